What follows belongs to an exercise in optimizing a design on an open flow for small area; a production flow would make more cautious choices.
Only simulation tests tie the RTL to the original design; equivalence was not proved.
Runs are listed by start time; runs that overlapped did not see each other's results, and the first one shown may already differ from the original design.
Some runs may be left out. An edit can pass the tests and still lose a function that they never use.
No activity file was given, so power comes from the tool's default toggle rates.

<file path="run.sh">
#!/bin/bash
# synth_recipe.tcl (not shown) runs the flow's synth.tcl, then flattens the netlist and writes it again
# the make line also repeats each setting of config.mk as NAME=value (left out here)
make -C /OpenROAD-flow-scripts/flow DESIGN_CONFIG=/design/flow/config.mk WORK_HOME=/design/flow/orfs CLKGATE_MAP_FILE= SYNTH_SCRIPT=/design/flow/synth_recipe.tcl finish
</file>
<file path="config.mk">
export PLATFORM = sky130hd
export DESIGN_NAME = branch_predict_ctrl
export DESIGN_NICKNAME = branch_predict_ctrl
export VERILOG_FILES = /design/flow/design.v
export SDC_FILE = /design/flow/constraint.sdc
export NUM_CORES = 4
export LEC_CHECK = 0
export CAP_MARGIN = 20
export CORE_MARGIN = 2
export CORE_UTILIZATION = 40
export SLEW_MARGIN = 20
</file>
<file path="constraint.sdc">
create_clock -name core_clock -period 10.0 [get_ports {clk}]
set_input_delay 2.0000 -clock core_clock [delete_from_list [all_inputs] [get_ports {clk}]]
set_output_delay 2.0000 -clock core_clock [all_outputs]
set_load 0.01 [all_outputs]
</file>
<file path="design.v">
package branch_predict_ctrl_pkg;
  typedef enum logic [1:0] {
    SNT = 2'b00,
    WNT = 2'b01,
    WT  = 2'b10,
    ST  = 2'b11
  } ctr_t;
  localparam ctr_t CTR_RESET = WNT;
  localparam ctr_t CTR_ALLOC = WT;
  function automatic logic ctr_predicts_taken(input ctr_t c);
    ctr_predicts_taken = (c == branch_predict_ctrl_pkg::WT) || (c == branch_predict_ctrl_pkg::ST);
  endfunction
endpackage
module sat_ctr2 (
  input  branch_predict_ctrl_pkg::ctr_t cur,
  input  logic up,
  output branch_predict_ctrl_pkg::ctr_t nxt
);
  always_comb begin
    nxt = cur;
    unique case (cur)
      branch_predict_ctrl_pkg::SNT: nxt = up ? branch_predict_ctrl_pkg::WNT : branch_predict_ctrl_pkg::SNT;
      branch_predict_ctrl_pkg::WNT: nxt = up ? branch_predict_ctrl_pkg::WT  : branch_predict_ctrl_pkg::SNT;
      branch_predict_ctrl_pkg::WT:  nxt = up ? branch_predict_ctrl_pkg::ST  : branch_predict_ctrl_pkg::WNT;
      branch_predict_ctrl_pkg::ST:  nxt = up ? branch_predict_ctrl_pkg::ST  : branch_predict_ctrl_pkg::WT;
      default: nxt = cur;
    endcase
  end
endmodule
module branch_predict_ctrl #(
  parameter int unsigned IDX_BITS = 4,
  parameter int unsigned CNT_W    = 16
) (
  input  logic             clk,
  input  logic             rst_n,
  input  logic [31:0]      if_pc,
  output logic             pred_taken,
  output logic [31:0]      pred_target,
  input  logic             ex_branch,
  input  logic             ex_stall,
  input  logic [31:0]      ex_pc,
  input  logic             ex_taken,
  input  logic [31:0]      ex_target,
  input  logic             ex_pred_taken,
  input  logic [31:0]      ex_pred_target,
  output logic             redirect,
  output logic [31:0]      redirect_pc,
  output logic             flush_if_id,
  output logic             flush_id_ex,
  output logic [CNT_W-1:0] branch_count,
  output logic [CNT_W-1:0] mispredict_count
);
  localparam int unsigned ENTRIES = 1 << IDX_BITS;
  localparam int unsigned TAG_W   = 30 - IDX_BITS;
  logic [ENTRIES-1:0] btb_valid;
  logic [TAG_W-1:0]   btb_tag    [ENTRIES];
  logic [31:0]        btb_target [ENTRIES];
  branch_predict_ctrl_pkg::ctr_t               btb_ctr    [ENTRIES];
  logic [IDX_BITS-1:0] if_idx, ex_idx;
  logic [TAG_W-1:0]    if_tag, ex_tag;
  logic                if_hit, ex_hit;
  logic                resolve, mispredict;
  branch_predict_ctrl_pkg::ctr_t                ctr_next;
  assign if_idx = if_pc[IDX_BITS+1:2];
  assign if_tag = if_pc[31:IDX_BITS+2];
  assign ex_idx = ex_pc[IDX_BITS+1:2];
  assign ex_tag = ex_pc[31:IDX_BITS+2];
  assign if_hit      = btb_valid[if_idx] && (btb_tag[if_idx] == if_tag);
  assign pred_taken  = if_hit && branch_predict_ctrl_pkg::ctr_predicts_taken(btb_ctr[if_idx]);
  assign pred_target = if_hit ? btb_target[if_idx] : (if_pc + 32'd4);
  assign ex_hit     = btb_valid[ex_idx] && (btb_tag[ex_idx] == ex_tag);
  assign resolve    = ex_branch && !ex_stall;
  assign mispredict = resolve &&
                      ((ex_taken != ex_pred_taken) ||
                       (ex_taken && (ex_pred_target != ex_target)));
  assign redirect    = rst_n && mispredict;
  assign redirect_pc = ex_taken ? ex_target : (ex_pc + 32'd4);
  assign flush_if_id = redirect;
  assign flush_id_ex = redirect;
  sat_ctr2 u_sat_ctr2 (
    .cur (btb_ctr[ex_idx]),
    .up  (ex_taken),
    .nxt (ctr_next)
  );
  always_ff @(posedge clk or negedge rst_n) begin
    if (!rst_n) begin
      btb_valid        <= '0;
      branch_count     <= '0;
      mispredict_count <= '0;
      for (int unsigned i = 0; i < ENTRIES; i++) begin
        btb_tag[i]    <= '0;
        btb_target[i] <= '0;
        btb_ctr[i]    <= branch_predict_ctrl_pkg::CTR_RESET;
      end
    end else if (resolve) begin
      branch_count <= branch_count + CNT_W'(1);
      if (mispredict) begin
        mispredict_count <= mispredict_count + CNT_W'(1);
      end
      if (ex_hit) begin
        btb_ctr[ex_idx] <= ctr_next;
        if (ex_taken) begin
          btb_target[ex_idx] <= ex_target;
        end
      end else if (ex_taken) begin
        btb_valid[ex_idx]  <= 1'b1;
        btb_tag[ex_idx]    <= ex_tag;
        btb_target[ex_idx] <= ex_target;
        btb_ctr[ex_idx]    <= branch_predict_ctrl_pkg::CTR_ALLOC;
      end
    end
  end
endmodule
</file>
==> results of run 1 <==
per-layer routing:
| metal | GRT usage | up-vias | part of all wire |
|---|---|---|---|
| met4 | 0.172 | 18 | 0.060 |
| met5 | 0 | - | 0.00055 |
| met2 | 0.489 | 2623 | 0.43 |
| met3 | 0.0932 | 724 | 0.11 |
| li1 | - | 17030 | - |
| met1 | 0.450 | 21881 | 0.41 |
cell usage after synthesis, types with 9 or more instances:
cell type	count
a2111oi_0	9
a211o_1	10
a211oi_1	31
a21oi_1	110
a221o_1	12
a221oi_1	139
a222oi_1	54
a22o_1	135
a22oi_1	123
a311oi_1	17
a31o_2	14
a31oi_1	17
a32oi_1	17
and2_1	11
and3_1	38
buf_1	57
buf_2	79
buf_4	20
buf_6	24
clkbuf_1	272
dfrtp_1	992
dfstp_2	16
ha_1	12
inv_1	49
mux2_1	200
mux2_2	747
mux2i_1	99
mux4_2	19
nand2_1	200
nand2b_1	15
nand3_1	135
nand3b_1	15
nand4_1	81
nor2_1	131
nor2b_1	29
nor3_1	48
nor4_1	35
o211ai_1	11
o21ai_0	97
o21ai_4	10
o221ai_1	9
o22ai_1	40
o2bb2ai_1	18
xnor2_1	87
xor2_1	50
worst max-delay path, cell delays in order:
cell and delay [ns]:
clkdlybuf4s50_1 0.52, buf_4 0.29, ha_4 0.22, buf_12 0.23, a222oi_1 0.27, a21oi_1 0.12, o32ai_1 0.78, a21oi_1 0.13
a31oi_1 0.25, nand4_1 0.13, or4_1 0.58, and4b_2 0.70, buf_12 0.25, mux2i_1 0.35, clkdlybuf4s50_1 0.61
kinds of logic (layout without fill, tap and decap cells):
| kind of cell | after synthesis | count (layout) |
|---|---|---|
| DFF | 1008 | 1008 |
| buffers and inverters | 504 | 695 |
| xor gates and xnor gates | 137 | 137 |
| and+or+nand+nor | 780 | 780 |
| AOI/OAI and AO/OA | 941 | 941 |
| muxes | 1065 | 1065 |
| other | 0 | 3 |
| adders and majority gates | 14 | 14 |
registers in the layout, indices dropped and copies added, names as in the netlist:
signal,flops
btb_target,512
btb_tag,416
btb_ctr,32
branch_count,16
btb_valid,16
mispredict_count,16
layout by cell type, fill, tap and decap left out, types with 54 or more instances in the layout:
| cell | n |
|---|---|
| a21oi_1 | 110 |
| a221oi_1 | 139 |
| a222oi_1 | 54 |
| a22o_1 | 135 |
| a22oi_1 | 123 |
| buf_4 | 193 |
| clkbuf_16 | 112 |
| clkdlybuf4s50_1 | 227 |
| dfrtp_1 | 992 |
| mux2_1 | 200 |
| mux2_2 | 747 |
| mux2i_1 | 99 |
| nand2_1 | 199 |
| nand3_1 | 131 |
| nand4_1 | 81 |
| nor2_1 | 115 |
| o21ai_0 | 96 |
| xnor2_1 | 87 |
power groups by stage:
| stage | logic [W] | clock network (W) | registers, W |
|---|---|---|---|
| 6_report | 0.00176 | 0.00417 | 0.00505 |
| 2_1_floorplan | 0.00101 | 0 | 0.00495 |
| 5_1_grt | 0.00185 | 0.00438 | 0.00510 |
| 4_1_cts | 0.00173 | 0.00421 | 0.00503 |
| 3_5_place_dp | 0.00172 | 0 | 0.00510 |
| 3_3_place_gp | 0.00170 | 0 | 0.00509 |
path summary, 6_finish.rpt:
check,slack [ns],depth (start not counted),end
worst max-delay path,0.49,15,pred_target[2]
worst min-delay path,0.48,1,mispredict_count[15]
worst max register to register,5.37,11,btb_tag[14][5]
worst min register to register,0.48,1,mispredict_count[15]
max in group asynchronous,5.33,5,btb_target[15][30]
min in group asynchronous,1.16,1,btb_tag[2][5]
metrics by stage:
step                      hold WS, ns  power [W]   util
after CTS                       0.483     0.0110  0.467
after floorplan                 0.449    0.00595      -
after global placement          0.465    0.00679  0.439
final                           0.477     0.0110  0.467
after detailed placement        0.472    0.00682  0.439
after global routing            0.503     0.0113  0.467
final cells by class:
cell class,instances,area (µm²),area share
antenna,3,7.51,0.000124
clock buffer,164,3250,0.0537
clock inverter,37,409,0.00676
inverter,52,195,0.00323
multi-input combinational,2937,25100,0.414
sequential,1008,25200,0.417
tap,1742,2180,0.0360
timing repair buffer,442,4150,0.0686
==> reports/metrics.yaml, run 1 <==
status:
  status: "finished clean"
global_routing:
  antenna_found_initial: 21
  grt_pass1_wl_um: 318000
  first_global_vias: 41623
  grt_max_degree: 172
  track_usage: 0.334
  globalRouteOverflowTotal: 0
clock_tree:
  cts_buffer_depth: 3
  insertion_delay_ns: 0.77
  h-tree-depth: 3
  numClockSinks: 1008
  ctsResizeCount: 0
  postCtsSetupBuffers: 0
  cts_root_buf: "clkbuf_16"
  hold_buffers: 0
  clk_pin_slew_ns: 0.06
  cts_buffers: 110
  cts_tree: "built"
synthesis:
  synth_compound_area_frac: 0.140
  syn_area_per_cell_um2: 11.7
  yosys.area.top_type_share: 0.475
  synthTopCellsByArea: "dfrtp_1, mux2_2, mux2_1"
  synth.area.mux_share: 0.231
  synthAdderAreaFrac: 0.00326
  synth_edf_count: 0
  yosys.area_share.xor_xnor: 0.0230
  yosys.area_share.simple: 0.0758
  synthesis.instances: 4449
  yosys_most_used_dff: "dfrtp_1"
  synth_seq_cells: 1008
  yosysWarnings: 8
  ys_types: 89
  synth-seq-area-share: 0.483
  yosys.area.top_type: "dfrtp_1"
  synth_comb_area_leader: "multiplexers"
  syn_area_um2: 52200
  async_flop_share: 1.00
critical_path:
  cp_max_fo: 74
  crit_type: "input pin to output pin"
  cp-start-kind: "input pin"
  setup.worst_path.end_class: "output pin"
  reg2reg_from: "btb_tag[0][1]"
  required_ns: 8.00
  startpoint: "if_pc[2]"
  cp_data_arrival_time_ns: 7.51
sta:
  slew_viol_final: 0
  min_period_ns: 9.51
  rsz0062_at_grt: "false"
  tightest_slew_ns: 1.28
  fmax_mhz: 105
  timing.final.hold_violations: 0
  maxSlewHeadroom: 0.140
  final.setup.worst_slack_ns: 0.494
  setup_viol: 0
  finalSetupTns_ns: 0
  period_share: 0.951
  fin_worst_skew_ns: 0.0614
routing:
  wire_per_inst_um: 35.2
  first_pass_iters: 10
  ant_nets: 0
  via_per_inst: 6.62
  post-route-drc-count: 0
  via_count: 42276
  drt_iter0_drc: 5504
  routed_wirelength_um: 225000
place:
  dpl_cell_area_um2: 56800
  dp.cells: 6181
  dp_hpwl_um: 148000
  pre_cts_slack_ns: 0.687
  io_buffers: 233
  gp_congestion: 1.05
floorplanning:
  ios: 234
  die_h_um: 365
  die_w_um: 365
  die_area_um2: 133000
  start_util: 0.403
  rows: 132
  coreArea_um2: 129000
power_and_ir_drop:
  p_clk_frac: 0.380
  powerDensity_nw_per_um2: 181
  peakVddDrop_mv: 0.143
  pwr-share-seq: 0.460
  switching_share: 0.294
  switchingPower_w: 0.00322
  power.internal_w: 0.00775
  p_leak_nw: 26.4
  pwr-share-comb: 0.160
worst_hold_path:
  holdCritStartpoint: "mispredict_count[15]"
  hold_class: "flip-flop to flip-flop"
finish:
  nFillCells: 11947
  stdcell_count: 6385
  finalNetCount: 4697
  area_growth_pct: 15.8
  fin_area_um2: 60500
  drive_gt1_frac: 0.272
run:
  drv_cap: 0
==> run 2: changes to the inputs <==
==> design.v (replaced) <==
package branch_predict_ctrl_pkg;
  localparam logic [1:0] CTR_ALLOC = 2'b10;
endpackage
module sat_ctr2 (
  input  logic [1:0] cur,
  input  logic       up,
  output logic [1:0] nxt
);
  assign nxt[1] = up ? (cur[1] | cur[0]) : (cur[1] & cur[0]);
  assign nxt[0] = up ? (cur[1] | ~cur[0]) : (cur[1] & ~cur[0]);
endmodule
module branch_predict_ctrl #(
  parameter int unsigned IDX_BITS = 4,
  parameter int unsigned CNT_W    = 16
) (
  input  logic             clk,
  input  logic             rst_n,
  input  logic [31:0]      if_pc,
  output logic             pred_taken,
  output logic [31:0]      pred_target,
  input  logic             ex_branch,
  input  logic             ex_stall,
  input  logic [31:0]      ex_pc,
  input  logic             ex_taken,
  input  logic [31:0]      ex_target,
  input  logic             ex_pred_taken,
  input  logic [31:0]      ex_pred_target,
  output logic             redirect,
  output logic [31:0]      redirect_pc,
  output logic             flush_if_id,
  output logic             flush_id_ex,
  output logic [CNT_W-1:0] branch_count,
  output logic [CNT_W-1:0] mispredict_count
);
  localparam int unsigned ENTRIES = 1 << IDX_BITS;
  localparam int unsigned TAG_W   = 30 - IDX_BITS;
  logic [ENTRIES-1:0] btb_valid;
  logic [TAG_W-1:0]   btb_tag    [ENTRIES];
  logic [31:0]        btb_target [ENTRIES];
  logic [1:0]         btb_ctr    [ENTRIES];
  logic [IDX_BITS-1:0] if_idx, ex_idx;
  logic [TAG_W-1:0]    if_tag, ex_tag;
  logic                if_hit, ex_hit;
  logic                resolve, mispredict;
  logic                wr_entry, wr_ctr;
  logic [1:0]          ctr_inc, ctr_next;
  assign if_idx = if_pc[IDX_BITS+1:2];
  assign if_tag = if_pc[31:IDX_BITS+2];
  assign ex_idx = ex_pc[IDX_BITS+1:2];
  assign ex_tag = ex_pc[31:IDX_BITS+2];
  assign if_hit      = btb_valid[if_idx] && (btb_tag[if_idx] == if_tag);
  assign pred_taken  = if_hit && btb_ctr[if_idx][1];
  assign pred_target = if_hit ? btb_target[if_idx] : (if_pc + 32'd4);
  assign ex_hit     = btb_valid[ex_idx] && (btb_tag[ex_idx] == ex_tag);
  assign resolve    = ex_branch && !ex_stall;
  assign mispredict = resolve &&
                      ((ex_taken != ex_pred_taken) ||
                       (ex_taken && (ex_pred_target != ex_target)));
  assign redirect    = rst_n && mispredict;
  assign redirect_pc = ex_taken ? ex_target : (ex_pc + 32'd4);
  assign flush_if_id = redirect;
  assign flush_id_ex = redirect;
  sat_ctr2 u_sat_ctr2 (
    .cur (btb_ctr[ex_idx]),
    .up  (ex_taken),
    .nxt (ctr_inc)
  );
  assign wr_entry = resolve && ex_taken;
  assign wr_ctr   = resolve && (ex_hit || ex_taken);
  assign ctr_next = ex_hit ? ctr_inc : branch_predict_ctrl_pkg::CTR_ALLOC;
  always_ff @(posedge clk) begin
    for (int unsigned i = 0; i < ENTRIES; i++) begin
      if (wr_entry && (ex_idx == IDX_BITS'(i))) begin
        btb_tag[i]    <= ex_tag;
        btb_target[i] <= ex_target;
      end
      if (wr_ctr && (ex_idx == IDX_BITS'(i))) begin
        btb_ctr[i] <= ctr_next;
      end
    end
  end
  always_ff @(posedge clk or negedge rst_n) begin
    if (!rst_n) begin
      btb_valid <= '0;
    end else if (wr_entry) begin
      btb_valid[ex_idx] <= 1'b1;
    end
  end
  always_ff @(posedge clk or negedge rst_n) begin
    if (!rst_n) begin
      branch_count     <= '0;
      mispredict_count <= '0;
    end else if (resolve) begin
      branch_count <= branch_count + CNT_W'(1);
      if (mispredict) begin
        mispredict_count <= mispredict_count + CNT_W'(1);
      end
    end
  end
endmodule
==> run 2 against run 1 <==
Still clean. Final area is 13% lower. Combinational power is 39% lower. Worst setup slack better by 0.065 ns. Sequential cell count stayed put. Maximum frequency is 0.68% higher. Clock power is 2% lower. Clock-buffer cell count is 44 lower. Critical path depth stayed put. Die area is 15% lower. Clock skew is 0.033 ns lower. Register-to-register slack better by 0.54 ns. Global-route usage is 1.1 points lower.
==> reports/metrics.yaml, run 2 <==
finish:
  area_growth_pct: 18.2
  largest_register_ffs: 512
  finalNetCount: 3536
  layout_common_cells: "edfxtp_1, a22oi_1, clkdlybuf4s50_1"
  top_regs: "btb_target (512), btb_tag (416), btb_ctr (32)"
  final_common_cell: "edfxtp_1"
  regMostFlops: "btb_target"
  drive_gt1_frac: 0.114
place:
  pre_cts_slack_ns: 0.310
  gp_congestion: 1.02
  io_buffers: 233
  dp_hpwl_um: 117000
sta:
  rsz0062_at_grt: "false"
  min_period_ns: 9.44
  final.setup.worst_slack_ns: 0.558
  fin_worst_skew_ns: 0.0283
  fmax_mhz: 106
  finalSetupTns_ns: 0
  setup_viol: 0
  timing.final.hold_violations: 0
  slew_viol_final: 0
  period_share: 0.944
  tightest_slew_ns: 1.20
  maxSlewHeadroom: 0.198
run:
  drv_cap: 0
synthesis:
  synthTopCellsByCount: "edfxtp_1, a22oi_1, nand2_1"
  yosys_most_used_dff: "edfxtp_1"
  syn_area_per_cell_um2: 14.1
  async_flop_share: 0.0476
  syn_area_um2: 44400
  synth.most_common_cell: "edfxtp_1"
  synth-seq-area-share: 0.676
  synth_edf_count: 960
  synthTopCellsByArea: "edfxtp_1, a22oi_1, dfrtp_1"
  synth_seq_cells: 1008
  yosys.area.top_type: "edfxtp_1"
  yosys.area.top_type_share: 0.649
  yosysWarnings: 7
  synthesis.instances: 3149
  ys_types: 85
routing:
  post-route-drc-count: 0
  drt_iter0_drc: 5416
  ant_nets: 0
  routed_wirelength_um: 187000
  wire_per_inst_um: 37.5
  via_per_inst: 6.72
  via_count: 33418
  first_pass_iters: 9
critical_path:
  required_ns: 8.00
  ff2ff_setup_slack_ns: 5.91
  r2r_cells: 11
  reg2reg_from: "btb_tag[14][11]"
  max_stage_delay_ns: 0.78
  cp_max_fo: 32
  slowest_stage: "clkdlybuf4s50_1"
  crit_chain: "clkdlybuf4s50_1 > inv_1 > ha_2 > o21ai_1 > a22o_1 > nor4_1 > clkbuf_2 > a211o_1 > nand4_1 > nor4bb_1 > nand4_1 > nor4_4 > buf_12 > mux2i_1 > clkdlybuf4s50_1"
  setup.worst_path.end_class: "output pin"
  reg2reg_to: "btb_ctr[4][1]"
  cp_data_arrival_time_ns: 7.44
  cp-start-kind: "input pin"
  crit_type: "input pin to output pin"
clock_tree:
  cts_buffers: 102
  cts_tree: "built"
  numClockSinks: 1008
  ctsResizeCount: 0
  hold_buffers: 0
  h-tree-depth: 3
  postCtsSetupBuffers: 0
  insertion_delay_ns: 0.72
  clk_pin_slew_ns: 0.06
  cts_buffer_depth: 3
  cts_root_buf: "clkbuf_16"
power_and_ir_drop:
  powerDensity_nw_per_um2: 189
  power.internal_w: 0.00743
  switching_share: 0.251
  peakVddDrop_mv: 0.148
  p_leak_nw: 16.9
  pwr-share-seq: 0.478
  p_total_w: 0.00991
  p_clk_frac: 0.414
  pwr-share-comb: 0.108
  switchingPower_w: 0.00249
floorplanning:
  start_util: 0.403
  die_area_um2: 114000
  rows: 122
  ios: 234
  die_w_um: 337
  die_h_um: 337
  coreArea_um2: 110000
worst_hold_path:
  worstHoldEndpoint: "mispredict_count[15]"
  holdCritStartpoint: "mispredict_count[15]"
  whs_path_depth: 1
  hold_class: "flip-flop to flip-flop"
global_routing:
  globalRouteOverflowTotal: 0
  first_global_vias: 32004
  grt_max_degree: 90
  track_usage: 0.322
  antenna_found_initial: 12
  grt_pass1_wl_um: 255000
status:
  status: "finished clean"
[run 2: cell types whose count changed after synthesis, sizes merged, moves of 18 or more]
cell    previous run  this run
a22o             135        88
edfxtp             0       960
nand2            200       167
o21ai            108        88
clkbuf           272       119
dfrtp            992        48
mux2             947        12
a21o               0        18
buf              180       126
a221oi           139       103
a22oi            123       237
nor2             133        91
[run 2: cell type report]
type	count	area, µm²
diodes	7	17.5
clock buffers	120	2640
clock inverters	72	948
fillers	9651	57900
inverters	57	214
multi-input cells	1839	13300
flip-flops and latches	1008	30000
well taps	1488	1860
repair buffers	381	3500
[run 2: power groups by stage]
stage	logic (W)	registers [W]	clock network, W
2_1_floorplan	0.000465	0.00482	0
3_3_place_gp	0.00103	0.00482	0
3_5_place_dp	0.00103	0.00483	0
4_1_cts	0.00104	0.00474	0.00412
5_1_grt	0.00110	0.00474	0.00427
6_report	0.00107	0.00474	0.00410
[run 2: worst max-delay path: cells and delay by family]
kind                       cells  cell delay (ns)
and+or+nand+nor                5             1.49
muxes                          1             0.27
adders and majority gates      1             0.64
AOI/OAI and AO/OA              3             0.76
buffers and inverters          5             2.20
[run 2: how the worst max path moves through the flow]
stage | slack [ns] | start | endpoint | depth (start not counted)
6_report | 0.56 | if_pc[3] | pred_target[7] | 15
5_1_grt | 0.28 | if_pc[3] | pred_taken | 14
4_1_cts | 0.28 | if_pc[3] | pred_target[12] | 14
3_5_place_dp | 0.31 | if_pc[3] | pred_target[12] | 14
3_3_place_gp | 0.31 | if_pc[3] | pred_target[2] | 14
2_1_floorplan | 2.14 | ex_pc[2] | btb_tag[4][0] | 7
[run 2: stage by stage]
step,hold WS (ns),instance area (µm²),utilization,instances
floorplan,0.439,44400,-,3149
global placement,0.452,48900,0.443,4772
detailed placement,0.461,48900,0.443,4772
CTS,0.475,52500,0.475,4964
global route,0.494,52500,0.476,4966
finish,0.472,52500,0.476,4972
[run 2: cell families (layout without fill, tap and decap cells)]
| group | after synthesis | after routing | share of synthesized area |
|---|---|---|---|
| simple gates | 642 | 642 | 0.0746 |
| other cells | 0 | 7 | 0 |
| compound gates | 937 | 937 | 0.159 |
| fa+ha+maj | 14 | 14 | 0.00389 |
| mux | 113 | 113 | 0.0301 |
| flops | 1008 | 1008 | 0.676 |
| buf+inv | 302 | 630 | 0.0303 |
| xor+xnor | 133 | 133 | 0.0262 |
[run 2: routing by layer]
metal | GRT usage | routed length [µm]
met5 | 0 | 50
met4 | 0.159 | 10200
met3 | 0.106 | 25500
met2 | 0.480 | 80900
met1 | 0.423 | 69900
==> run 3: changes to the inputs <==
--- a/design.v
+++ b/design.v
@@ -8,6 +8,81 @@
 );
   assign nxt[1] = up ? (cur[1] | cur[0]) : (cur[1] & cur[0]);
   assign nxt[0] = up ? (cur[1] | ~cur[0]) : (cur[1] & ~cur[0]);
+endmodule
+module bpc_aoi222 (
+  input  logic a0, b0, a1, b1, a2, b2,
+  output logic y
+);
+  assign y = ~((a0 & b0) | (a1 & b1) | (a2 & b2));
+endmodule
+module bpc_nand2 (
+  input  logic a, b,
+  output logic y
+);
+  assign y = ~(a & b);
+endmodule
+module bpc_nand6 (
+  input  logic [5:0] a,
+  output logic       y
+);
+  assign y = ~(&a);
+endmodule
+module bpc_sel16 (
+  input  logic [15:0] s,
+  input  logic [15:0] d,
+  output logic        y
+);
+  logic [5:0] n;
+  bpc_aoi222 u0 (.a0(s[0]),  .b0(d[0]),  .a1(s[1]),  .b1(d[1]),  .a2(s[2]),  .b2(d[2]),  .y(n[0]));
+  bpc_aoi222 u1 (.a0(s[3]),  .b0(d[3]),  .a1(s[4]),  .b1(d[4]),  .a2(s[5]),  .b2(d[5]),  .y(n[1]));
+  bpc_aoi222 u2 (.a0(s[6]),  .b0(d[6]),  .a1(s[7]),  .b1(d[7]),  .a2(s[8]),  .b2(d[8]),  .y(n[2]));
+  bpc_aoi222 u3 (.a0(s[9]),  .b0(d[9]),  .a1(s[10]), .b1(d[10]), .a2(s[11]), .b2(d[11]), .y(n[3]));
+  bpc_aoi222 u4 (.a0(s[12]), .b0(d[12]), .a1(s[13]), .b1(d[13]), .a2(s[14]), .b2(d[14]), .y(n[4]));
+  bpc_nand2  u5 (.a(s[15]), .b(d[15]), .y(n[5]));
+  bpc_nand6  u6 (.a(n), .y(y));
+endmodule
+module bpc_ha (
+  input  logic a, b,
+  output logic s, c
+);
+  assign {c, s} = a + b;
+endmodule
+module bpc_inc #(
+  parameter int unsigned W = 16
+) (
+  input  logic [W-1:0] a,
+  input  logic         ci,
+  output logic [W-1:0] y
+);
+  logic [W:0] c;
+  assign c[0] = ci;
+  logic unused_c;
+  assign unused_c = c[W];
+  for (genvar i = 0; i < W; i++) begin : g_bit
+    bpc_ha u_ha (.a(a[i]), .b(c[i]), .s(y[i]), .c(c[i+1]));
+  end
+endmodule
+module bpc_mux2 (
+  input  logic a0, a1, s, sn,
+  output logic y
+);
+  assign y = (a1 & s) | (a0 & sn);
+endmodule
+module bpc_eq #(
+  parameter int unsigned W = 26
+) (
+  input  logic [W-1:0] a, b,
+  output logic         y
+);
+  assign y = (a == b);
+endmodule
+module bpc_ne #(
+  parameter int unsigned W = 32
+) (
+  input  logic [W-1:0] a, b,
+  output logic         y
+);
+  assign y = (a != b);
 endmodule
 module branch_predict_ctrl #(
   parameter int unsigned IDX_BITS = 4,
@@ -34,6 +109,8 @@
 );
   localparam int unsigned ENTRIES = 1 << IDX_BITS;
   localparam int unsigned TAG_W   = 30 - IDX_BITS;
+  localparam int unsigned IF_W    = 1 + TAG_W + 32 + 1;
+  localparam int unsigned EX_W    = 1 + TAG_W + 2;
   logic [ENTRIES-1:0] btb_valid;
   logic [TAG_W-1:0]   btb_tag    [ENTRIES];
   logic [31:0]        btb_target [ENTRIES];
@@ -48,20 +125,63 @@
   assign if_tag = if_pc[31:IDX_BITS+2];
   assign ex_idx = ex_pc[IDX_BITS+1:2];
   assign ex_tag = ex_pc[31:IDX_BITS+2];
-  assign if_hit      = btb_valid[if_idx] && (btb_tag[if_idx] == if_tag);
-  assign pred_taken  = if_hit && btb_ctr[if_idx][1];
-  assign pred_target = if_hit ? btb_target[if_idx] : (if_pc + 32'd4);
-  assign ex_hit     = btb_valid[ex_idx] && (btb_tag[ex_idx] == ex_tag);
+  logic [ENTRIES-1:0] if_sel, ex_sel;
+  logic [IF_W-1:0]    if_row [ENTRIES];
+  logic [EX_W-1:0]    ex_row [ENTRIES];
+  logic [IF_W-1:0]    if_rd;
+  logic [EX_W-1:0]    ex_rd;
+  always_comb begin
+    for (int unsigned i = 0; i < ENTRIES; i++) begin
+      if_sel[i] = (if_idx == IDX_BITS'(i));
+      ex_sel[i] = (ex_idx == IDX_BITS'(i));
+      if_row[i] = {btb_ctr[i][1], btb_target[i], btb_tag[i], btb_valid[i]};
+      ex_row[i] = {btb_ctr[i], btb_tag[i], btb_valid[i]};
+    end
+  end
+  for (genvar b = 0; b < IF_W; b++) begin : g_if_rd
+    logic [ENTRIES-1:0] col;
+    for (genvar i = 0; i < ENTRIES; i++) begin : g_col
+      assign col[i] = if_row[i][b];
+    end
+    bpc_sel16 u_sel (.s(if_sel), .d(col), .y(if_rd[b]));
+  end
+  for (genvar b = 0; b < EX_W; b++) begin : g_ex_rd
+    logic [ENTRIES-1:0] col;
+    for (genvar i = 0; i < ENTRIES; i++) begin : g_col
+      assign col[i] = ex_row[i][b];
+    end
+    bpc_sel16 u_sel (.s(ex_sel), .d(col), .y(ex_rd[b]));
+  end
+  logic        if_tag_eq, ex_tag_eq, tgt_ne;
+  logic [29:0] if_pc_inc, ex_pc_inc;
+  bpc_eq #(.W(TAG_W)) u_if_eq (.a(if_rd[TAG_W:1]), .b(if_tag), .y(if_tag_eq));
+  bpc_eq #(.W(TAG_W)) u_ex_eq (.a(ex_rd[TAG_W:1]), .b(ex_tag), .y(ex_tag_eq));
+  bpc_ne #(.W(32))    u_ne    (.a(ex_pred_target), .b(ex_target), .y(tgt_ne));
+  bpc_inc #(.W(30))   u_if_inc (.a(if_pc[31:2]), .ci(1'b1), .y(if_pc_inc));
+  bpc_inc #(.W(30))   u_ex_inc (.a(ex_pc[31:2]), .ci(1'b1), .y(ex_pc_inc));
+  logic if_miss, ex_not_taken;
+  assign if_hit      = if_rd[0] && if_tag_eq;
+  assign if_miss     = !if_hit;
+  assign ex_not_taken = !ex_taken;
+  assign pred_taken  = if_hit && if_rd[IF_W-1];
+  assign ex_hit     = ex_rd[0] && ex_tag_eq;
   assign resolve    = ex_branch && !ex_stall;
   assign mispredict = resolve &&
-                      ((ex_taken != ex_pred_taken) ||
-                       (ex_taken && (ex_pred_target != ex_target)));
+                      ((ex_taken != ex_pred_taken) || (ex_taken && tgt_ne));
   assign redirect    = rst_n && mispredict;
-  assign redirect_pc = ex_taken ? ex_target : (ex_pc + 32'd4);
   assign flush_if_id = redirect;
   assign flush_id_ex = redirect;
+  for (genvar b = 0; b < 32; b++) begin : g_out_mux
+    if (b < 2) begin : g_lo
+      bpc_mux2 u_pt (.a0(if_pc[b]), .a1(if_rd[TAG_W+1+b]), .s(if_hit), .sn(if_miss), .y(pred_target[b]));
+      bpc_mux2 u_rp (.a0(ex_pc[b]), .a1(ex_target[b]), .s(ex_taken), .sn(ex_not_taken), .y(redirect_pc[b]));
+    end else begin : g_hi
+      bpc_mux2 u_pt (.a0(if_pc_inc[b-2]), .a1(if_rd[TAG_W+1+b]), .s(if_hit), .sn(if_miss), .y(pred_target[b]));
+      bpc_mux2 u_rp (.a0(ex_pc_inc[b-2]), .a1(ex_target[b]), .s(ex_taken), .sn(ex_not_taken), .y(redirect_pc[b]));
+    end
+  end
   sat_ctr2 u_sat_ctr2 (
-    .cur (btb_ctr[ex_idx]),
+    .cur (ex_rd[EX_W-1:TAG_W+1]),
     .up  (ex_taken),
     .nxt (ctr_inc)
   );
@@ -70,11 +190,11 @@
   assign ctr_next = ex_hit ? ctr_inc : branch_predict_ctrl_pkg::CTR_ALLOC;
   always_ff @(posedge clk) begin
     for (int unsigned i = 0; i < ENTRIES; i++) begin
-      if (wr_entry && (ex_idx == IDX_BITS'(i))) begin
+      if (wr_entry && ex_sel[i]) begin
         btb_tag[i]    <= ex_tag;
         btb_target[i] <= ex_target;
       end
-      if (wr_ctr && (ex_idx == IDX_BITS'(i))) begin
+      if (wr_ctr && ex_sel[i]) begin
         btb_ctr[i] <= ctr_next;
       end
     end
@@ -86,15 +206,16 @@
       btb_valid[ex_idx] <= 1'b1;
     end
   end
+  logic [CNT_W-1:0] branch_count_nxt, mispredict_count_nxt;
+  bpc_inc #(.W(CNT_W)) u_bc_inc (.a(branch_count), .ci(resolve), .y(branch_count_nxt));
+  bpc_inc #(.W(CNT_W)) u_mc_inc (.a(mispredict_count), .ci(mispredict), .y(mispredict_count_nxt));
   always_ff @(posedge clk or negedge rst_n) begin
     if (!rst_n) begin
       branch_count     <= '0;
       mispredict_count <= '0;
-    end else if (resolve) begin
-      branch_count <= branch_count + CNT_W'(1);
-      if (mispredict) begin
-        mispredict_count <= mispredict_count + CNT_W'(1);
-      end
-    end
-  end
-endmodule
+    end else begin
+      branch_count     <= branch_count_nxt;
+      mispredict_count <= mispredict_count_nxt;
+    end
+  end
+endmodule
--- a/config.mk
+++ b/config.mk
@@ -7,5 +7,8 @@
 export LEC_CHECK = 0
 export CAP_MARGIN = 20
 export CORE_MARGIN = 2
-export CORE_UTILIZATION = 40
+export CORE_UTILIZATION = 60
+export CTS_BUF_LIST = sky130_fd_sc_hd__clkbuf_4 sky130_fd_sc_hd__clkbuf_8
 export SLEW_MARGIN = 20
+export SYNTH_HIERARCHICAL = 1
+export SYNTH_MINIMUM_KEEP_SIZE = 0
==> run 3 against run 2 <==
Still clean on timing, DRC and antenna. Clock skew grew 0.013 ns. Non-clock buffer count shrank 27. Worst setup slack lost 0.45 ns. Via count shrank 17%. Clock power shrank about 20%. Synthesized area shrank 11%. Critical endpoint is now redirect_pc[31].
==> reports/metrics.yaml, run 3 <==
status:
  status: "finished clean"
clock_tree:
  numClockSinks: 1008
  hold_buffers: 0
  postCtsSetupBuffers: 0
  cts_root_buf: "clkbuf_8"
  clk_pin_slew_ns: 0.05
  cts_buffers: 158
  cts_buffer_depth: 3
  h-tree-depth: 4
  insertion_delay_ns: 0.82
  cts_tree: "built"
synthesis:
  synth.most_common_cell: "edfxtp_1"
  ys_types: 40
  synthTopCellsByArea: "edfxtp_1, a222oi_1, ha_1"
  synth-seq-area-share: 0.758
  yosys.area_share.simple: 0.0548
  synth_edf_count: 960
  syn_area_um2: 39600
  synthTopCellsByCount: "edfxtp_1, a222oi_1, nand2_1"
  yosys.area_share.xor_xnor: 0.0186
  synthAdderAreaFrac: 0.0319
  synthesis.instances: 2151
  synth_seq_cells: 1008
  synth_compound_area_frac: 0.133
  synth.area.mux_share: 0
  syn_area_per_cell_um2: 18.4
  synth_comb_area_leader: "compound AO/OA/AOI/OAI gates"
  yosysWarnings: 12
  yosys_most_used_dff: "edfxtp_1"
  yosys.area.top_type_share: 0.728
  async_flop_share: 0.0476
  yosys.area.top_type: "edfxtp_1"
routing:
  via_count: 27575
  via_per_inst: 7.57
  first_pass_iters: 11
  drt_iter0_drc: 5607
  post-route-drc-count: 0
  ant_nets: 0
  routed_wirelength_um: 134000
  wire_per_inst_um: 36.8
sta:
  fmax_mhz: 101
  finalSetupTns_ns: 0
  fin_worst_skew_ns: 0.0410
  slew_viol_final: 0
  maxSlewHeadroom: 0.245
  timing.final.hold_violations: 0
  period_share: 0.989
  tightest_slew_ns: 1.13
  setup_viol: 0
  min_period_ns: 9.89
floorplanning:
  die_area_um2: 68100
  ios: 234
  die_h_um: 261
  coreArea_um2: 65500
  die_w_um: 261
  rows: 94
  start_util: 0.604
power_and_ir_drop:
  p_total_w: 0.00871
  p_leak_nw: 15.5
  powerDensity_nw_per_um2: 184
  peakVddDrop_mv: 0.161
finish:
  regArea_um2: 30000
  nFillCells: 4156
  regMostFlops: "btb_target"
  utilization: 0.723
  finalNetCount: 2891
  fin_area_um2: 47400
  multi_input_area_um2: 9990
  largest_register_ffs: 512
  final_common_cell: "edfxtp_1"
  area_growth_pct: 19.7
  top_regs: "btb_target (512), btb_tag (416), btb_ctr (32)"
  layout_common_cells: "edfxtp_1, a222oi_1, clkdlybuf4s50_1"
  drive_gt1_frac: 0.163
worst_hold_path:
  whs_path_depth: 1
  worstHoldEndpoint: "branch_count[14]"
  holdCritStartpoint: "branch_count[14]"
  hold_class: "flip-flop to flip-flop"
global_routing:
  grt_max_degree: 50
  met1_usage: 0.532
  antenna_found_initial: 3
  first_global_vias: 27196
  top_usage_layer: "met2"
  track_usage: 0.395
  met2_usage: 0.593
  grt.met3_usage: 0.100
  grt_pass1_wl_um: 188000
  globalRouteOverflowTotal: 0
place:
  dpl_cell_area_um2: 44100
  io_buffers: 233
  dp_hpwl_um: 77700
  gp_congestion: 0.854
critical_path:
  reg2reg_from: "btb_tag[9][19]"
  cpMostUsedCell: "ha_2"
  max_stage_delay_ns: 0.27
  cp_max_fo: 2
  reg2reg_to: "btb_ctr[8][1]"
  path_delay_family: "adder cells"
  crit_type: "input pin to output pin"
  ff2ff_setup_slack_ns: 6.36
  startpoint: "ex_pc[2]"
  setup.worst_path.end_class: "output pin"
  cp-start-kind: "input pin"
  cp.depth: 33
  r2r_cells: 10
  path_buf_inv: 2
  slowest_stage: "ha_1"
  required_ns: 8.00
  cp_data_arrival_time_ns: 7.89
run:
  drv_cap: 0
run 3: changes by cell type in the layout (fill, tap and decap cells not counted), sizes merged, moves of 48 or more:
cell,before,now
and4,8,89
o22ai,55,0
nor2,91,43
o21ai,88,1
ha,13,99
clkbuf,121,215
mux2i,86,0
nand4,73,12
a22oi,237,0
nand2,167,109
a222oi,58,445
a21oi,109,0
a221oi,103,0
run 3: final cells by class:
type                    count  share of cell area
diodes                      4            0.000211
clock buffers             215              0.0553
clock inverters            64             0.00673
inverters                  24             0.00190
multi-input cells        1112               0.211
flip-flops and latches   1008               0.634
well taps                 864              0.0228
repair buffers            354              0.0685
run 3: per-module statistics from Yosys, one instance, submodules excluded, excerpt:
module,cell area (µm²),flip-flops and latches
bpc_nand2,3.75,0
bpc_aoi222,10.0,0
bpc_ha,12.5,0
bpc_nand6,13.8,0
sat_ctr2,26.3,0
bpc_mux2,8.76,0
branch_predict_ctrl,30900,1008
run 3: timing repair:
action	in CTS	in global routing
pin swaps	2	2
setup endpoints to repair	12	5
resized for setup	61	23
run 3: where the power goes:
group          internal [W]  total (W)  switching [W]
clock network       0.00172    0.00330        0.00158
registers           0.00468    0.00472      0.0000345
logic              0.000282   0.000694       0.000412
run 3: kinds of logic after synthesis:
logic type,after synthesis
xor gates and xnor gates,84
other,1
buffers and inverters,32
and+or+nand+nor,387
DFF,1008
AOI/OAI and AO/OA,538
adders and majority gates,101
run 3: layer usage:
metal / wire (µm) / vias up / share of wire
met5: 13 / - / 0.000097
met3: 20000 / 451 / 0.15
li1: - / 10954 / -
met1: 45800 / 13668 / 0.34
met4: 8000 / 2 / 0.060
met2: 60500 / 2500 / 0.45
run 3: worst max-delay path by stage:
stage / end / slack (ns)
2_1_floorplan: pred_target[0] / 0.07
3_3_place_gp: redirect_pc[31] / -1.11
3_5_place_dp: redirect_pc[31] / -1.18
4_1_cts: pred_target[31] / 0.007
5_1_grt: redirect_pc[31] / -0.0008
6_report: redirect_pc[31] / 0.11
run 3: per-stage QoR:
stage / hold slack (ns) / setup slack, ns / cells
after detailed placement: 0.493 / -1.18 / 3362
final: 0.499 / 0.109 / 3645
after floorplan: 0.450 / 0.0701 / 2152
after CTS: 0.504 / 0.00670 / 3641
after global placement: 0.484 / -1.11 / 3362
after global routing: 0.522 / -0.000779 / 3643
==> run 4: changes to the inputs <==
==> flow/run.sh (new file) <==
#!/bin/bash
# Standard layout with two changes: ports are buffered with the smallest
# buffer, and clock tree synthesis uses small clock buffers and inserts no
# dummy loads.
set -uo pipefail
export BUFFER_PORTS_ARGS="-buffer_cell sky130_fd_sc_hd__buf_1"
export CTS_ARGS="-sink_clustering_enable -repair_clock_nets -dont_use_dummy_load -buf_list {sky130_fd_sc_hd__clkbuf_4 sky130_fd_sc_hd__clkbuf_8}"
bash standard.sh finish > standard.log 2>&1
status=$?
exit $status
==> standard.sh (new file) <==
#!/bin/bash
# synth_recipe.tcl (not shown) runs the flow's synth.tcl, then flattens the netlist and writes it again
# the make line also repeats each setting of config.mk as NAME=value (left out here)
make -C /OpenROAD-flow-scripts/flow DESIGN_CONFIG=/design/flow/config.mk WORK_HOME=/design/flow/orfs CLKGATE_MAP_FILE= SYNTH_SCRIPT=/design/flow/synth_recipe.tcl "${@:-finish}"
--- a/config.mk
+++ b/config.mk
@@ -8,7 +8,6 @@
 export CAP_MARGIN = 20
 export CORE_MARGIN = 2
 export CORE_UTILIZATION = 60
-export CTS_BUF_LIST = sky130_fd_sc_hd__clkbuf_4 sky130_fd_sc_hd__clkbuf_8
 export SLEW_MARGIN = 20
 export SYNTH_HIERARCHICAL = 1
 export SYNTH_MINIMUM_KEEP_SIZE = 0
removed: run.sh
==> run 4 against run 3 <==
Still clean. Core utilization shrank 3.2 points. Worst setup slack better by 0.034 ns. Sequential power barely moved. Final area is 4.4% lower. Synthesized area unchanged. Critical path type unchanged. Critical endpoint unchanged. Largest power group unchanged. Highest routed layer unchanged.
==> reports/metrics.yaml, run 4 <==
critical_path:
  cpMostUsedCell: "ha_2"
  cp_data_arrival_time_ns: 7.86
  cp_max_fo: 2
  cp-start-kind: "input pin"
  crit_type: "input pin to output pin"
  required_ns: 8.00
  slowest_stage: "ha_1"
  setup.worst_path.end_class: "output pin"
  max_stage_delay_ns: 0.27
place:
  gp_congestion: 0.885
  io_buffers: 233
  dp_hpwl_um: 80700
power_and_ir_drop:
  powerDensity_nw_per_um2: 179
  peakVddDrop_mv: 0.127
  p_leak_nw: 14.6
  p_total_w: 0.00812
routing:
  ant_nets: 0
  wire_per_inst_um: 38.1
  post-route-drc-count: 0
  via_count: 27199
  first_pass_iters: 13
  via_per_inst: 7.69
  routed_wirelength_um: 135000
  drt_iter0_drc: 6050
synthesis:
  synth.most_common_cell: "edfxtp_1"
  syn_area_per_cell_um2: 18.4
  yosys.area.top_type_share: 0.728
  synthTopCellsByCount: "edfxtp_1, a222oi_1, nand2_1"
  yosys_most_used_dff: "edfxtp_1"
  yosysWarnings: 12
  synth-seq-area-share: 0.758
  synth_seq_cells: 1008
  async_flop_share: 0.0476
  synthesis.instances: 2151
  synthTopCellsByArea: "edfxtp_1, a222oi_1, ha_1"
  ys_types: 40
  syn_area_um2: 39600
  synth_edf_count: 960
  yosys.area.top_type: "edfxtp_1"
floorplanning:
  start_util: 0.604
  die_area_um2: 68100
  die_w_um: 261
  ios: 234
  die_h_um: 261
  coreArea_um2: 65500
  rows: 94
clock_tree:
  cts_root_buf: "clkbuf_8"
  postCtsSetupBuffers: 0
  h-tree-depth: 4
  numClockSinks: 1008
  cts_buffer_depth: 3
  hold_buffers: 0
  insertion_delay_ns: 0.79
  clk_pin_slew_ns: 0.05
  cts_buffers: 158
  cts_tree: "built"
worst_hold_path:
  hold_class: "flip-flop to flip-flop"
sta:
  fin_worst_skew_ns: 0.0582
  setup_viol: 0
  slew_viol_final: 0
  period_share: 0.986
  tightest_slew_ns: 1.19
  maxSlewHeadroom: 0.207
  min_period_ns: 9.86
  fmax_mhz: 101
  finalSetupTns_ns: 0
  timing.final.hold_violations: 0
global_routing:
  grt_max_degree: 50
  antenna_found_initial: 11
  first_global_vias: 26384
  globalRouteOverflowTotal: 0
  grt_pass1_wl_um: 187000
  track_usage: 0.397
run:
  drv_cap: 0
finish:
  largest_register_ffs: 512
  final_common_cell: "edfxtp_1"
  top_regs: "btb_target (512), btb_tag (416), btb_ctr (32)"
  regMostFlops: "btb_target"
  nFillCells: 4347
  area_growth_pct: 14.4
  drive_gt1_frac: 0.137
  finalNetCount: 2899
  layout_common_cells: "edfxtp_1, a222oi_1, buf_1"
status:
  status: "finished clean"
run 4: worst max-delay path, delay by kind of cell:
family | cells | cell delay (ns)
AOI/OAI and AO/OA | 1 | 0.19
adders and majority gates | 30 | 5.44
buffers and inverters | 2 | 0.23
run 4: per-layer routing:
| layer | routed length [µm] | GRT usage | vias to the layer above |
|---|---|---|---|
| li1 | - | - | 10863 |
| met1 | 46300 | 0.524 | 13439 |
| met2 | 61100 | 0.599 | 2456 |
| met3 | 20000 | 0.116 | 433 |
| met4 | 7350 | 0.216 | 8 |
| met5 | 54 | 0 | - |
run 4: worst paths after layout:
| kind | start | to | slack [ns] | cells past startpoint |
|---|---|---|---|---|
| min in group asynchronous | rst_n | branch_count[0] | 1.32 | 2 |
| hold reg to reg | mispredict_count[5] | mispredict_count[5] | 0.50 | 1 |
| setup reg to reg | btb_tag[9][19] | btb_ctr[8][1] | 5.99 | 10 |
| max in group asynchronous | rst_n | btb_valid[10] | 8.24 | 2 |
| hold / removal | mispredict_count[5] | mispredict_count[5] | 0.50 | 1 |
| setup / recovery | ex_pc[2] | redirect_pc[31] | 0.14 | 33 |
run 4: stage by stage:
| stage | hold slack, ns | util | cell area [µm²] | std cells | setup WS [ns] |
|---|---|---|---|---|---|
| after floorplan | 0.450 | - | 39600 | 2152 | 0.0701 |
| after CTS | 0.506 | 0.689 | 45200 | 3527 | 0.0227 |
| after detailed placement | 0.490 | 0.655 | 42900 | 3369 | -0.396 |
| after global placement | 0.478 | 0.652 | 42700 | 3362 | -0.288 |
| after global routing | 0.510 | 0.691 | 45300 | 3531 | -0.0132 |
| final | 0.505 | 0.691 | 45300 | 3535 | 0.143 |
run 4: cell type report:
cell class                      instances  area, µm²  area share
Sequential cell                      1008      30000       0.663
Multi-Input combinational cell       1112       9840       0.217
Clock buffer                          158       2170      0.0480
Timing Repair Buffer                  362       2040      0.0450
Tap cell                              864       1080      0.0239
Inverter                               24       90.1     0.00199
Antenna cell                            7       17.5    0.000387
run 4: cell families (layout without fill, tap and decap cells):
logic type,Yosys count,after routing,share of synthesized area
simple gates,387,387,0.0548
buf+inv,32,544,0.00344
xor+xnor,84,84,0.0186
flops,1008,1008,0.758
other cells,1,9,0.0000947
compound gates,538,538,0.133
fa+ha+maj,101,101,0.0319
run 4: report_power, final:
part	internal [W]	leakage [nW]	total, W	switching (W)
logic	0.000198	4.13	0.000612	0.000414
registers	0.00469	9.30	0.00472	0.0000327
clock network	0.00139	1.14	0.00279	0.00140
total	0.00627	14.6	0.00812	0.00185
run 4: what timing repair did:
action,CTS,global route
setup endpoints to repair,5,4
resized for setup,23,22
pin swaps,0,1
run 4: Yosys stat by module (local to each module, per instance), excerpt:
module | times used | flops+latches | cell area, µm²
branch_predict_ctrl | 1 | 1008 | 30900
sat_ctr2 | 1 | 0 | 26.3
bpc_nand6 | 89 | 0 | 13.8
bpc_ha | 92 | 0 | 12.5
bpc_aoi222 | 445 | 0 | 10.0
bpc_mux2 | 64 | 0 | 8.76
bpc_nand2 | 89 | 0 | 3.75
==> run 5: changes to the inputs <==
--- a/design.v
+++ b/design.v
@@ -48,19 +48,33 @@
   assign {c, s} = a + b;
 endmodule
 module bpc_inc #(
-  parameter int unsigned W = 16
+  parameter int unsigned W = 16,
+  parameter int unsigned G = 16
 ) (
   input  logic [W-1:0] a,
   input  logic         ci,
   output logic [W-1:0] y
 );
-  logic [W:0] c;
-  assign c[0] = ci;
-  logic unused_c;
-  assign unused_c = c[W];
-  for (genvar i = 0; i < W; i++) begin : g_bit
-    bpc_ha u_ha (.a(a[i]), .b(c[i]), .s(y[i]), .c(c[i+1]));
-  end
+  localparam int unsigned NG = (W + G - 1) / G;
+  logic [NG:0]   gc;
+  logic [NG-1:0] gp;
+  logic [W:0]    c;
+  assign gc[0] = ci;
+  for (genvar g = 0; g < NG; g++) begin : g_grp
+    localparam int unsigned LO = g * G;
+    localparam int unsigned HI = (LO + G < W) ? LO + G - 1 : W - 1;
+    assign gp[g]   = &a[HI:LO];
+    assign gc[g+1] = gc[g] & gp[g];
+    assign c[LO]   = gc[g];
+    for (genvar i = LO; i <= HI; i++) begin : g_bit
+      logic co;
+      bpc_ha u_ha (.a(a[i]), .b(c[i]), .s(y[i]), .c(co));
+      if (i < HI) begin : g_c
+        assign c[i+1] = co;
+      end
+    end
+  end
+  assign c[W] = gc[NG];
 endmodule
 module bpc_mux2 (
   input  logic a0, a1, s, sn,
@@ -83,6 +97,12 @@
   output logic         y
 );
   assign y = (a != b);
+endmodule
+module bpc_hold (
+  input  logic d, en, q, enn,
+  output logic y
+);
+  assign y = (d & en) | (q & enn);
 endmodule
 module branch_predict_ctrl #(
   parameter int unsigned IDX_BITS = 4,
@@ -157,8 +177,8 @@
   bpc_eq #(.W(TAG_W)) u_if_eq (.a(if_rd[TAG_W:1]), .b(if_tag), .y(if_tag_eq));
   bpc_eq #(.W(TAG_W)) u_ex_eq (.a(ex_rd[TAG_W:1]), .b(ex_tag), .y(ex_tag_eq));
   bpc_ne #(.W(32))    u_ne    (.a(ex_pred_target), .b(ex_target), .y(tgt_ne));
-  bpc_inc #(.W(30))   u_if_inc (.a(if_pc[31:2]), .ci(1'b1), .y(if_pc_inc));
-  bpc_inc #(.W(30))   u_ex_inc (.a(ex_pc[31:2]), .ci(1'b1), .y(ex_pc_inc));
+  bpc_inc #(.W(30), .G(5)) u_if_inc (.a(if_pc[31:2]), .ci(1'b1), .y(if_pc_inc));
+  bpc_inc #(.W(30), .G(5)) u_ex_inc (.a(ex_pc[31:2]), .ci(1'b1), .y(ex_pc_inc));
   logic if_miss, ex_not_taken;
   assign if_hit      = if_rd[0] && if_tag_eq;
   assign if_miss     = !if_hit;
@@ -188,15 +208,30 @@
   assign wr_entry = resolve && ex_taken;
   assign wr_ctr   = resolve && (ex_hit || ex_taken);
   assign ctr_next = ex_hit ? ctr_inc : branch_predict_ctrl_pkg::CTR_ALLOC;
+  logic [ENTRIES-1:0] we_e, we_en, we_c, we_cn;
+  logic [TAG_W-1:0]   tag_nxt [ENTRIES];
+  logic [31:0]        tgt_nxt [ENTRIES];
+  logic [1:0]         ctr_nxt [ENTRIES];
+  for (genvar i = 0; i < ENTRIES; i++) begin : g_entry
+    assign we_e[i]  = wr_entry && ex_sel[i];
+    assign we_en[i] = !we_e[i];
+    assign we_c[i]  = wr_ctr && ex_sel[i];
+    assign we_cn[i] = !we_c[i];
+    for (genvar b = 0; b < TAG_W; b++) begin : g_tag
+      bpc_hold u_h (.d(ex_tag[b]), .en(we_e[i]), .q(btb_tag[i][b]), .enn(we_en[i]), .y(tag_nxt[i][b]));
+    end
+    for (genvar b = 0; b < 32; b++) begin : g_tgt
+      bpc_hold u_h (.d(ex_target[b]), .en(we_e[i]), .q(btb_target[i][b]), .enn(we_en[i]), .y(tgt_nxt[i][b]));
+    end
+    for (genvar b = 0; b < 2; b++) begin : g_ctr
+      bpc_hold u_h (.d(ctr_next[b]), .en(we_c[i]), .q(btb_ctr[i][b]), .enn(we_cn[i]), .y(ctr_nxt[i][b]));
+    end
+  end
   always_ff @(posedge clk) begin
     for (int unsigned i = 0; i < ENTRIES; i++) begin
-      if (wr_entry && ex_sel[i]) begin
-        btb_tag[i]    <= ex_tag;
-        btb_target[i] <= ex_target;
-      end
-      if (wr_ctr && ex_sel[i]) begin
-        btb_ctr[i] <= ctr_next;
-      end
+      btb_tag[i]    <= tag_nxt[i];
+      btb_target[i] <= tgt_nxt[i];
+      btb_ctr[i]    <= ctr_nxt[i];
     end
   end
   always_ff @(posedge clk or negedge rst_n) begin
==> flow/run.sh (replaced) <==
#!/bin/bash
# Standard layout (standard.sh, unchanged synthesis) with two
# changes: ports are buffered with the smallest buffer, and clock tree
# synthesis builds the tree from clkbuf_8 cells over clusters of at most
# 16 sinks and inserts no dummy loads.
set -uo pipefail
export BUFFER_PORTS_ARGS="-buffer_cell sky130_fd_sc_hd__buf_1"
export CTS_ARGS="-sink_clustering_enable -repair_clock_nets -dont_use_dummy_load -buf_list {sky130_fd_sc_hd__clkbuf_8} -sink_clustering_size 16 -sink_clustering_max_diameter 60"
bash standard.sh finish > standard.log 2>&1
==> run 5 against run 4 <==
Clock skew is 0.0050 ns lower. Still clean on timing, DRC and antenna. Clock power decreased by 29%. Combinational power up 88%. Die area is 2.3% lower. Maximum frequency grew 2.7%. Global-route usage rose by 8.6 points. Synthesized area is 2.3% lower. Highest routed layer unchanged. Final area fell by 4.6%. Wire length rose by 24%. Critical path type unchanged. Worst setup slack improved by 0.26 ns. Sequential share of layout area decreased by 19 points.
==> reports/metrics.yaml, run 5 <==
floorplanning:
  die_area_um2: 66500
  ios: 234
  die_h_um: 258
  start_util: 0.603
  coreArea_um2: 64100
  rows: 93
  die_w_um: 258
sta:
  fmax_mhz: 104
  maxSlewHeadroom: 0.225
  finalSetupTns_ns: 0
  setup_viol: 0
  timing.final.hold_violations: 0
  slew_viol_final: 0
  rsz0062_at_grt: "false"
  period_share: 0.960
  min_period_ns: 9.60
  fin_worst_skew_ns: 0.0532
  tightest_slew_ns: 1.16
critical_path:
  path_buf_inv: 6
  cp_max_fo: 14
  max_stage_delay_ns: 0.77
  cp-start-kind: "input pin"
  setup.worst_path.end_class: "output pin"
  required_ns: 8.00
  cp_data_arrival_time_ns: 7.60
  slowest_stage: "nor3_4"
  cpMostUsedCell: "buf_4"
  reg2reg_from: "btb_tag[6][1]"
  startpoint: "if_pc[5]"
  path_delay_family: "simple AND/OR/NAND/NOR gates"
  crit_chain: "buf_1 > nand2b_1 > nor3_4 > buf_4 > buf_4 > a222oi_1 > and4_1 > nand3_1 > xor2_1 > nor4_1 > nand3_1 > nor4_2 > nand2_2 > inv_1 > buf_4 > a22o_1 > buf_1"
  crit_type: "input pin to output pin"
finish:
  area_growth_pct: 11.7
  final_common_cell: "a22o_1"
  finalNetCount: 3859
  top_regs: "btb_target (512), btb_tag (416), btb_ctr (32)"
  regMostFlops: "btb_target"
  largest_register_ffs: 512
  fin_area_um2: 43200
  regArea_um2: 20400
  nFillCells: 4913
  multi_input_area_um2: 18300
  layout_common_cells: "a22o_1, dfxtp_1, a222oi_1"
  drive_gt1_frac: 0.0857
synthesis:
  syn_area_um2: 38700
  async_flop_share: 0.0476
  yosys.area_share.simple: 0.0631
  yosys.area_share.xor_xnor: 0.0201
  yosys_most_used_dff: "dfxtp_1"
  synth_compound_area_frac: 0.351
  synth-seq-area-share: 0.528
  syn_area_per_cell_um2: 12.2
  yosys.area.top_type_share: 0.497
  synth.most_common_cell: "a22o_1"
  synthesis.instances: 3166
  yosysWarnings: 20
  synth.area.mux_share: 0
  synth_seq_cells: 1008
  synth_comb_area_leader: "compound AO/OA/AOI/OAI gates"
  ys_types: 39
  synth_edf_count: 0
  synthTopCellsByCount: "a22o_1, dfxtp_1, a222oi_1"
  synthAdderAreaFrac: 0.0316
  synthTopCellsByArea: "dfxtp_1, a22o_1, a222oi_1"
  yosys.area.top_type: "dfxtp_1"
routing:
  routed_wirelength_um: 167000
  via_count: 37737
  post-route-drc-count: 0
  drt_iter0_drc: 8941
  first_pass_iters: 22
  via_per_inst: 8.40
  ant_nets: 0
  wire_per_inst_um: 37.1
clock_tree:
  numClockSinks: 1008
  hold_buffers: 0
  cts_buffers: 75
  insertion_delay_ns: 0.75
  cts_buffer_depth: 3
  cts_root_buf: "clkbuf_8"
  postCtsSetupBuffers: 0
  cts_tree: "built"
  ctsResizeCount: 0
  h-tree-depth: 3
  clk_pin_slew_ns: 0.09
global_routing:
  grt_max_degree: 60
  grt_pass1_wl_um: 242000
  first_global_vias: 35935
  antenna_found_initial: 9
  globalRouteOverflowTotal: 0
  track_usage: 0.483
power_and_ir_drop:
  peakVddDrop_mv: 0.139
  powerDensity_nw_per_um2: 188
  p_leak_nw: 17.4
place:
  dp_hpwl_um: 101000
  dpl_cell_area_um2: 42100
  io_buffers: 233
  gp_congestion: 0.986
worst_hold_path:
  holdCritStartpoint: "btb_target[6][20]"
  hold_class: "flip-flop to flip-flop"
status:
  status: "finished clean"
run:
  drv_cap: 0
[run 5: cell types whose count changed after synthesis, moves of 8 or more]
cell / before / now
nand2_1: 109 / 117
a31o_2: 0 / 8
dfxtp_1: 0 / 960
o21bai_1: 8 / 0
edfxtp_1: 960 / 0
inv_1: 24 / 41
nor2_1: 42 / 33
a22o_1: 64 / 1024
nand3_1: 97 / 123
[run 5: path summary, 6_finish.rpt]
kind / endpoint / slack, ns / depth (start not counted)
setup / recovery: pred_target[30] / 0.40 / 17
hold / removal: btb_target[6][20] / 0.48 / 1
setup reg to reg: btb_ctr[6][0] / 5.88 / 11
hold reg to reg: btb_target[6][20] / 0.48 / 1
max in group asynchronous: btb_valid[5] / 8.20 / 2
min in group asynchronous: branch_count[0] / 1.37 / 2
[run 5: area by class of cell]
cell class,instances,area share
Antenna cell,10,0.000579
Clock buffer,75,0.0239
Inverter,41,0.00356
Multi-Input combinational cell,2106,0.424
Sequential cell,1008,0.473
Tap cell,855,0.0248
Timing Repair Buffer,397,0.0500
[run 5: stage by stage]
step                       util  power [W]  hold slack, ns  std cells  setup WS (ns)
after floorplan               -    0.00563           0.441       3169         0.0701
after global placement    0.657    0.00611           0.455       4405          0.969
after detailed placement  0.657    0.00616           0.454       4405          0.768
after CTS                 0.673    0.00804           0.477       4480          0.767
after global routing      0.674    0.00835           0.487       4488          0.383
final                     0.674    0.00813           0.481       4492          0.402
[run 5: Yosys stat by module (local to each module, per instance), excerpt]
module	cells inside	copies in the design	cell area (µm²)
bpc_ha	1	92	12.5
bpc_hold	1	960	8.76
bpc_aoi222	1	445	10.0
bpc_mux2	1	64	8.76
sat_ctr2	3	1	26.3
branch_predict_ctrl	1190	1	21400
bpc_nand2	1	89	3.75
bpc_nand6	2	89	13.8
[run 5: where the power goes]
part	total, W	internal, W	switching [W]
Sequential	0.00501	0.00458	0.000426
Clock	0.00197	0.000675	0.00130
Combinational	0.00115	0.000570	0.000583
Total	0.00813	0.00583	0.00231
[run 5: cells by family after synthesis]
group / Yosys count
compound gates: 1487
flops: 1008
simple gates: 430
other cells: 1
xor+xnor: 87
fa+ha+maj: 98
buf+inv: 55
[run 5: metal layers]
layer	vias up	part of all wire	track usage
met2	3908	0.41	0.690
li1	14779	-	-
met5	-	0.000096	0
met4	2	0.081	0.313
met1	18086	0.35	0.625
met3	962	0.16	0.162
==> run 6: changes to the inputs <==
--- a/design.v
+++ b/design.v
@@ -97,12 +97,6 @@
   output logic         y
 );
   assign y = (a != b);
-endmodule
-module bpc_hold (
-  input  logic d, en, q, enn,
-  output logic y
-);
-  assign y = (d & en) | (q & enn);
 endmodule
 module branch_predict_ctrl #(
   parameter int unsigned IDX_BITS = 4,
@@ -208,30 +202,15 @@
   assign wr_entry = resolve && ex_taken;
   assign wr_ctr   = resolve && (ex_hit || ex_taken);
   assign ctr_next = ex_hit ? ctr_inc : branch_predict_ctrl_pkg::CTR_ALLOC;
-  logic [ENTRIES-1:0] we_e, we_en, we_c, we_cn;
-  logic [TAG_W-1:0]   tag_nxt [ENTRIES];
-  logic [31:0]        tgt_nxt [ENTRIES];
-  logic [1:0]         ctr_nxt [ENTRIES];
-  for (genvar i = 0; i < ENTRIES; i++) begin : g_entry
-    assign we_e[i]  = wr_entry && ex_sel[i];
-    assign we_en[i] = !we_e[i];
-    assign we_c[i]  = wr_ctr && ex_sel[i];
-    assign we_cn[i] = !we_c[i];
-    for (genvar b = 0; b < TAG_W; b++) begin : g_tag
-      bpc_hold u_h (.d(ex_tag[b]), .en(we_e[i]), .q(btb_tag[i][b]), .enn(we_en[i]), .y(tag_nxt[i][b]));
-    end
-    for (genvar b = 0; b < 32; b++) begin : g_tgt
-      bpc_hold u_h (.d(ex_target[b]), .en(we_e[i]), .q(btb_target[i][b]), .enn(we_en[i]), .y(tgt_nxt[i][b]));
-    end
-    for (genvar b = 0; b < 2; b++) begin : g_ctr
-      bpc_hold u_h (.d(ctr_next[b]), .en(we_c[i]), .q(btb_ctr[i][b]), .enn(we_cn[i]), .y(ctr_nxt[i][b]));
-    end
-  end
   always_ff @(posedge clk) begin
     for (int unsigned i = 0; i < ENTRIES; i++) begin
-      btb_tag[i]    <= tag_nxt[i];
-      btb_target[i] <= tgt_nxt[i];
-      btb_ctr[i]    <= ctr_nxt[i];
+      if (wr_entry && ex_sel[i]) begin
+        btb_tag[i]    <= ex_tag;
+        btb_target[i] <= ex_target;
+      end
+      if (wr_ctr && ex_sel[i]) begin
+        btb_ctr[i] <= ctr_next;
+      end
     end
   end
   always_ff @(posedge clk or negedge rst_n) begin
==> run 6 against run 5 <==
Still clean on timing, DRC and antenna. Clock-buffer cell count rose by 1. Wire length is 20% lower. Via count decreased by 28%. First-iteration DRC count is 32% lower. Final area up 1.7%. Power down 11%. Maximum frequency shrank 1.1%. Synthesized cell count is 31% lower. Synthesized area is 2.9% higher. Core utilization decreased by 0.53 points. Die area is 2.8% higher. Largest power group unchanged. Highest routed layer unchanged.
==> reports/metrics.yaml, run 6 <==
routing:
  drt_iter0_drc: 6097
  via_count: 27208
  wire_per_inst_um: 38.5
  routed_wirelength_um: 134000
  ant_nets: 0
  via_per_inst: 7.84
  first_pass_iters: 13
  post-route-drc-count: 0
global_routing:
  grt_max_degree: 59
  antenna_found_initial: 4
  first_global_vias: 25975
  grt_pass1_wl_um: 185000
  track_usage: 0.388
  globalRouteOverflowTotal: 0
critical_path:
  required_ns: 8.00
  cp-start-kind: "input pin"
  slowest_stage: "nor3_4"
  r2r_cells: 10
  cp_data_arrival_time_ns: 7.70
  setup.worst_path.end_class: "output pin"
  max_stage_delay_ns: 0.85
  ff2ff_setup_slack_ns: 5.54
  path_buf_inv: 6
  cp.depth: 17
  cp_max_fo: 33
  cpMostUsedCell: "buf_4"
  path_delay_family: "simple AND/OR/NAND/NOR gates"
  crit_type: "input pin to output pin"
  startpoint: "if_pc[5]"
  crit_end: "pred_target[0]"
  crit_chain: "buf_1 > nand2b_1 > nor3_4 > buf_4 > a222oi_1 > and4_1 > nand3_1 > xor2_1 > nor4_1 > nand3_1 > nor4_2 > nand2_2 > buf_4 > inv_1 > buf_4 > a22o_1 > buf_1"
  reg2reg_from: "btb_tag[6][1]"
  reg2reg_to: "btb_ctr[3][0]"
synthesis:
  async_flop_share: 0.0476
  synth-seq-area-share: 0.755
  synthTopCellsByArea: "edfxtp_1, a222oi_1, ha_1"
  synth_seq_cells: 1008
  syn_area_per_cell_um2: 18.2
  ys_types: 41
  synthesis.instances: 2183
  yosys_most_used_dff: "edfxtp_1"
  synth_edf_count: 960
  yosys.area.top_type_share: 0.725
  yosysWarnings: 12
  syn_area_um2: 39800
  synth.most_common_cell: "edfxtp_1"
  yosys.area.top_type: "edfxtp_1"
  synthTopCellsByCount: "edfxtp_1, a222oi_1, nand2_1"
sta:
  fmax_mhz: 103
  period_share: 0.970
  tightest_slew_ns: 1.19
  min_period_ns: 9.70
  slew_viol_final: 0
  fin_worst_skew_ns: 0.0526
  timing.final.hold_violations: 0
  rsz0062_at_grt: "false"
  final.setup.worst_slack_ns: 0.298
  finalSetupTns_ns: 0
  setup_viol: 0
  maxSlewHeadroom: 0.204
clock_tree:
  h-tree-depth: 3
  numClockSinks: 1008
  cts_buffer_depth: 3
  insertion_delay_ns: 0.72
  postCtsSetupBuffers: 0
  cts_buffers: 76
  hold_buffers: 0
  clk_pin_slew_ns: 0.08
  cts_root_buf: "clkbuf_8"
  ctsResizeCount: 0
  cts_tree: "built"
finish:
  layout_common_cells: "edfxtp_1, a222oi_1, buf_1"
  regArea_um2: 30000
  final_common_cell: "edfxtp_1"
  nFillCells: 4456
  finalNetCount: 2836
  area_growth_pct: 10.5
  largest_register_ffs: 512
  regMostFlops: "btb_target"
  top_regs: "btb_target (512), btb_tag (416), btb_ctr (32)"
  multi_input_area_um2: 9870
  drive_gt1_frac: 0.0915
worst_hold_path:
  holdCritStartpoint: "btb_valid[0]"
  hold_class: "flip-flop to flip-flop"
status:
  status: "finished clean"
place:
  pre_cts_slack_ns: 0.475
  dp_hpwl_um: 82100
  gp_congestion: 0.886
  io_buffers: 233
power_and_ir_drop:
  peakVddDrop_mv: 0.134
  p_leak_nw: 14.0
  powerDensity_nw_per_um2: 165
floorplanning:
  ios: 234
  start_util: 0.605
  rows: 94
  die_w_um: 262
  coreArea_um2: 65700
  die_h_um: 262
  die_area_um2: 68400
run:
  drv_cap: 0
[run 6: changes by cell type in the layout (fill, tap and decap cells not counted), moves of 6 or more]
cell	before	now
nor2_4	9	26
nand3_4	10	0
a31o_2	8	0
a31oi_1	0	7
a22o_1	1024	64
dfxtp_1	960	0
o31ai_1	0	7
nand3_1	113	103
inv_2	16	0
edfxtp_1	0	960
o21bai_1	0	8
buf_4	160	109
nand2_4	6	0
a31o_1	7	0
[run 6: per-module statistics from Yosys, one instance, submodules excluded, a selection]
module | flops+latches | cell area, µm²
bpc_mux2 | 0 | 8.76
branch_predict_ctrl | 1008 | 30900
bpc_ha | 0 | 12.5
bpc_nand6 | 0 | 13.8
bpc_nand2 | 0 | 3.75
bpc_aoi222 | 0 | 10.0
sat_ctr2 | 0 | 26.3
[run 6: logic make-up after synthesis]
family,synth area share
XOR/XNOR,0.0185
AO/OA/AOI/OAI,0.132
AND/OR/NAND/NOR,0.0591
other,0.0000942
flip-flops,0.755
buffers and inverters,0.00380
adder cells (fa/ha/maj),0.0317
[run 6: worst min path at each step]
stage,end,slack [ns],cells after the start
2_1_floorplan,btb_valid[0],0.45,2
3_3_place_gp,btb_valid[0],0.47,2
3_5_place_dp,btb_valid[0],0.48,2
4_1_cts,btb_valid[0],0.50,2
5_1_grt,branch_count[12],0.53,1
6_report,btb_valid[0],0.51,2
[run 6: through the flow]
stage | instance area, µm² | std cells | util | total power, W | hold slack [ns]
floorplan | 39800 | 2186 | - | 0.00507 | 0.450
global placement | 42800 | 3385 | 0.651 | 0.00539 | 0.474
detailed placement | 42900 | 3388 | 0.652 | 0.00540 | 0.476
CTS | 43900 | 3464 | 0.668 | 0.00725 | 0.498
global route | 43900 | 3469 | 0.668 | 0.00743 | 0.533
finish | 43900 | 3470 | 0.668 | 0.00725 | 0.510
[run 6: tightest hold or removal path, cell delays in order (launching register included)]
cell and delay [ns]:
dfrtp_1 0.37, inv_1 0.05, o41ai_1 0.05
[run 6: power by group]
group | internal [W] | total (W) | switching (W)
logic | 0.000194 | 0.000609 | 0.000415
clock network | 0.000684 | 0.00193 | 0.00125
registers | 0.00467 | 0.00471 | 0.0000361
total | 0.00555 | 0.00725 | 0.00170
[run 6: routing by layer]
metal  vias up  track usage  share of wire
met5         -            0        0.00020
met2      2446        0.596           0.46
met1     13576        0.529           0.35
li1      10756            -              -
met4         4        0.172          0.051
met3       426        0.102           0.15
[run 6: layout make-up]
cell class | instances | area share
timing repair buffer | 347 | 0.0410
antenna | 5 | 0.000285
multi-input combinational | 1142 | 0.225
sequential | 1008 | 0.683
clock buffer | 76 | 0.0238
inverter | 28 | 0.00239
tap | 864 | 0.0246
==> run 7: changes to the inputs <==
--- a/design.v
+++ b/design.v
@@ -97,6 +97,12 @@
   output logic         y
 );
   assign y = (a != b);
+endmodule
+module bpc_hold (
+  input  logic d, en, q, enn,
+  output logic y
+);
+  assign y = (d & en) | (q & enn);
 endmodule
 module branch_predict_ctrl #(
   parameter int unsigned IDX_BITS = 4,
@@ -202,15 +208,32 @@
   assign wr_entry = resolve && ex_taken;
   assign wr_ctr   = resolve && (ex_hit || ex_taken);
   assign ctr_next = ex_hit ? ctr_inc : branch_predict_ctrl_pkg::CTR_ALLOC;
+  logic [ENTRIES-1:0] we_e, we_en, we_c, we_cn;
+  logic [TAG_W-1:0]   tag_nxt [ENTRIES];
+  logic [1:0]         ctr_nxt [ENTRIES];
+  for (genvar i = 0; i < ENTRIES; i++) begin : g_entry
+    assign we_e[i]  = wr_entry && ex_sel[i];
+    assign we_en[i] = !we_e[i];
+    assign we_c[i]  = wr_ctr && ex_sel[i];
+    assign we_cn[i] = !we_c[i];
+    for (genvar b = 0; b < TAG_W; b++) begin : g_tag
+      bpc_hold u_h (.d(ex_tag[b]), .en(we_e[i]), .q(btb_tag[i][b]), .enn(we_en[i]), .y(tag_nxt[i][b]));
+    end
+    for (genvar b = 0; b < 2; b++) begin : g_ctr
+      bpc_hold u_h (.d(ctr_next[b]), .en(we_c[i]), .q(btb_ctr[i][b]), .enn(we_cn[i]), .y(ctr_nxt[i][b]));
+    end
+  end
   always_ff @(posedge clk) begin
     for (int unsigned i = 0; i < ENTRIES; i++) begin
-      if (wr_entry && ex_sel[i]) begin
-        btb_tag[i]    <= ex_tag;
+      if (we_e[i]) begin
         btb_target[i] <= ex_target;
       end
-      if (wr_ctr && ex_sel[i]) begin
-        btb_ctr[i] <= ctr_next;
-      end
+    end
+  end
+  always_ff @(posedge clk) begin
+    for (int unsigned i = 0; i < ENTRIES; i++) begin
+      btb_tag[i]    <= tag_nxt[i];
+      btb_ctr[i]    <= ctr_nxt[i];
     end
   end
   always_ff @(posedge clk or negedge rst_n) begin
==> run 7 against run 6 <==
Clock skew shrank 0.0093 ns. Maximum frequency increased by 3.6%. Synthesized cell count is 22% higher. Critical path depth shrank 2. Via count up 18%. Wire length up 13%.
==> reports/metrics.yaml, run 7 <==
synthesis:
  synth_seq_cells: 1008
  yosys.area_share.xor_xnor: 0.0198
  syn_area_um2: 39300
  synthTopCellsByCount: "a22o_1, edfxtp_1, dfxtp_1"
  synthesis.instances: 2654
  ys_types: 40
  synth_compound_area_frac: 0.231
  synth-seq-area-share: 0.650
  yosys.area.top_type: "edfxtp_1"
  yosys.area_share.simple: 0.0620
  synth_comb_area_leader: "compound AO/OA/AOI/OAI gates"
  synth_edf_count: 512
  synthTopCellsByArea: "edfxtp_1, dfxtp_1, a22o_1"
  synthAdderAreaFrac: 0.0311
  yosys_most_used_dff: "edfxtp_1"
  yosys.area.top_type_share: 0.391
  yosysWarnings: 19
  async_flop_share: 0.0476
  synth.area.mux_share: 0
  syn_area_per_cell_um2: 14.8
place:
  pre_cts_slack_ns: 0.858
  dp_hpwl_um: 90200
  dp.cells: 3873
  gp_congestion: 0.950
  dpl_cell_area_um2: 42500
  io_buffers: 233
finish:
  utilization: 0.674
  layout_common_cells: "a22o_1, edfxtp_1, dfxtp_1"
  area_growth_pct: 10.7
  top_regs: "btb_target (512), btb_tag (416), btb_ctr (32)"
  largest_register_ffs: 512
  stdcell_count: 3951
  finalNetCount: 3325
  regMostFlops: "btb_target"
  fin_area_um2: 43500
  drive_gt1_frac: 0.0883
  nFillCells: 4655
worst_hold_path:
  hold_class: "flip-flop to flip-flop"
  holdCritStartpoint: "btb_ctr[12][0]"
  whs_path_depth: 1
  worstHoldEndpoint: "btb_ctr[12][0]"
clock_tree:
  cts_buffers: 75
  cts_buffer_depth: 3
  ctsResizeCount: 0
  numClockSinks: 1008
  cts_tree: "built"
  hold_buffers: 0
  postCtsSetupBuffers: 0
  clk_pin_slew_ns: 0.09
  cts_root_buf: "clkbuf_8"
  h-tree-depth: 3
  insertion_delay_ns: 0.72
floorplanning:
  coreArea_um2: 64600
  ios: 234
  die_w_um: 260
  die_h_um: 260
  start_util: 0.609
  die_area_um2: 67600
  rows: 93
routing:
  via_count: 32203
  first_pass_iters: 13
  post-route-drc-count: 0
  ant_nets: 0
  via_per_inst: 8.15
  drt_iter0_drc: 7798
  wire_per_inst_um: 38.1
  routed_wirelength_um: 150000
sta:
  rsz0062_at_grt: "false"
  finalSetupTns_ns: 0
  setup_viol: 0
  slew_viol_final: 0
  min_period_ns: 9.37
  fin_worst_skew_ns: 0.0433
  final.setup.worst_slack_ns: 0.633
  timing.final.hold_violations: 0
  tightest_slew_ns: 1.23
  maxSlewHeadroom: 0.181
  fmax_mhz: 107
  period_share: 0.937
global_routing:
  antenna_found_initial: 7
  grt_max_degree: 59
  grt_pass1_wl_um: 215000
  globalRouteOverflowTotal: 0
  first_global_vias: 31186
  track_usage: 0.441
power_and_ir_drop:
  power.internal_w: 0.00568
  p_clk_frac: 0.252
  p_leak_nw: 15.5
  switchingPower_w: 0.00200
  powerDensity_nw_per_um2: 177
  pwr-share-seq: 0.636
  peakVddDrop_mv: 0.125
  pwr-share-comb: 0.112
  switching_share: 0.261
run:
  drv_cap: 0
critical_path:
  setup.worst_path.end_class: "output pin"
  r2r_cells: 11
  reg2reg_from: "btb_tag[9][3]"
  cp-start-kind: "input pin"
  cp_data_arrival_time_ns: 7.37
  crit_type: "input pin to output pin"
  reg2reg_to: "btb_ctr[1][1]"
  required_ns: 8.00
  cp_max_fo: 13
  ff2ff_setup_slack_ns: 5.68
status:
  status: "finished clean"
run 7: changes by cell type after synthesis, sizes merged, moves of 6 or more:
cell | before | now
nand2 | 111 | 117
edfxtp | 960 | 512
inv | 28 | 41
a22o | 64 | 512
nor2 | 47 | 33
o31ai | 8 | 0
a31oi | 7 | 0
nand3 | 103 | 123
o21bai | 8 | 0
dfxtp | 0 | 448
a31o | 0 | 15
run 7: worst max-delay path, cell delays in order:
cell      delay (ns)
buf_1           0.50
nand2b_1        0.39
nor3_4          0.89
a222oi_1        0.20
and4_1          0.29
nand3_1         0.10
xor2_1          0.09
nor4_1          0.61
nand3_1         0.30
nor4_2          0.55
nand2_2         0.10
inv_1           0.63
buf_4           0.34
a22o_1          0.17
buf_1           0.17
run 7: how the worst max path moves through the flow:
stage                   from               to  cells after the start
detailed placement  if_pc[3]  pred_target[14]                     15
floorplan           if_pc[2]   pred_target[0]                     11
global placement    if_pc[5]  pred_target[14]                     15
global route        if_pc[3]  pred_target[13]                     15
CTS                 if_pc[3]  pred_target[14]                     15
finish              if_pc[5]  pred_target[27]                     15
run 7: metrics by stage:
stage / hold slack (ns) / total power, W
5_1_grt: 0.494 / 0.00789
3_5_place_dp: 0.455 / 0.00579
3_3_place_gp: 0.456 / 0.00576
2_1_floorplan: 0.441 / 0.00536
6_report: 0.484 / 0.00768
4_1_cts: 0.482 / 0.00763
run 7: logic make-up (layout without fill, tap and decap cells):
kind of cell | Yosys count | after routing
AO/OA/AOI/OAI | 975 | 975
XOR/XNOR | 87 | 87
adder cells (fa/ha/maj) | 98 | 98
buffers and inverters | 55 | 491
flip-flops | 1008 | 1008
other | 1 | 7
AND/OR/NAND/NOR | 430 | 430
run 7: routing by layer:
| metal | global-route usage | share of wire | up-vias |
|---|---|---|---|
| met2 | 0.641 | 0.42 | 3272 |
| li1 | - | - | 12670 |
| met4 | 0.243 | 0.070 | 2 |
| met1 | 0.588 | 0.34 | 15520 |
| met5 | 0 | 0.000060 | - |
| met3 | 0.142 | 0.17 | 739 |
run 7: cell type report:
type	count	area [µm²]	area share
Antenna cell	3	7.51	0.000173
Clock buffer	75	1030	0.0237
Inverter	41	174	0.00400
Multi-Input combinational cell	1594	13700	0.315
Sequential cell	1008	25500	0.587
Tap cell	855	1070	0.0246
Timing Repair Buffer	375	1990	0.0458
run 7: modules after synthesis (local to each module, per instance), excerpt:
| module | flops+latches | cells | copies in the design | area [µm²] |
|---|---|---|---|---|
| branch_predict_ctrl | 1008 | 1190 | 1 | 26500 |
| bpc_nand6 | 0 | 2 | 89 | 13.8 |
| bpc_hold | 0 | 1 | 448 | 8.76 |
| sat_ctr2 | 0 | 3 | 1 | 26.3 |
| bpc_mux2 | 0 | 1 | 64 | 8.76 |
| bpc_ha | 0 | 1 | 92 | 12.5 |
| bpc_nand2 | 0 | 1 | 89 | 3.75 |
| bpc_aoi222 | 0 | 1 | 445 | 10.0 |
run 7: power groups by stage:
stage / registers [W] / logic (W) / clock network (W)
after floorplan: 0.00489 / 0.000473 / 0
after global placement: 0.00495 / 0.000807 / 0
after detailed placement: 0.00495 / 0.000832 / 0
after CTS: 0.00487 / 0.000834 / 0.00193
after global routing: 0.00491 / 0.000903 / 0.00208
final: 0.00488 / 0.000862 / 0.00194
==> run 8: changes to the inputs <==
--- a/design.v
+++ b/design.v
@@ -210,6 +210,7 @@
   assign ctr_next = ex_hit ? ctr_inc : branch_predict_ctrl_pkg::CTR_ALLOC;
   logic [ENTRIES-1:0] we_e, we_en, we_c, we_cn;
   logic [TAG_W-1:0]   tag_nxt [ENTRIES];
+  logic [31:0]        tgt_nxt [ENTRIES];
   logic [1:0]         ctr_nxt [ENTRIES];
   for (genvar i = 0; i < ENTRIES; i++) begin : g_entry
     assign we_e[i]  = wr_entry && ex_sel[i];
@@ -219,20 +220,17 @@
     for (genvar b = 0; b < TAG_W; b++) begin : g_tag
       bpc_hold u_h (.d(ex_tag[b]), .en(we_e[i]), .q(btb_tag[i][b]), .enn(we_en[i]), .y(tag_nxt[i][b]));
     end
+    for (genvar b = 0; b < 32; b++) begin : g_tgt
+      bpc_hold u_h (.d(ex_target[b]), .en(we_e[i]), .q(btb_target[i][b]), .enn(we_en[i]), .y(tgt_nxt[i][b]));
+    end
     for (genvar b = 0; b < 2; b++) begin : g_ctr
       bpc_hold u_h (.d(ctr_next[b]), .en(we_c[i]), .q(btb_ctr[i][b]), .enn(we_cn[i]), .y(ctr_nxt[i][b]));
-    end
-  end
-  always_ff @(posedge clk) begin
-    for (int unsigned i = 0; i < ENTRIES; i++) begin
-      if (we_e[i]) begin
-        btb_target[i] <= ex_target;
-      end
     end
   end
   always_ff @(posedge clk) begin
     for (int unsigned i = 0; i < ENTRIES; i++) begin
       btb_tag[i]    <= tag_nxt[i];
+      btb_target[i] <= tgt_nxt[i];
       btb_ctr[i]    <= ctr_nxt[i];
     end
   end
--- a/config.mk
+++ b/config.mk
@@ -5,9 +5,9 @@
 export SDC_FILE = /design/flow/constraint.sdc
 export NUM_CORES = 4
 export LEC_CHECK = 0
-export CAP_MARGIN = 20
+export CAP_MARGIN = 10
 export CORE_MARGIN = 2
 export CORE_UTILIZATION = 60
-export SLEW_MARGIN = 20
+export SLEW_MARGIN = 10
 export SYNTH_HIERARCHICAL = 1
 export SYNTH_MINIMUM_KEEP_SIZE = 0
==> run 8 against run 7 <==
Critical path depth grew 2. Synthesized area shrank 1.6%. Power grew 5.8%. Clock power is essentially flat. Highest routed layer unchanged. Still clean on timing, DRC and antenna.
==> reports/metrics.yaml, run 8 <==
sta:
  setup_viol: 0
  tightest_slew_ns: 1.32
  timing.final.hold_violations: 0
  fin_worst_skew_ns: 0.0473
  fmax_mhz: 103
  slew_viol_final: 0
  min_period_ns: 9.66
  maxSlewHeadroom: 0.119
  finalSetupTns_ns: 0
  period_share: 0.966
  holdWs_ns: 0.479
  rsz0062_at_grt: "false"
clock_tree:
  cts_tree: "built"
  cts_root_buf: "clkbuf_8"
  numClockSinks: 1008
  h-tree-depth: 3
  hold_buffers: 0
  cts_buffer_depth: 3
  insertion_delay_ns: 0.74
  clk_pin_slew_ns: 0.09
  postCtsSetupBuffers: 0
  ctsResizeCount: 0
  cts_buffers: 75
finish:
  finalNetCount: 3857
  regMostFlops: "btb_target"
  area_growth_pct: 11.6
  drive_gt1_frac: 0.0852
  top_regs: "btb_target (512), btb_tag (416), btb_ctr (32)"
  final_common_cell: "a22o_1"
  layout_common_cells: "a22o_1, dfxtp_1, a222oi_1"
  largest_register_ffs: 512
critical_path:
  max_stage_delay_ns: 0.77
  path_delay_family: "simple AND/OR/NAND/NOR gates"
  crit_end: "pred_target[30]"
  startpoint: "if_pc[5]"
  cp-start-kind: "input pin"
  cp_data_arrival_time_ns: 7.66
  crit_chain: "buf_1 > nand2b_1 > nor3_4 > buf_4 > buf_4 > a222oi_1 > and4_1 > nand3_1 > xor2_1 > nor4_1 > nand3_1 > nor4_2 > nand2_2 > inv_1 > buf_4 > a22o_1 > buf_1"
  crit_type: "input pin to output pin"
  ff2ff_setup_slack_ns: 5.92
  cp_max_fo: 14
  r2r_cells: 11
  reg2reg_from: "btb_tag[6][1]"
  cp.depth: 17
  cpMostUsedCell: "buf_4"
  required_ns: 8.00
  path_buf_inv: 6
  setup.worst_path.end_class: "output pin"
  reg2reg_to: "btb_ctr[5][1]"
  slowest_stage: "nor3_4"
synthesis:
  synthTopCellsByArea: "dfxtp_1, a22o_1, a222oi_1"
  synthTopCellsByCount: "a22o_1, dfxtp_1, a222oi_1"
  ys_types: 39
  yosys_most_used_dff: "dfxtp_1"
  yosys.area.top_type: "dfxtp_1"
  synth-seq-area-share: 0.528
  yosysWarnings: 20
  syn_area_um2: 38700
  synth_edf_count: 0
  synthesis.instances: 3166
  async_flop_share: 0.0476
  yosys.area.top_type_share: 0.497
  synth_seq_cells: 1008
  synth.most_common_cell: "a22o_1"
  syn_area_per_cell_um2: 12.2
worst_hold_path:
  hold_class: "flip-flop to flip-flop"
global_routing:
  met2_usage: 0.690
  first_global_vias: 35935
  met1_usage: 0.625
  top_usage_layer: "met2"
  globalRouteOverflowTotal: 0
  grt.met3_usage: 0.162
  antenna_found_initial: 10
  grt_max_degree: 60
  track_usage: 0.483
  grt_pass1_wl_um: 242000
power_and_ir_drop:
  peakVddDrop_mv: 0.139
  powerDensity_nw_per_um2: 188
  pwr-share-seq: 0.616
  power.internal_w: 0.00583
  switching_share: 0.283
  pwr-share-comb: 0.142
  p_total_w: 0.00813
  p_clk_frac: 0.242
  switchingPower_w: 0.00230
  p_leak_nw: 17.3
place:
  dp_hpwl_um: 101000
  gp_congestion: 0.986
  io_buffers: 233
floorplanning:
  die_h_um: 258
  ios: 234
  rows: 93
  start_util: 0.603
  coreArea_um2: 64100
  die_area_um2: 66500
  die_w_um: 258
routing:
  via_per_inst: 8.38
  first_pass_iters: 17
  via_count: 37633
  wire_per_inst_um: 37.2
  ant_nets: 0
  routed_wirelength_um: 167000
  post-route-drc-count: 0
  drt_iter0_drc: 9275
run:
  drv_cap: 0
status:
  status: "finished clean"
[run 8: stage by stage]
stage	instances	utilization	instance area (µm²)	setup slack [ns]
final	4489	0.673	43200	0.336
after CTS	4480	0.673	43100	0.767
after detailed placement	4405	0.657	42100	0.768
after global routing	4486	0.673	43100	0.383
after global placement	4405	0.657	42100	0.969
after floorplan	3169	-	38700	0.0701
[run 8: worst min path at each step]
stage,cells past startpoint,from,to
6_report,1,btb_target[0][7],btb_target[0][7]
5_1_grt,1,btb_target[7][4],btb_target[7][4]
2_1_floorplan,1,btb_target[0][0],btb_target[0][0]
3_3_place_gp,1,btb_target[0][20],btb_target[0][20]
3_5_place_dp,1,btb_target[11][14],btb_target[11][14]
4_1_cts,1,btb_target[9][30],btb_target[9][30]
[run 8: cells by family after synthesis]
family / Yosys count / synth area share
XOR/XNOR: 87 / 0.0201
AO/OA/AOI/OAI: 1487 / 0.351
buffers and inverters: 55 / 0.00602
AND/OR/NAND/NOR: 430 / 0.0631
flip-flops: 1008 / 0.528
other: 1 / 0.0000970
adder cells (fa/ha/maj): 98 / 0.0316
[run 8: power by group through the flow]
stage / Clock (W) / Combinational [W] / Sequential, W
after floorplan: 0 / 0.000699 / 0.00493
after global placement: 0 / 0.00106 / 0.00504
after detailed placement: 0 / 0.00111 / 0.00505
after CTS: 0.00195 / 0.00111 / 0.00497
after global routing: 0.00209 / 0.00121 / 0.00505
final: 0.00197 / 0.00115 / 0.00501
[run 8: per-module statistics from Yosys (local to each module, per instance), excerpt]
| module | cell area, µm² | times used | cells inside | flops+latches |
|---|---|---|---|---|
| bpc_nand2 | 3.75 | 89 | 1 | 0 |
| bpc_nand6 | 13.8 | 89 | 2 | 0 |
| branch_predict_ctrl | 21400 | 1 | 1190 | 1008 |
| bpc_ha | 12.5 | 92 | 1 | 0 |
| bpc_hold | 8.76 | 960 | 1 | 0 |
| bpc_mux2 | 8.76 | 64 | 1 | 0 |
| bpc_aoi222 | 10.0 | 445 | 1 | 0 |
[run 8: routing by layer]
layer  part of all wire  up-vias  wire length (µm)
met2               0.41     3847             67600
met5            0.00022        -                36
li1                   -    14774                 -
met4              0.079        6             13200
met3               0.16      948             26800
met1               0.36    18058             59200
[run 8: final cells by class]
type                    instances  area, µm²
fillers                      4918      21000
flip-flops and latches       1008      20400
multi-input cells            2106      18300
repair buffers                395       2120
well taps                     855       1070
clock buffers                  75       1030
inverters                      41        154
diodes                          9       22.5

afterwards: timing with drivers on the ports:
How much do the figures lean on ideal ports? The routed layouts below were timed once more, with nothing changed but the port constraints. Step 1: set_driving_cell puts a clkbuf_16 on clk and a buf_2 on each other input, an assumption about the parent block. Step 2 times the ports against the registers' clock, not the clock port: input delays grow and output delays shrink by t, the midpoint of the rising clock arrivals with the driver on. Slacks: no drivers / after step 1 / after step 2; pairs: no drivers / after step 1.
run | t (ns) | slack for setup (ns) | hold slack, ns | worst setup path at the end | worst data-port slew with drivers (ns)
run 1 | 0.824 | 0.494 / 0.472 / 0.472 | 0.477 / 0.477 / 0.477 | input to output | 0.14
run 2 | 0.770 | 0.558 / 0.528 / 0.528 | 0.472 / 0.472 / 0.472 | input to output | 0.15
run 3 | 0.865 | 0.109 / 0.089 / 0.089 | 0.499 / 0.499 / 0.499 | input to output | 0.10
run 4 | 0.840 | 0.143 / 0.122 / 0.122 | 0.505 / 0.505 / 0.505 | input to output | 0.13
run 5 | 0.802 | 0.402 / 0.368 / 0.368 | 0.481 / 0.481 / 0.481 | input to output | 0.11
run 6 | 0.766 | 0.298 / 0.268 / 0.268 | 0.510 / 0.510 / 0.510 | input to output | 0.11
run 7 | 0.773 | 0.633 / 0.559 / 0.559 | 0.484 / 0.484 / 0.484 | input to output | 0.08
run 8 | 0.796 | 0.336 / 0.302 / 0.302 | 0.479 / 0.479 / 0.479 | input to output | 0.10
After both steps every run listed still meets setup and hold. The setup slack of run 7, which loses most, moves by -0.074 ns with the drivers and by -0.074 ns with both steps.
